Source: an optimization exercise on an open RTL-to-GDS flow (aim: small area). Production flows keep margins and buffers that such runs may drop.
Only simulation tests tie the RTL to the original design; equivalence was not proved.
The runs stand in the order in which they began. Some may have run side by side, so a run need not build on the results above it, and the first need not be the original design.
The series may have gaps, and a smaller design here may also do less where the tests do not look.
Power and IR drop assume default switching activity.

<file path="flow/config.mk">
export PLATFORM = sky130hd
export DESIGN_NAME = axi_pcie_rq_tag_mgr
export DESIGN_NICKNAME = axi_pcie_rq_tag_mgr
export VERILOG_FILES = /design/flow/design.v
export SDC_FILE = /design/flow/constraint.sdc
export NUM_CORES = 4
export LEC_CHECK = 0
export CAP_MARGIN = 20
export CORE_MARGIN = 2
export CORE_UTILIZATION = 30
export SLEW_MARGIN = 20
</file>
<file path="flow/constraint.sdc">
create_clock -name core_clock -period 10.0 [get_ports {clk_i}]
set_input_delay 2.0000 -clock core_clock [delete_from_list [all_inputs] [get_ports {clk_i}]]
set_output_delay 2.0000 -clock core_clock [all_outputs]
set_load 0.01 [all_outputs]
</file>
<file path="flow/design.v">
module axi_pcie_rq_tag_mgr #(
    parameter int unsigned TAG_WIDTH      = 8,
    parameter int unsigned TAGS           = 64,
    parameter int unsigned TIMEOUT_CYCLES = 65536
) (
    input  logic                 clk_i,
    input  logic                 rst_ni,
    input  logic                 req_vld,
    input  logic [10:0]          req_len,
    output logic                 req_rdy,
    output logic [TAG_WIDTH-1:0] alloc_tag,
    input  logic                 cpl_vld,
    input  logic [TAG_WIDTH-1:0] cpl_tag,
    input  logic [10:0]          cpl_len,
    input  logic                 cpl_err,
    output logic                 cpl_unexp,
    output logic                 cpl_overrun,
    output logic [TAG_WIDTH:0]   free_cnt,
    output logic                 timeout_vld,
    output logic [TAG_WIDTH-1:0] timeout_tag
);
    localparam int unsigned IdxW = 6;
    typedef logic [IdxW-1:0] idx_t;
    logic [IdxW-1:0]    fifo_q [64];
    idx_t               head_q, tail_q;
    logic               tw_q;            
    logic [6:0]         cnt_q, cnt_d;
    logic               req_rdy_q;
    logic [1:0]         st_q   [64];     
    logic [10:0]        rem_q  [64];
    logic [15:0]        stl_q  [64];
    logic [15:0]        ts_q;
    idx_t               scan_q;
    logic               unexp_q, overrun_q;
    logic               to_vld_q;
    idx_t               to_tag_q;
    logic        pop, push, wrap;
    idx_t        pop_idx, cpl_idx, push_tag;
    logic        cpl_hit, cpl_rel, cpl_part, cpl_over, cpl_bad;
    logic [10:0] cpl_dw, cpl_rem, req_dw;
    logic [1:0]  scan_st;
    logic        to_hit;
    always_comb begin
        pop     = req_vld && req_rdy_q;
        pop_idx = (tw_q || (head_q < tail_q)) ? fifo_q[head_q] : head_q;
        cpl_idx = cpl_tag[IdxW-1:0];
        cpl_dw  = (cpl_len == 11'd0) ? 11'd1024 : cpl_len;
        req_dw  = (req_len == 11'd0) ? 11'd1024 : req_len;
        cpl_rem = rem_q[cpl_idx];
        cpl_hit   = cpl_vld && (cpl_tag[7:6] == 2'b00) && (st_q[cpl_idx] != 2'd0);
        cpl_bad   = cpl_vld && !cpl_hit;
        cpl_over  = cpl_hit && !cpl_err && (cpl_dw > cpl_rem);
        cpl_rel   = cpl_hit && (cpl_err || (cpl_dw >= cpl_rem));
        cpl_part  = cpl_hit && !cpl_rel;
        wrap      = (ts_q == 16'hFFFF);
        scan_st   = st_q[scan_q];
        to_hit    = !cpl_rel && ((scan_st == 2'd3) ||
                                 ((scan_st == 2'd2) && (ts_q >= stl_q[scan_q])));
        push      = cpl_rel || to_hit;
        push_tag  = cpl_rel ? cpl_idx : scan_q;
        cnt_d = cnt_q;
        if (push && !pop) begin
            cnt_d = cnt_q + 1'b1;
        end else if (pop && !push) begin
            cnt_d = cnt_q - 1'b1;
        end
    end
    always_ff @(posedge clk_i or negedge rst_ni) begin
        if (!rst_ni) begin
            head_q    <= '0;
            tail_q    <= '0;
            tw_q      <= 1'b0;
            cnt_q     <= 7'd64;
            req_rdy_q <= 1'b0;
            unexp_q   <= 1'b0;
            overrun_q <= 1'b0;
            ts_q      <= '0;
            scan_q    <= '0;
            to_vld_q  <= 1'b0;
            to_tag_q  <= '0;
        end else begin
            if (pop) begin
                head_q <= head_q + 1'b1;
            end
            if (push) begin
                tail_q <= tail_q + 1'b1;
                if (tail_q == 6'd63) begin
                    tw_q <= 1'b1;
                end
            end
            cnt_q     <= cnt_d;
            req_rdy_q <= (cnt_d != '0);
            unexp_q   <= cpl_bad;
            overrun_q <= cpl_over;
            ts_q      <= ts_q + 1'b1;
            if (!cpl_rel) begin
                scan_q <= scan_q + 1'b1;
            end
            to_vld_q <= to_hit;
            if (to_hit) begin
                to_tag_q <= scan_q;
            end
        end
    end
    always_ff @(posedge clk_i or negedge rst_ni) begin
        if (!rst_ni) begin
            for (int i = 0; i < 64; i++) begin
                st_q[i] <= 2'd0;
            end
        end else begin
            for (int i = 0; i < 64; i++) begin
                if (pop && (pop_idx == idx_t'(i))) begin
                    st_q[i] <= wrap ? 2'd2 : 2'd1;
                end else if ((cpl_rel && (cpl_idx == idx_t'(i))) ||
                             (to_hit && (scan_q == idx_t'(i)))) begin
                    st_q[i] <= 2'd0;
                end else if (wrap && (st_q[i] != 2'd0) && (st_q[i] != 2'd3)) begin
                    st_q[i] <= st_q[i] + 2'd1;
                end
            end
        end
    end
    always_ff @(posedge clk_i) begin
        if (pop) begin
            rem_q[pop_idx] <= req_dw;
            stl_q[pop_idx] <= ts_q;
        end
        if (cpl_part) begin
            rem_q[cpl_idx] <= cpl_rem - cpl_dw;
        end
        if (push) begin
            fifo_q[tail_q] <= push_tag;
        end
    end
    assign req_rdy     = req_rdy_q;
    assign alloc_tag   = {2'b00, pop_idx};
    assign free_cnt    = {2'b00, cnt_q};
    assign cpl_unexp   = unexp_q;
    assign cpl_overrun = overrun_q;
    assign timeout_vld = to_vld_q;
    assign timeout_tag = {2'b00, to_tag_q};
endmodule
</file>
<file path="flow/run.sh">
#!/bin/bash
# synth_recipe.tcl (not shown) runs the flow's synth.tcl, then flattens the netlist and writes it again
# the make line also repeats each setting of config.mk as NAME=value (left out here)
make -C /OpenROAD-flow-scripts/flow DESIGN_CONFIG=/design/flow/config.mk WORK_HOME=/design/flow/orfs CLKGATE_MAP_FILE= SYNTH_SCRIPT=/design/flow/synth_recipe.tcl finish
</file>
==> flow_metrics.env, run 1 <==
export IMPL_synth_top_area_cell="edfxtp_1"
export IMPL_dp_slack_ps=974
export IMPL_busiest_layer="met2"
export IMPL_cts_hold_buffers=0
export IMPL_status="finished clean"
export IMPL_row_count=217
export IMPL_arrival_ps=8770
export IMPL_syn_avg_cell_area_um2=16.0
export IMPL_relSlewSlack_pct=23.2
export IMPL_vias=63800
export IMPL_routed_wl_um=342000
export IMPL_switchingPower_mw=11.1
export IMPL_p_sw_share_pct=35.3
export IMPL_slowest_stage="nand2_1"
export IMPL_setup_viol=0
export IMPL_cp_max_fo=47
export IMPL_yosys_top_cells_area="edfxtp_1 60%, mux4_2 15%, dfrtp_1 4.2%"
export IMPL_vias_per_cell=5.57
export IMPL_yosys_top_cells_count="2,112 x edfxtp_1, 683 x mux4_2, 589 x nand2_1"
export IMPL_ir_drop_mv=0.313
export IMPL_synth_most_common_cell="edfxtp_1"
export IMPL_clock_latency_ps=980
export IMPL_antenna_found_initial=20
export IMPL_tightest_slew_ps=1150
export IMPL_clock_power_share_pct=28.7
export IMPL_grt_pass1_vias=63500
export IMPL_grt_pass1_wl_um=483000
export IMPL_ant_nets=0
export IMPL_netlist_area_mm2=0.106
export IMPL_dp_final_hpwl_um=220000
export IMPL_crit_path_start_kind="primary input"
export IMPL_h_tree_depth=4
export IMPL_drc=0
export IMPL_p_total_mw=31.4
export IMPL_synth_seq_cells=2292
export IMPL_synthDistinctLibCells=99
export IMPL_floorplan_initialDensity_pct=30.2
export IMPL_cts_setup_buffers=0
export IMPL_reg2reg_depth=17
export IMPL_postSynth_asyncResetShare_pct=7.85
export IMPL_r2r_slack_ps=2660
export IMPL_overflow=0
export IMPL_avgRoutedWirePerCell_um=29.9
export IMPL_internal_power_mw=20.3
export IMPL_hp_start="ts_q[0]$_DFF_PN0_"
export IMPL_setup_slack_ps=1760
export IMPL_clockRootBuffer="clkbuf_16"
export IMPL_worstPathRequired_ps=10530
export IMPL_final_fill_count=32900
export IMPL_cp_end_kind="flip-flop"
export IMPL_combPwrFrac_pct=31.4
export IMPL_r2r_end="fifo_q[5][1]$_DFFE_PP_"
export IMPL_cts_buffers=239
export IMPL_instances_no_fill=11400
export IMPL_yosysTopAreaCellShare_pct=60.0
export IMPL_hold_viol_final=0
export IMPL_clock_path_buffers=4
export IMPL_rsz0062_at_grt="false"
export IMPL_place_gp_congestion=0.983
export IMPL_grt_max_degree=119
export IMPL_final_max_slew_violation_count=0
export IMPL_drt_iter0_drc=7798
export IMPL_crit_start="cpl_tag[0]"
export IMPL_chipHeight_um=598
export IMPL_clk_pin_slew_worst_paths_ps=60
export IMPL_syn_inst=6602
export IMPL_synthToLayoutAreaGrowth_pct=13.7
export IMPL_critical_path_endpoint="fifo_q[5][1]$_DFFE_PP_"
export IMPL_worstReg2RegStart="scan_q[0]$_DFFE_PN0P_"
export IMPL_io_pins=64
export IMPL_drive_gt1_share_pct=26.3
export IMPL_nNetsFinal=6836
export IMPL_core_mm2=0.350
export IMPL_ys_warn_count=2
export IMPL_fp_dieW_um=598
export IMPL_ys_flop_type="edfxtp_1"
export IMPL_met1_usage_pct=24.4
export IMPL_final_util_pct=34.3
export IMPL_yosysSeqAreaShare_pct=64.3
export IMPL_place_inst=11000
export IMPL_power_density_mw_per_mm2=262
export IMPL_cts_tree="done"
export IMPL_maxCapViolCount=0
export IMPL_p_leak_nw=40.6
export IMPL_cts_sinks=2292
export IMPL_portBuffers=57
export IMPL_finalClockSkew_ps=128
export IMPL_fmax_mhz=121
export IMPL_pwr_share_seq_pct=40.0
export IMPL_tns_ps=0
export IMPL_hold_class="reg2reg"
export IMPL_cts_resized=0
export IMPL_criticalPathCategory="in2reg"
export IMPL_grt_met2_usage_pct=29.8
export IMPL_dr_pass1_iters=8
export IMPL_period_share_pct=82.4
export IMPL_grtUsageTotal_pct=18.7
export IMPL_crit_top_cell="mux4_2"
export IMPL_fin_crit_ps=8240
export IMPL_synth_edf_count=2112
export IMPL_crit_path_cell_trace="buf_8 > buf_12 > mux4_2 > mux4_2 > mux4_2 > ha_1 > nor2b_1 > o21ai_0 > a21oi_1 > o311ai_0 > a211oi_1 > or2_2 > or2_2 > a21oi_1 > nand2_1 > nor2_1"
export IMPL_met3_usage_pct=3.30
export IMPL_slowest_delay_ps=620
export IMPL_dieArea_mm2=0.357
state kept, by name, indices dropped and copies added (netlist names):
register   cells
to_vld_q       1
req_rdy_q      1
tail_q         6
to_tag_q       6
ts_q          16
overrun_q      1
head_q         6
st_q         128
stl_q       1024
unexp_q        1
fifo_q       384
cnt_q          7
tw_q           1
rem_q        704
scan_q         6
layout by cell type, fill, tap and decap left out, drive strengths merged, types with 24 or more instances in the layout:
master,count
edfxtp,2112
mux4,683
nand2,604
o21ai,401
mux2,366
clkbuf,273
buf,264
inv,252
nor2,207
dfrtp,179
ha,169
o22ai,124
clkinv,122
nand3,104
mux2i,97
a21oi,75
and3,66
a31oi,63
a22oi,62
nor3,58
clkdlybuf4s50,41
nor2b,38
a211oi,35
xnor2,34
nand4,29
bufinv,27
nand2b,24
power by group through the flow:
| stage | Clock, mW | Combinational, mW | Sequential [mW] |
|---|---|---|---|
| 5_1_grt | 9.48 | 10.4 | 12.6 |
| 6_report | 9.02 | 9.86 | 12.6 |
| 3_5_place_dp | 0 | 9.78 | 12.7 |
| 3_3_place_gp | 0 | 9.59 | 12.7 |
| 4_1_cts | 9.14 | 9.80 | 12.5 |
| 2_1_floorplan | 0 | 6.22 | 12.2 |
metal layers:
layer	wire, um	up-vias	share of wire (%)
li1	-	26200	-
met1	135000	33600	40
met2	160000	3231	47
met3	26700	732	7.8
met4	19800	8	5.8
met5	54	-	0.016
through the flow:
stage,instance area [um^2],hold WS [ps]
finish,120000,448
global route,120000,475
CTS,120000,448
detailed placement,112000,439
global placement,112000,426
floorplan,106000,467
worst min-delay path by stage:
stage / end / slack (ps) / depth (start not counted)
final: ts_q[0]$_DFF_PN0_ / 450 / 1
after global routing: ts_q[0]$_DFF_PN0_ / 480 / 1
after CTS: ts_q[0]$_DFF_PN0_ / 450 / 1
after detailed placement: ts_q[0]$_DFF_PN0_ / 440 / 1
after global placement: ts_q[0]$_DFF_PN0_ / 430 / 1
after floorplan: tail_q[2]$_DFFE_PN0P_ / 470 / 1
critical path: cells and delay by family:
kind	cells	cell delay [ps]
simple gates	5	2390
mux	3	1560
compound gates	5	1650
fa+ha+maj	1	310
buf+inv	2	750
layout make-up:
class | instances | area [um^2] | share of cell area (%)
diodes | 14 | 35.0 | 0.0291
repair buffers | 306 | 2590 | 2.16
clock inverters | 166 | 1640 | 1.36
flip-flops and latches | 2292 | 68000 | 56.5
well taps | 4599 | 5750 | 4.79
multi-input cells | 3544 | 35100 | 29.2
inverters | 248 | 931 | 0.774
clock buffers | 272 | 6180 | 5.14
logic make-up after synthesis:
family / count (synthesis) / share of synthesized area (%)
buffers and inverters: 771 / 2.89
XOR/XNOR: 49 / 0.406
AND/OR/NAND/NOR: 1220 / 5.34
adder cells (fa/ha/maj): 171 / 2.03
AO/OA/AOI/OAI: 952 / 5.68
multiplexers: 1146 / 19.4
flip-flops: 2292 / 64.3
other: 1 / 0.00355
==> run 2, diff against run 1 <==
==> flow/design.v (replaced) <==
module axi_pcie_rq_tag_mgr #(
    parameter int unsigned TAG_WIDTH      = 8,
    parameter int unsigned TAGS           = 64,
    parameter int unsigned TIMEOUT_CYCLES = 65536
) (
    input  logic                 clk_i,
    input  logic                 rst_ni,
    input  logic                 req_vld,
    input  logic [10:0]          req_len,
    output logic                 req_rdy,
    output logic [TAG_WIDTH-1:0] alloc_tag,
    input  logic                 cpl_vld,
    input  logic [TAG_WIDTH-1:0] cpl_tag,
    input  logic [10:0]          cpl_len,
    input  logic                 cpl_err,
    output logic                 cpl_unexp,
    output logic                 cpl_overrun,
    output logic [TAG_WIDTH:0]   free_cnt,
    output logic                 timeout_vld,
    output logic [TAG_WIDTH-1:0] timeout_tag
);
    typedef logic [5:0] idx_t;
    function automatic logic [63:0] dec64(idx_t v);
        dec64 = 64'd1 << v;
    endfunction
    logic [5:0]   fifo_q  [64];
    idx_t         head_q, tail_q;
    logic         tw_q;             
    logic         full_q;           
    logic         run_q;            
    logic [5:0]   diff;
    logic [1:0]   st_q    [64];     
    logic [10:0]  remn_q  [64];     
    logic [15:0]  stl_q   [64];
    logic [15:0]  ts_q;
    idx_t         scan_q;
    logic         unexp_q, overrun_q;
    logic         to_vld_q;
    idx_t         to_tag_q;
    logic        pop, push, wrap;
    idx_t        pop_idx, cpl_idx, push_tag, fifo_rd;
    logic        cpl_inr, cpl_hit, cpl_rel, cpl_over, cpl_bad, cpl_busy;
    logic [10:0] cpl_dw, cpl_rem, req_dw, remn_rd;
    logic [11:0] cpl_diff;
    logic [1:0]  scan_st;
    logic [15:0] scan_stl;
    logic        to_hit;
    logic [63:0] head_oh, pop_oh, cpl_oh, scan_oh, tail_oh;
    always_comb begin
        head_oh = dec64(head_q);
        cpl_idx = cpl_tag[5:0];
        cpl_oh  = dec64(cpl_idx);
        scan_oh = dec64(scan_q);
        tail_oh = dec64(tail_q);
        fifo_rd  = '0;
        remn_rd  = '0;
        cpl_busy = 1'b0;
        scan_st  = '0;
        scan_stl = '0;
        for (int i = 0; i < 64; i++) begin
            fifo_rd  = fifo_rd  | (fifo_q[i] & {6{head_oh[i]}});
            remn_rd  = remn_rd  | (remn_q[i] & {11{cpl_oh[i]}});
            cpl_busy = cpl_busy | ((st_q[i] != 2'd0) & cpl_oh[i]);
            scan_st  = scan_st  | (st_q[i] & {2{scan_oh[i]}});
            scan_stl = scan_stl | (stl_q[i] & {16{scan_oh[i]}});
        end
        pop     = req_vld && req_rdy;
        pop_idx = (tw_q || (head_q < tail_q)) ? fifo_rd : head_q;
        pop_oh  = dec64(pop_idx);
        cpl_dw  = {cpl_len[10] | (cpl_len == 11'd0), cpl_len[9:0]};
        req_dw  = {req_len[10] | (req_len == 11'd0), req_len[9:0]};
        cpl_rem = ~remn_rd;
        cpl_diff  = {1'b0, cpl_rem} - {1'b0, cpl_dw};
        cpl_inr   = cpl_vld && (cpl_tag[7:6] == 2'b00);
        cpl_hit   = cpl_inr && cpl_busy;
        cpl_bad   = cpl_vld && !cpl_hit;
        cpl_over  = cpl_hit && !cpl_err && cpl_diff[11];
        cpl_rel   = cpl_hit && (cpl_err || cpl_diff[11] || (cpl_diff[10:0] == 11'd0));
        wrap      = (ts_q == 16'hFFFF);
        to_hit    = !cpl_rel && scan_st[1] && (!scan_st[0] || (ts_q >= scan_stl));
        push      = cpl_rel || to_hit;
        push_tag  = cpl_rel ? cpl_idx : scan_q;
        diff      = tail_q - head_q;
    end
    always_ff @(posedge clk_i or negedge rst_ni) begin
        if (!rst_ni) begin
            head_q    <= '0;
            tail_q    <= '0;
            tw_q      <= 1'b0;
            full_q    <= 1'b1;
            run_q     <= 1'b0;
            unexp_q   <= 1'b0;
            overrun_q <= 1'b0;
            ts_q      <= '0;
            scan_q    <= '0;
            to_vld_q  <= 1'b0;
            to_tag_q  <= '0;
        end else begin
            if (pop) begin
                head_q <= head_q + 1'b1;
            end
            if (push) begin
                tail_q <= tail_q + 1'b1;
                if (tail_q == 6'd63) begin
                    tw_q <= 1'b1;
                end
            end
            if (push != pop) begin
                full_q <= push && (diff == 6'd63);
            end
            run_q     <= 1'b1;
            unexp_q   <= cpl_bad;
            overrun_q <= cpl_over;
            ts_q      <= ts_q + 1'b1;
            if (!cpl_rel) begin
                scan_q <= scan_q + 1'b1;
            end
            to_vld_q <= to_hit;
            if (to_hit) begin
                to_tag_q <= scan_q;
            end
        end
    end
    for (genvar i = 0; i < 64; i++) begin : g_tag
        logic pop_i, cw_i, rel_i;
        assign pop_i  = pop && pop_oh[i];
        assign cw_i   = cpl_inr && cpl_oh[i];
        assign rel_i  = (cpl_rel && cpl_oh[i]) || (to_hit && scan_oh[i]);
        always_ff @(posedge clk_i or negedge rst_ni) begin
            if (!rst_ni) begin
                st_q[i] <= 2'd0;
            end else if (pop_i) begin
                st_q[i] <= {wrap, 1'b1};
            end else if (rel_i) begin
                st_q[i] <= 2'b00;
            end else if (wrap) begin
                st_q[i] <= {st_q[i][1] | st_q[i][0], st_q[i][0] & ~st_q[i][1]};
            end
        end
        always_ff @(posedge clk_i) begin
            if (pop_i || cw_i) begin
                remn_q[i] <= ~(pop_i ? req_dw : cpl_diff[10:0]);
            end
            if (pop_i) begin
                stl_q[i] <= ts_q;
            end
            if (push && tail_oh[i]) begin
                fifo_q[i] <= push_tag;
            end
        end
    end
    assign req_rdy     = run_q && (full_q || (diff != 6'd0));
    assign alloc_tag   = {2'b00, pop_idx};
    assign free_cnt    = {2'b00, full_q, diff};
    assign cpl_unexp   = unexp_q;
    assign cpl_overrun = overrun_q;
    assign timeout_vld = to_vld_q;
    assign timeout_tag = {2'b00, to_tag_q};
endmodule
==> flow/flow/run.sh (new file) <==
#!/bin/bash
# The standard layout (standard.sh, unchanged synthesis), except that:
#  * clock-tree synthesis builds small sink clusters (to keep flip-flop clock
#    slew low) and inserts no dummy loads;
#  * the port buffers (one per input and output port, as in the standard flow)
#    are buf_1 cells instead of delay cells.
set -euo pipefail
export CTS_ARGS="-sink_clustering_enable -repair_clock_nets -dont_use_dummy_load -sink_clustering_size 25 -sink_clustering_max_diameter 90"
export BUFFER_PORTS_ARGS="-buffer_cell sky130_fd_sc_hd__buf_1"
bash standard.sh > standard_flow.log 2>&1
==> flow/standard.sh (new file) <==
#!/bin/bash
# synth_recipe.tcl (not shown) runs the flow's synth.tcl, then flattens the netlist and writes it again
# the make line also repeats each setting of config.mk as NAME=value (left out here)
make -C /OpenROAD-flow-scripts/flow DESIGN_CONFIG=/design/flow/config.mk WORK_HOME=/design/flow/orfs CLKGATE_MAP_FILE= SYNTH_SCRIPT=/design/flow/synth_recipe.tcl "${@:-finish}"
--- a/flow/config.mk
+++ b/flow/config.mk
@@ -9,3 +9,3 @@
 export CORE_MARGIN = 2
-export CORE_UTILIZATION = 30
+export CORE_UTILIZATION = 40
 export SLEW_MARGIN = 20
removed: flow/run.sh
==> run 2 against run 1 <==
  * Combinational power is about 10% lower
  * Synthesized area down 7.0%
  * Count of clock-buffer cells in the layout down 157
  * Sequential cell count decreased by 6
  * Cell count down 9.9%
  * Wire length rose by 33%
  * Global-route usage is 17 points higher
  * Core utilization rose by 9.7 points
  * Via count increased by 14%
  * Critical endpoint is now fifo_q[49][4]$_DFFE_PP_
  * Largest power group unchanged
==> flow_metrics.env, run 2 <==
export IMPL_portBuffers=57
export IMPL_drc=0
export IMPL_clock_path_buffers=3
export IMPL_cts_resized=0
export IMPL_crit_top_cell="buf_4"
export IMPL_syn_avg_cell_area_um2=14.0
export IMPL_clk_pin_slew_worst_paths_ps=100
export IMPL_syn_inst=7003
export IMPL_vias_per_cell=7.08
export IMPL_period_share_pct=96.0
export IMPL_final_cell_mix="2,112 x edfxtp_1, 714 x a22oi_1, 558 x mux2i_1"
export IMPL_crit_path_start_kind="primary input"
export IMPL_met3_usage_pct=10.8
export IMPL_relSlewSlack_pct=9.59
export IMPL_p_leak_nw=37.2
export IMPL_slowest_delay_ps=880
export IMPL_arrival_ps=10170
export IMPL_largest_reg_flops=1024
export IMPL_clock_power_share_pct=19.5
export IMPL_cts_setup_buffers=0
export IMPL_yosysTopAreaCellShare_pct=64.5
export IMPL_yosysSeqAreaShare_pct=68.9
export IMPL_worstReg2RegStart="scan_q[2]$_DFFE_PN0P_"
export IMPL_dieArea_mm2=0.250
export IMPL_power_density_mw_per_mm2=243
export IMPL_crit_start="cpl_tag[1]"
export IMPL_io_pins=64
export IMPL_criticalPathCategory="in2reg"
export IMPL_finalClockSkew_ps=104
export IMPL_hold_viol_final=0
export IMPL_cts_buffers=115
export IMPL_cp_max_fo=17
export IMPL_tns_ps=0
export IMPL_final_max_slew_violation_count=0
export IMPL_tightest_slew_ps=1360
export IMPL_fin_crit_ps=9600
export IMPL_row_count=181
export IMPL_fp_dieW_um=500
export IMPL_regMostFlops="stl_q"
export IMPL_internal_power_mw=16.1
export IMPL_core_mm2=0.244
export IMPL_met1_usage_pct=46.6
export IMPL_netlist_area_mm2=0.0983
export IMPL_synth_seq_cells=2286
export IMPL_fmax_mhz=104
export IMPL_drt_iter0_drc=14600
export IMPL_slowest_stage="nor4_1"
export IMPL_vias=73000
export IMPL_busiest_layer="met2"
export IMPL_cts_hold_buffers=0
export IMPL_drive_gt1_share_pct=12.1
export IMPL_place_gp_congestion=1.02
export IMPL_whs_ps=489
export IMPL_combPwrFrac_pct=33.9
export IMPL_grt_met2_usage_pct=51.0
export IMPL_switchingPower_mw=9.98
export IMPL_grtUsageTotal_pct=35.4
export IMPL_floorplan_initialDensity_pct=40.3
export IMPL_chipHeight_um=500
export IMPL_r2r_slack_ps=1910
export IMPL_avgRoutedWirePerCell_um=44.2
export IMPL_synth_top_area_cell="edfxtp_1"
export IMPL_overflow=0
export IMPL_layout_commonest_cell="edfxtp_1"
export IMPL_maxCapViolCount=0
export IMPL_cp_end_kind="flip-flop"
export IMPL_nNetsFinal=7178
export IMPL_p_sw_share_pct=38.3
export IMPL_synth_most_common_cell="edfxtp_1"
export IMPL_p_total_mw=26.1
export IMPL_hold_class="reg2reg"
export IMPL_setup_viol=0
export IMPL_routed_wl_um=455000
export IMPL_reg_largest_list="stl_q x1024, remn_q x704, fifo_q x384"
export IMPL_clock_latency_ps=840
export IMPL_cts_sinks=2286
export IMPL_status="finished clean"
export IMPL_yosys_top_cells_area="edfxtp_1 65%, mux2i_1 5.7%, a22oi_1 5.5%"
export IMPL_final_fill_count=21700
export IMPL_synth_edf_count=2112
export IMPL_ant_nets=0
export IMPL_yosys_top_cells_count="2,112 x edfxtp_1, 716 x a22oi_1, 558 x mux2i_1"
export IMPL_cts_tree="done"
export IMPL_dp_final_hpwl_um=287000
export IMPL_rsz0062_at_grt="false"
export IMPL_ys_warn_count=5
export IMPL_hp_start="to_tag_q[4]$_DFFE_PN0N_"
export IMPL_ys_flop_type="edfxtp_1"
export IMPL_postSynth_asyncResetShare_pct=7.61
export IMPL_synthToLayoutAreaGrowth_pct=9.29
export IMPL_dr_pass1_iters=7
export IMPL_clockRootBuffer="clkbuf_16"
export IMPL_grt_max_degree=158
export IMPL_grt_pass1_wl_um=602000
export IMPL_pwr_share_seq_pct=46.6
export IMPL_ir_drop_mv=0.313
export IMPL_h_tree_depth=3
export IMPL_worstPathRequired_ps=10570
export IMPL_antenna_found_initial=33
export IMPL_grt_pass1_vias=66700
export IMPL_synthDistinctLibCells=96
export IMPL_crit_path_cell_trace="buf_1 > nand2b_1 > nor2_1 > buf_4 > a22oi_1 > nand2_1 > nor4_1 > and4_1 > ha_1 > o2111a_1 > or4b_2 > and3_2 > nor4_1 > buf_4 > a311o_1 > a22o_1 > buf_12 > nor3b_1 > buf_4 > nand2_1 > buf_4 > nor2_1 > buf_4"
run 2: changes by cell type after synthesis, moves of 116 or more:
cell,delta
a22o_1,+161
a22oi_1,+654
ha_1,-116
inv_1,-128
mux2_2,-348
mux2i_1,+461
mux4_2,-680
nand4_1,+140
nor2_1,+131
o21ai_0,-148
run 2: logic make-up after synthesis:
kind of cell	synth area share [%]
XOR/XNOR	0.285
multiplexers	5.95
buffers and inverters	2.97
adder cells (fa/ha/maj)	0.715
AO/OA/AOI/OAI	12.5
other	0.00764
flip-flops	68.9
AND/OR/NAND/NOR	8.59
run 2: area by class of cell:
| cell class | count | area, um^2 | share of cell area, % |
|---|---|---|---|
| Antenna cell | 18 | 45.0 | 0.0419 |
| Clock buffer | 115 | 2880 | 2.68 |
| Inverter | 118 | 443 | 0.412 |
| Multi-Input combinational cell | 4032 | 28100 | 26.2 |
| Sequential cell | 2286 | 67800 | 63.1 |
| Tap cell | 3202 | 4010 | 3.73 |
| Timing Repair Buffer | 535 | 4120 | 3.83 |
run 2: path summary, 6_finish.rpt:
kind	endpoint	depth (start not counted)
setup reg to reg	fifo_q[49][4]$_DFFE_PP_	24
setup / recovery	fifo_q[49][4]$_DFFE_PP_	23
min in group asynchronous	ts_q[3]$_DFF_PN0_	1
max in group asynchronous	head_q[2]$_DFFE_PN0P_	2
hold reg to reg	to_tag_q[4]$_DFFE_PN0N_	2
hold / removal	to_tag_q[4]$_DFFE_PN0N_	2
run 2: metal layers:
layer	wire length (um)	up-vias	part of all wire [%]
met4	35300	24	7.7
met5	161	-	0.035
met3	66800	1523	15
li1	-	27600	-
met1	162000	37000	35
met2	192000	6903	42
run 2: power by group through the flow:
stage	Combinational, mW	Clock, mW	Sequential [mW]
floorplan	4.48	0	12.1
global placement	8.36	0	12.3
detailed placement	8.44	0	12.3
CTS	8.46	5.06	12.1
global route	8.99	5.34	12.2
finish	8.83	5.09	12.1
run 2: worst max-delay path, delay by kind of cell:
family | cells | cell delay [ps]
fa+ha+maj | 1 | 310
compound gates | 4 | 1670
simple gates | 11 | 4590
buf+inv | 7 | 1570
run 2: per-stage QoR:
step / setup slack [ps] / cells / util, % / area (um^2)
2_1_floorplan: 174 / 7008 / - / 98300
3_3_place_gp: 56.0 / 10200 / 42.8 / 104000
3_5_place_dp: 76.9 / 10200 / 42.8 / 104000
4_1_cts: 953 / 10300 / 44.0 / 107000
5_1_grt: 544 / 10300 / 44.0 / 107000
6_report: 397 / 10300 / 44.0 / 107000
==> run 3, diff against run 2 <==
==> flow/flow/run.sh (replaced) <==
#!/bin/bash
# The standard layout (standard.sh, unchanged synthesis), except that:
#  * clock-tree synthesis builds small sink clusters driven by clkbuf_8 cells
#    (root clkbuf_16), to keep flip-flop clock slew low, and inserts no dummy loads;
#  * the port buffers (one per input and output port, as in the standard flow)
#    are buf_1 cells instead of delay cells.
set -euo pipefail
export CTS_ARGS="-sink_clustering_enable -repair_clock_nets -dont_use_dummy_load -sink_clustering_size 16 -sink_clustering_max_diameter 70 -buf_list sky130_fd_sc_hd__clkbuf_8 -root_buf sky130_fd_sc_hd__clkbuf_16"
export BUFFER_PORTS_ARGS="-buffer_cell sky130_fd_sc_hd__buf_1"
bash standard.sh > standard_flow.log 2>&1
--- a/flow/config.mk
+++ b/flow/config.mk
@@ -9,3 +9,3 @@
 export CORE_MARGIN = 2
-export CORE_UTILIZATION = 40
+export CORE_UTILIZATION = 50
 export SLEW_MARGIN = 20
==> run 3 against run 2 <==
  * Now fails the layout checks on negative setup slack
  * Clock power fell by 9.2%
  * Clock skew fell by 2.9 ps
  * Combinational power fell by 0.9%
  * Largest power group unchanged
  * Die area fell by 20%
  * Core utilization rose by 10 points
  * Count of clock-buffer cells in the layout rose by 56
  * First-iteration DRC count rose by 5.6%
==> flow_metrics.env, run 3 <==
export IMPL_status="finished with violations"
export IMPL_violations="negative setup slack"
export IMPL_synthSimpleGateAreaFrac_pct=8.59
export IMPL_synthMuxAreaShare_pct=5.95
export IMPL_tightest_slew_ps=1310
export IMPL_crit_top_cell="buf_4"
export IMPL_vias=73800
export IMPL_cts_setup_buffers=0
export IMPL_yosys_top_cells_count="2,112 x edfxtp_1, 716 x a22oi_1, 558 x mux2i_1"
export IMPL_yosysSeqAreaShare_pct=68.9
export IMPL_placed_area_mm2=0.103
export IMPL_ys_warn_count=5
export IMPL_crit_path_cell_trace="buf_1 > or2_2 > nor2_1 > buf_4 > a22oi_1 > nand2_1 > nor4_1 > buf_4 > and4_1 > ha_1 > o2111a_1 > or4b_2 > and3_2 > nor4_1 > a311o_1 > a22o_1 > buf_12 > nor3b_1 > buf_4 > nand2_1 > nor2_1"
export IMPL_clockRootBuffer="clkbuf_16"
export IMPL_overflow=0
export IMPL_p_total_mw=25.6
export IMPL_ys_flop_type="edfxtp_1"
export IMPL_synthDistinctLibCells=96
export IMPL_period_share_pct=101
export IMPL_cts_sinks=2286
export IMPL_dp_final_hpwl_um=300000
export IMPL_cts_hold_buffers=0
export IMPL_yosysTopAreaCellShare_pct=64.5
export IMPL_layout_commonest_cell="edfxtp_1"
export IMPL_place_inst=9550
export IMPL_netlist_area_mm2=0.0983
export IMPL_floorplan_initialDensity_pct=50.4
export IMPL_p_leak_nw=36.9
export IMPL_fin_area_mm2=0.106
export IMPL_cp_max_fo=22
export IMPL_setup_slack_ps=-92.1
export IMPL_fin_crit_ps=10090
export IMPL_criticalPathCategory="in2reg"
export IMPL_synthAdderAreaFrac_pct=0.715
export IMPL_core_mm2=0.195
export IMPL_clk_pin_slew_worst_paths_ps=100
export IMPL_grt_pass1_wl_um=609000
export IMPL_nNetsFinal=7192
export IMPL_tns_ps=-2390
export IMPL_relSlewSlack_pct=12.4
export IMPL_final_cell_mix="2,112 x edfxtp_1, 716 x a22oi_1, 558 x mux2i_1"
export IMPL_whs_ps=501
export IMPL_r2r_slack_ps=1720
export IMPL_crit_start="cpl_tag[0]"
export IMPL_rsz0062_at_grt="false"
export IMPL_hold_class="reg2reg"
export IMPL_cts_resized=0
export IMPL_ir_drop_mv=0.217
export IMPL_worstPathRequired_ps=10500
export IMPL_arrival_ps=10590
export IMPL_h_tree_depth=4
export IMPL_instances_no_fill=9745
export IMPL_grt_max_degree=155
export IMPL_chipHeight_um=447
export IMPL_critical_path_endpoint="fifo_q[50][5]$_DFFE_PP_"
export IMPL_syn_inst=7003
export IMPL_row_count=162
export IMPL_final_util_pct=54.2
export IMPL_postSynth_asyncResetShare_pct=7.61
export IMPL_clock_latency_ps=910
export IMPL_power_density_mw_per_mm2=242
export IMPL_synthXorXnorAreaFrac_pct=0.285
export IMPL_setup_viol=60
export IMPL_ant_nets=0
export IMPL_antenna_found_initial=32
export IMPL_synth_most_common_cell="edfxtp_1"
export IMPL_synth_seq_cells=2286
export IMPL_cts_buffers=171
export IMPL_drt_iter0_drc=15400
export IMPL_clock_path_buffers=3
export IMPL_drive_gt1_share_pct=12.1
export IMPL_synth_top_area_cell="edfxtp_1"
export IMPL_place_gp_congestion=1.09
export IMPL_dieArea_mm2=0.200
export IMPL_syn_avg_cell_area_um2=14.0
export IMPL_slowest_stage="a311o_1"
export IMPL_synth_compound_area_share_pct=12.5
export IMPL_crit_path_start_kind="primary input"
export IMPL_worstReg2RegStart="scan_q[0]$_DFFE_PN0P_"
export IMPL_dp_slack_ps=254
export IMPL_synthToLayoutAreaGrowth_pct=7.62
export IMPL_finalClockSkew_ps=101
export IMPL_fp_dieW_um=447
export IMPL_portBuffers=57
export IMPL_largest_reg_flops=1024
export IMPL_cp_end_kind="flip-flop"
export IMPL_cts_tree="done"
export IMPL_yosys_top_cells_area="edfxtp_1 65%, mux2i_1 5.7%, a22oi_1 5.5%"
export IMPL_drc=0
export IMPL_maxCapViolCount=0
export IMPL_reg2reg_depth=21
export IMPL_dr_pass1_iters=7
export IMPL_synth_edf_count=2112
export IMPL_vias_per_cell=7.57
export IMPL_routed_wl_um=462000
export IMPL_final_max_slew_violation_count=0
export IMPL_slowest_delay_ps=970
export IMPL_fmax_mhz=99.1
export IMPL_regMostFlops="stl_q"
export IMPL_hold_viol_final=0
export IMPL_io_pins=64
export IMPL_r2r_end="st_q[37][1]$_DFFE_PN0P_"
export IMPL_grt_pass1_vias=67200
export IMPL_synth_comb_area_leader="compound AO/OA/AOI/OAI gates"
export IMPL_reg_largest_list="stl_q x1024, remn_q x704, fifo_q x384"
export IMPL_avgRoutedWirePerCell_um=47.4
export IMPL_grtUsageTotal_pct=45.5
## run 3: cell counts after synthesis
No cell type changed its count.
## run 3: layout make-up
cell class,count,area [um^2]
Fill cell,16300,89400
Inverter,118,443
Sequential cell,2286,67800
Timing Repair Buffer,493,3740
Tap cell,2624,3280
Antenna cell,21,52.6
Clock buffer,171,2360
Multi-Input combinational cell,4032,28100
## run 3: worst min-delay path by stage
stage | from | endpoint | slack, ps | cells after the start
4_1_cts | to_tag_q[3]$_DFFE_PN0N_ | to_tag_q[3]$_DFFE_PN0N_ | 490 | 2
6_report | to_tag_q[5]$_DFFE_PN0N_ | to_tag_q[5]$_DFFE_PN0N_ | 500 | 2
2_1_floorplan | tw_q$_DFFE_PN0P_ | tw_q$_DFFE_PN0P_ | 470 | 1
3_3_place_gp | to_tag_q[4]$_DFFE_PN0N_ | to_tag_q[4]$_DFFE_PN0N_ | 470 | 2
5_1_grt | to_tag_q[5]$_DFFE_PN0N_ | to_tag_q[5]$_DFFE_PN0N_ | 530 | 2
3_5_place_dp | to_tag_q[3]$_DFFE_PN0N_ | to_tag_q[3]$_DFFE_PN0N_ | 460 | 2
## run 3: cells by family (layout without fill, tap and decap cells)
logic type               after synthesis  count (layout)
buffers and inverters                690             782
adder cells (fa/ha/maj)               55              55
AND/OR/NAND/NOR                     1662            1662
other                                  2              28
flip-flops                          2286            2286
XOR/XNOR                              32              32
multiplexers                         578             578
AO/OA/AOI/OAI                       1698            1698
## run 3: layer usage
metal | part of all wire, % | vias up | track usage [%]
met2 | 41 | 7317 | 64.5
met3 | 15 | 1759 | 15.1
met4 | 8.5 | 26 | 30.1
met5 | 0.047 | - | 0.269
li1 | - | 27600 | -
met1 | 35 | 37100 | 59.7
## run 3: power by group
part           internal (mW)  switching (mW)  leakage, nW
sequential              11.7           0.502         21.3
combinational           2.24            6.51         14.4
clock                   1.54            3.08         1.23
## run 3: critical path, delay by kind of cell
kind | cells | cell delay [ps]
AOI/OAI and AO/OA | 4 | 2360
adders and majority gates | 1 | 330
and+or+nand+nor | 11 | 4590
buffers and inverters | 5 | 1240
==> run 4, diff against run 3 <==
--- a/flow/design.v
+++ b/flow/design.v
@@ -47,5 +47,11 @@
     logic        to_hit;
-    logic [63:0] head_oh, pop_oh, cpl_oh, scan_oh, tail_oh;
+    logic [63:0] pop_oh, cpl_oh, scan_oh, tail_oh;
+    logic [7:0]  head_lo, head_hi, cpl_lo, cpl_hi, scan_lo, scan_hi;
     always_comb begin
-        head_oh = dec64(head_q);
+        head_lo = 8'd1 << head_q[2:0];
+        head_hi = 8'd1 << head_q[5:3];
+        cpl_lo  = 8'd1 << cpl_tag[2:0];
+        cpl_hi  = 8'd1 << cpl_tag[5:3];
+        scan_lo = 8'd1 << scan_q[2:0];
+        scan_hi = 8'd1 << scan_q[5:3];
         cpl_idx = cpl_tag[5:0];
@@ -59,8 +65,21 @@
         scan_stl = '0;
-        for (int i = 0; i < 64; i++) begin
-            fifo_rd  = fifo_rd  | (fifo_q[i] & {6{head_oh[i]}});
-            remn_rd  = remn_rd  | (remn_q[i] & {11{cpl_oh[i]}});
-            cpl_busy = cpl_busy | ((st_q[i] != 2'd0) & cpl_oh[i]);
-            scan_st  = scan_st  | (st_q[i] & {2{scan_oh[i]}});
-            scan_stl = scan_stl | (stl_q[i] & {16{scan_oh[i]}});
+        for (int g = 0; g < 8; g++) begin
+            logic [5:0]  f;
+            logic [10:0] r;
+            logic        b;
+            logic [1:0]  ss;
+            logic [15:0] sl;
+            f = '0; r = '0; b = 1'b0; ss = '0; sl = '0;
+            for (int j = 0; j < 8; j++) begin
+                f  = f  | (fifo_q[8*g+j] & {6{head_lo[j]}});
+                r  = r  | (remn_q[8*g+j] & {11{cpl_lo[j]}});
+                b  = b  | ((st_q[8*g+j] != 2'd0) & cpl_lo[j]);
+                ss = ss | (st_q[8*g+j] & {2{scan_lo[j]}});
+                sl = sl | (stl_q[8*g+j] & {16{scan_lo[j]}});
+            end
+            fifo_rd  = fifo_rd  | (f  & {6{head_hi[g]}});
+            remn_rd  = remn_rd  | (r  & {11{cpl_hi[g]}});
+            cpl_busy = cpl_busy | (b  & cpl_hi[g]);
+            scan_st  = scan_st  | (ss & {2{scan_hi[g]}});
+            scan_stl = scan_stl | (sl & {16{scan_hi[g]}});
         end
==> run 4 against run 3 <==
  * Global-route usage fell by 12 points
  * Via count fell by 7.2%
  * Critical path depth fell by 3
  * Sequential share of layout area rose by 0.96 points
  * Clock skew fell by 24 ps
  * Largest cell class unchanged
  * Wire length fell by 25%
  * Highest routed layer unchanged
  * Count of clock-buffer cells in the layout fell by 2
  * Combinational power rose by 17%
  * Sequential cell count did not move
  * The run now finishes clean
  * First-iteration DRC count fell by 14%
  * Design area fell by 1.5%
  * Hold slack got worse by 51 ps
==> flow_metrics.env, run 4 <==
export IMPL_p_leak_nw=34.9
export IMPL_yosysSeqAreaShare_pct=69.1
export IMPL_period_share_pct=90.3
export IMPL_synth_edf_count=2112
export IMPL_drc=0
export IMPL_final_fill_count=16200
export IMPL_clk_pin_slew_worst_paths_ps=100
export IMPL_reg_largest_list="stl_q x1024, remn_q x704, fifo_q x384"
export IMPL_cts_sinks=2286
export IMPL_status="finished clean"
export IMPL_antenna_found_initial=17
export IMPL_place_inst=9397
export IMPL_cts_resized=0
export IMPL_wl_met2_um=155000
export IMPL_instances_no_fill=9584
export IMPL_rsz0062_at_grt="false"
export IMPL_place_gp_congestion=0.948
export IMPL_postSynth_asyncResetShare_pct=7.61
export IMPL_vias=68500
export IMPL_clock_latency_ps=860
export IMPL_synthSimpleGateAreaFrac_pct=6.28
export IMPL_synth_seq_cells=2286
export IMPL_worstPathRequired_ps=10440
export IMPL_synthDistinctLibCells=91
export IMPL_overflow=0
export IMPL_dp_final_hpwl_um=209000
export IMPL_synth_compound_area_share_pct=16.6
export IMPL_setup_slack_ps=971
export IMPL_regMostFlops="stl_q"
export IMPL_hold_class="reg2reg"
export IMPL_hold_viol_final=0
export IMPL_avgRoutedWirePerCell_um=36.0
export IMPL_fp_dieW_um=447
export IMPL_p_sw_share_pct=39.4
export IMPL_crit_path_start_kind="primary input"
export IMPL_ys_flop_type="edfxtp_1"
export IMPL_core_mm2=0.195
export IMPL_io_pins=64
export IMPL_wl_met1_um=131000
export IMPL_dp_slack_ps=325
export IMPL_tns_ps=0
export IMPL_criticalPathCategory="in2reg"
export IMPL_row_count=162
export IMPL_maxCapViolCount=0
export IMPL_synthToLayoutAreaGrowth_pct=6.21
export IMPL_fmax_mhz=111
export IMPL_clock_path_buffers=3
export IMPL_cts_tree="done"
export IMPL_fin_crit_ps=9030
export IMPL_vias_per_cell=7.15
export IMPL_syn_inst=7114
export IMPL_nNetsFinal=7035
export IMPL_cts_hold_buffers=0
export IMPL_highest_layer="met5"
export IMPL_clockRootBuffer="clkbuf_16"
export IMPL_dr_pass1_iters=10
export IMPL_ir_drop_mv=0.294
export IMPL_wl_met3_um=40400
export IMPL_internal_power_mw=16.2
export IMPL_cts_buffers=169
export IMPL_routed_wl_um=345000
export IMPL_pwr_share_seq_pct=44.9
export IMPL_portBuffers=57
export IMPL_drt_iter0_drc=13300
export IMPL_p_total_mw=26.7
export IMPL_whs_ps=450
export IMPL_yosysTopAreaCellShare_pct=64.6
export IMPL_cp_end_kind="flip-flop"
export IMPL_finalClockSkew_ps=77.5
export IMPL_grt_max_degree=136
export IMPL_grt_pass1_vias=64900
export IMPL_synthXorXnorAreaFrac_pct=0.357
export IMPL_ant_nets=0
export IMPL_ys_warn_count=5
export IMPL_placed_area_mm2=0.102
export IMPL_switchingPower_mw=10.5
export IMPL_cp_max_fo=22
export IMPL_tightest_slew_ps=1210
export IMPL_synthMuxAreaShare_pct=3.24
export IMPL_final_cell_mix="2,112 x edfxtp_1, 497 x nor2_1, 478 x a21oi_1"
export IMPL_final_util_pct=53.4
export IMPL_largest_reg_flops=1024
export IMPL_combPwrFrac_pct=38.3
export IMPL_cts_setup_buffers=0
export IMPL_clock_power_share_pct=16.8
export IMPL_yosys_top_cells_area="edfxtp_1 65%, dfrtp_1 4.4%, a222oi_1 3.8%"
export IMPL_power_density_mw_per_mm2=256
export IMPL_grtUsageTotal_pct=34.0
export IMPL_setup_viol=0
export IMPL_chipHeight_um=447
export IMPL_h_tree_depth=4
export IMPL_fin_area_mm2=0.104
export IMPL_synth_comb_area_leader="compound AO/OA/AOI/OAI gates"
export IMPL_floorplan_initialDensity_pct=50.3
export IMPL_drive_gt1_share_pct=10.2
export IMPL_worstReg2RegStart="scan_q[2]$_DFFE_PN0N_"
export IMPL_relSlewSlack_pct=18.1
export IMPL_syn_avg_cell_area_um2=13.8
export IMPL_crit_start="cpl_tag[2]"
export IMPL_layout_commonest_cell="edfxtp_1"
export IMPL_dieArea_mm2=0.200
export IMPL_grt_pass1_wl_um=487000
export IMPL_arrival_ps=9470
export IMPL_synth_top_area_cell="edfxtp_1"
export IMPL_final_max_slew_violation_count=0
export IMPL_netlist_area_mm2=0.0981
export IMPL_hp_start="ts_q[0]$_DFF_PN0_"
export IMPL_synth_most_common_cell="edfxtp_1"
export IMPL_yosys_top_cells_count="2,112 x edfxtp_1, 501 x nor2_1, 478 x a21oi_1"
export IMPL_synthAdderAreaFrac_pct=0.717
-- run 4: power by group through the flow --
stage	Combinational [mW]	Clock [mW]	Sequential, mW
4_1_cts	10.0	4.50	12.0
3_5_place_dp	10.0	0	12.2
5_1_grt	10.8	4.80	12.0
2_1_floorplan	6.21	0	12.0
6_report	10.2	4.48	12.0
3_3_place_gp	9.86	0	12.2
-- run 4: kinds of logic (layout without fill, tap and decap cells) --
kind of cell | count (synthesis) | after routing
flip-flops | 2286 | 2286
AO/OA/AOI/OAI | 2235 | 2235
AND/OR/NAND/NOR | 1338 | 1338
buffers and inverters | 844 | 668
multiplexers | 314 | 314
adder cells (fa/ha/maj) | 55 | 55
XOR/XNOR | 40 | 40
other | 2 | 24
-- run 4: worst max-delay path, cell delays in order --
cell	delay, ps
buf_1	730
nand2_1	220
nor2_4	620
buf_4	460
a22oi_1	120
a31oi_1	880
nor4_1	220
and3_1	290
ha_1	390
and2_1	230
a21boi_0	160
a31oi_1	560
xnor2_2	300
o41ai_4	400
buf_4	270
a21oi_1	310
or4b_1	780
nor2_1	470
-- run 4: path summary, 6_finish.rpt --
path	slack, ps	depth (start not counted)	to
worst max register to register	1850	16	fifo_q[16][0]$_DFFE_PP_
worst max-delay path	970	18	fifo_q[16][0]$_DFFE_PP_
min in group asynchronous	1250	1	tail_q[1]$_DFFE_PN0P_
worst min-delay path	450	1	ts_q[0]$_DFF_PN0_
worst min register to register	450	1	ts_q[0]$_DFF_PN0_
max in group asynchronous	7320	2	overrun_q$_DFF_PN0_
-- run 4: cell type report --
cell class	count	area [um^2]	area share [%]
Antenna cell	17	42.5	0.0408
Clock buffer	169	2340	2.24
Inverter	128	526	0.504
Multi-Input combinational cell	3989	27300	26.2
Sequential cell	2286	67800	65.1
Tap cell	2624	3280	3.15
Timing Repair Buffer	371	2920	2.80
-- run 4: layer usage --
layer | track usage (%) | up-vias
met5 | 0 | -
met1 | 47.1 | 34500
met2 | 51.5 | 5033
li1 | - | 28000
met3 | 7.20 | 924
met4 | 15.7 | 8
==> run 5, diff against run 4 <==
--- a/flow/design.v
+++ b/flow/design.v
@@ -25,2 +25,21 @@
     endfunction
+    function automatic logic [1:0] cmp11(logic [10:0] a, logic [10:0] b);
+        logic [15:0] g, e;
+        for (int k = 0; k < 16; k++) begin
+            if (k < 11) begin
+                g[k] = a[k] & ~b[k];
+                e[k] = ~(g[k] | (~a[k] & b[k]));
+            end else begin
+                g[k] = 1'b0;
+                e[k] = 1'b1;
+            end
+        end
+        for (int w = 1; w < 16; w = w * 2) begin
+            for (int k = 0; k + w < 16; k = k + 2 * w) begin
+                g[k] = g[k + w] | (e[k + w] & g[k]);
+                e[k] = e[k + w] & e[k];
+            end
+        end
+        cmp11 = {g[0], e[0]};
+    endfunction
     logic [5:0]   fifo_q  [64];
@@ -44,2 +63,3 @@
     logic [11:0] cpl_diff;
+    logic [1:0]  cpl_cmp;           
     logic [1:0]  scan_st;
@@ -95,4 +115,5 @@
         cpl_bad   = cpl_vld && !cpl_hit;
-        cpl_over  = cpl_hit && !cpl_err && cpl_diff[11];
-        cpl_rel   = cpl_hit && (cpl_err || cpl_diff[11] || (cpl_diff[10:0] == 11'd0));
+        cpl_cmp   = cmp11(cpl_dw, cpl_rem);
+        cpl_over  = cpl_hit && !cpl_err && cpl_cmp[1];
+        cpl_rel   = cpl_hit && (cpl_err || cpl_cmp[1] || cpl_cmp[0]);
         wrap      = (ts_q == 16'hFFFF);
--- a/flow/config.mk
+++ b/flow/config.mk
@@ -10,2 +10,3 @@
 export CORE_UTILIZATION = 50
+export SETUP_SLACK_MARGIN = 0.2
 export SLEW_MARGIN = 20
==> run 5 against run 4 <==
  * Highest routed layer unchanged
  * Maximum frequency is 9.2% higher
  * Register-to-register slack worse by 120 ps
  * Still clean
  * First-iteration DRC count is 16% lower
  * Via count is 6.5% lower
  * Non-clock buffer count is 27 lower
  * Clock power hardly changed
  * Wire length is 6.0% lower
  * Setup slack better by 760 ps
  * Die area hardly changed
  * Critical endpoint is now fifo_q[40][0]$_DFFE_PP_
  * Hold slack worse by 4.4 ps
  * Synthesized cell count is 7.1% lower
  * Design area is 0.29% lower
==> flow_metrics.env, run 5 <==
export IMPL_synth_seq_cells=2286
export IMPL_worstReg2RegStart="scan_q[0]$_DFFE_PN0N_"
export IMPL_h_tree_depth=4
export IMPL_setup_viol=0
export IMPL_clock_latency_ps=840
export IMPL_worstPathRequired_ps=10410
export IMPL_synth_most_common_cell="edfxtp_1"
export IMPL_largest_reg_flops=1024
export IMPL_chipHeight_um=447
export IMPL_tns_ps=0
export IMPL_relSlewSlack_pct=17.0
export IMPL_clock_path_buffers=3
export IMPL_fin_area_mm2=0.104
export IMPL_cp_max_fo=39
export IMPL_io_pins=64
export IMPL_min_path_cells=1
export IMPL_r2r_end="fifo_q[40][0]$_DFFE_PP_"
export IMPL_floorplan_initialDensity_pct=50.3
export IMPL_portBuffers=57
export IMPL_cp_end_kind="flip-flop"
export IMPL_ys_warn_count=5
export IMPL_final_cell_mix="2,112 x edfxtp_1, 626 x mux2i_1, 395 x a22oi_1"
export IMPL_syn_avg_cell_area_um2=14.8
export IMPL_routed_wl_um=324000
export IMPL_hold_viol_final=0
export IMPL_nNetsFinal=6586
export IMPL_whs_ps=446
export IMPL_hp_start="ts_q[0]$_DFF_PN0_"
export IMPL_power_density_mw_per_mm2=251
export IMPL_tightest_slew_ps=1240
export IMPL_overflow=0
export IMPL_postSynth_asyncResetShare_pct=7.61
export IMPL_cts_hold_buffers=0
export IMPL_syn_inst=6607
export IMPL_grt_pass1_vias=61600
export IMPL_grtUsageTotal_pct=31.9
export IMPL_fmax_mhz=121
export IMPL_dp_final_hpwl_um=193000
export IMPL_synth_top_area_cell="edfxtp_1"
export IMPL_rsz0062_at_grt="false"
export IMPL_avgRoutedWirePerCell_um=35.6
export IMPL_yosys_top_cells_area="edfxtp_1 65%, mux2i_1 6.4%, dfrtp_1 4.4%"
export IMPL_vias_per_cell=7.03
export IMPL_clk_pin_slew_worst_paths_ps=100
export IMPL_holdPathEnd="ts_q[0]$_DFF_PN0_"
export IMPL_synthDistinctLibCells=88
export IMPL_row_count=162
export IMPL_layout_commonest_cell="edfxtp_1"
export IMPL_fin_crit_ps=8270
export IMPL_cts_resized=0
export IMPL_reg2reg_depth=16
export IMPL_p_total_mw=26.1
export IMPL_cts_buffers=170
export IMPL_yosysSeqAreaShare_pct=69.1
export IMPL_ir_drop_mv=0.226
export IMPL_drive_gt1_share_pct=11.1
export IMPL_hold_class="reg2reg"
export IMPL_clockRootBuffer="clkbuf_16"
export IMPL_dieArea_mm2=0.200
export IMPL_grt_pass1_wl_um=460000
export IMPL_regMostFlops="stl_q"
export IMPL_netlist_area_mm2=0.0981
export IMPL_ys_flop_type="edfxtp_1"
export IMPL_yosysTopAreaCellShare_pct=64.7
export IMPL_core_mm2=0.195
export IMPL_fp_dieW_um=447
export IMPL_vias=64000
export IMPL_cts_setup_buffers=0
export IMPL_placed_area_mm2=0.101
export IMPL_maxCapViolCount=0
export IMPL_antenna_found_initial=12
export IMPL_place_gp_congestion=0.932
export IMPL_synth_edf_count=2112
export IMPL_status="finished clean"
export IMPL_finalClockSkew_ps=99.2
export IMPL_r2r_slack_ps=1730
export IMPL_synthToLayoutAreaGrowth_pct=5.98
export IMPL_final_util_pct=53.3
export IMPL_yosys_top_cells_count="2,112 x edfxtp_1, 627 x mux2i_1, 416 x clkbuf_1"
export IMPL_ant_nets=0
export IMPL_crit_path_start_kind="flip-flop"
export IMPL_reg_largest_list="stl_q x1024, remn_q x704, fifo_q x384"
export IMPL_cts_tree="done"
export IMPL_final_max_slew_violation_count=0
export IMPL_drt_iter0_drc=11100
export IMPL_drc=0
export IMPL_cts_sinks=2286
export IMPL_period_share_pct=82.7
export IMPL_p_leak_nw=34.7
export IMPL_criticalPathCategory="reg2reg"
export IMPL_final_fill_count=16100
export IMPL_arrival_ps=8680
export IMPL_dr_pass1_iters=10
export IMPL_grt_max_degree=103
run 5: cell type report:
type                            instances  area [um^2]  area share, %
Tap cell                             2624         3280           3.16
Multi-Input combinational cell       3564        27400           26.4
Sequential cell                      2286        67800           65.2
Inverter                              116          443          0.426
Timing Repair Buffer                  344         2620           2.52
Clock buffer                          170         2350           2.26
Antenna cell                            8         20.0         0.0193
run 5: critical path: stages, from the launching register on:
cell and delay (ps):
dfrtp_1 660, inv_1 340, ha_4 460, and2_1 440, buf_4 320, a222oi_1 360
a21oi_1 160, nor4_1 580, o221ai_1 680, a21oi_1 740, ha_1 260, nand4_1 90
o21ai_0 610, o21ai_1 280, nand2_1 440, nand3_1 660, nor2_1 700
run 5: how the worst max path moves through the flow:
stage               cells after the start                       to             startpoint  slack (ps)
floorplan                              20   fifo_q[0][0]$_DFFE_PP_             cpl_tag[0]        1040
global placement                       19  st_q[47][0]$_DFFE_PN0P_             cpl_tag[1]        1460
global route                           16  fifo_q[40][3]$_DFFE_PP_  scan_q[0]$_DFFE_PN0N_        1820
detailed placement                     19  st_q[45][0]$_DFFE_PN0P_             cpl_tag[0]        1450
CTS                                    16  fifo_q[40][3]$_DFFE_PP_  scan_q[0]$_DFFE_PN0N_        2040
finish                                 16  fifo_q[40][0]$_DFFE_PP_  scan_q[0]$_DFFE_PN0N_        1730
run 5: layer usage:
metal / vias up / global-route usage [%] / wire, um
met5: - / 0 / 53
met4: 8 / 14.6 / 16200
met3: 705 / 6.14 / 32800
met2: 4005 / 49.2 / 148000
met1: 32900 / 44.1 / 127000
li1: 26400 / - / -
run 5: per-stage QoR:
step | cells | setup WS [ps]
2_1_floorplan | 6612 | 1040
3_3_place_gp | 8930 | 1460
3_5_place_dp | 8931 | 1450
4_1_cts | 9101 | 2040
5_1_grt | 9108 | 1820
6_report | 9112 | 1730
run 5: report_power, final:
part,internal [mW],switching [mW],total (mW)
Combinational,2.95,6.73,9.68
Clock,1.53,2.94,4.47
Sequential,11.6,0.399,12.0
Total,16.0,10.1,26.1
run 5: logic make-up (layout without fill, tap and decap cells):
kind of cell             Yosys count  in the layout  synth area share [%]
flip-flops                      2286           2286                  69.1
AO/OA/AOI/OAI                   1835           1835                  14.4
AND/OR/NAND/NOR                  961            961                  5.10
buffers and inverters            762            630                  3.39
multiplexers                     656            656                  6.73
adder cells (fa/ha/maj)           69             69                 0.896
XOR/XNOR                          36             36                 0.322
other                              2             15               0.00766
==> run 6, diff against run 5 <==
--- a/flow/config.mk
+++ b/flow/config.mk
@@ -10,3 +10,2 @@
 export CORE_UTILIZATION = 50
-export SETUP_SLACK_MARGIN = 0.2
 export SLEW_MARGIN = 20
==> run 6 against run 5 <==
  * Register-to-register slack is essentially flat
  * Clock power hardly changed
  * First-iteration DRC count stayed put
  * Sequential share of layout area did not move
  * Critical path type unchanged
  * Largest cell class unchanged
  * Largest power group unchanged
==> flow_metrics.env, run 6 <==
export IMPL_status="finished clean"
export IMPL_clock_path_buffers=3
export IMPL_yosys_top_cells_count="2,112 x edfxtp_1, 627 x mux2i_1, 416 x clkbuf_1"
export IMPL_worstPathRequired_ps=10410
export IMPL_clk_pin_slew_worst_paths_ps=100
export IMPL_floorplan_initialDensity_pct=50.3
export IMPL_setup_slack_ps=1730
export IMPL_finalClockSkew_ps=99.2
export IMPL_drive_gt1_share_pct=11.1
export IMPL_netlist_area_mm2=0.0981
export IMPL_regMostFlops="stl_q"
export IMPL_vias=64000
export IMPL_syn_avg_cell_area_um2=14.8
export IMPL_synthToLayoutAreaGrowth_pct=5.98
export IMPL_layout_commonest_cell="edfxtp_1"
export IMPL_drc=0
export IMPL_io_pins=64
export IMPL_fp_dieW_um=447
export IMPL_place_gp_congestion=0.932
export IMPL_hold_class="reg2reg"
export IMPL_busiest_layer="met2"
export IMPL_ys_flop_type="edfxtp_1"
export IMPL_yosys_top_cells_area="edfxtp_1 65%, mux2i_1 6.4%, dfrtp_1 4.4%"
export IMPL_nNetsFinal=6586
export IMPL_reg_largest_list="stl_q x1024, remn_q x704, fifo_q x384"
export IMPL_cts_buffers=170
export IMPL_p_leak_nw=34.7
export IMPL_final_fill_count=16100
export IMPL_dieArea_mm2=0.200
export IMPL_met1_usage_pct=44.1
export IMPL_grt_pass1_wl_um=460000
export IMPL_final_cell_mix="2,112 x edfxtp_1, 626 x mux2i_1, 395 x a22oi_1"
export IMPL_synth_edf_count=2112
export IMPL_tightest_slew_ps=1240
export IMPL_tns_ps=0
export IMPL_rsz0062_at_grt="false"
export IMPL_overflow=0
export IMPL_h_tree_depth=4
export IMPL_setup_viol=0
export IMPL_cp_max_fo=39
export IMPL_synth_top_area_cell="edfxtp_1"
export IMPL_ir_drop_mv=0.226
export IMPL_reg2reg_depth=16
export IMPL_grtUsageTotal_pct=31.9
export IMPL_postSynth_asyncResetShare_pct=7.61
export IMPL_core_mm2=0.195
export IMPL_p_total_mw=26.1
export IMPL_yosysTopAreaCellShare_pct=64.7
export IMPL_met3_usage_pct=6.14
export IMPL_worstReg2RegStart="scan_q[0]$_DFFE_PN0N_"
export IMPL_cp_end_kind="flip-flop"
export IMPL_drt_iter0_drc=11100
export IMPL_yosysSeqAreaShare_pct=69.1
export IMPL_row_count=162
export IMPL_crit_path_start_kind="flip-flop"
export IMPL_vias_per_cell=7.03
export IMPL_final_util_pct=53.3
export IMPL_grt_met2_usage_pct=49.2
export IMPL_cts_setup_buffers=0
export IMPL_clockRootBuffer="clkbuf_16"
export IMPL_r2r_end="fifo_q[40][0]$_DFFE_PP_"
export IMPL_final_max_slew_violation_count=0
export IMPL_syn_inst=6607
export IMPL_antenna_found_initial=12
export IMPL_maxCapViolCount=0
export IMPL_avgRoutedWirePerCell_um=35.6
export IMPL_routed_wl_um=324000
export IMPL_hold_viol_final=0
export IMPL_grt_max_degree=103
export IMPL_r2r_slack_ps=1730
export IMPL_dr_pass1_iters=10
export IMPL_period_share_pct=82.7
export IMPL_power_density_mw_per_mm2=251
export IMPL_ant_nets=0
export IMPL_relSlewSlack_pct=17.0
export IMPL_synth_seq_cells=2286
export IMPL_cts_hold_buffers=0
export IMPL_cts_resized=0
export IMPL_fin_crit_ps=8270
export IMPL_largest_reg_flops=1024
export IMPL_ys_warn_count=5
export IMPL_fmax_mhz=121
export IMPL_arrival_ps=8680
export IMPL_synthDistinctLibCells=88
export IMPL_crit_start="scan_q[0]$_DFFE_PN0N_"
export IMPL_clock_latency_ps=840
export IMPL_grt_pass1_vias=61600
export IMPL_cts_tree="done"
export IMPL_dp_final_hpwl_um=193000
export IMPL_synth_most_common_cell="edfxtp_1"
export IMPL_critical_path_endpoint="fifo_q[40][0]$_DFFE_PP_"
export IMPL_chipHeight_um=447
export IMPL_cts_sinks=2286
export IMPL_criticalPathCategory="reg2reg"
export IMPL_dp_slack_ps=1450
export IMPL_portBuffers=57
[run 6: cells by family (layout without fill, tap and decap cells)]
| group | count (synthesis) | count (layout) | synth area share (%) |
|---|---|---|---|
| other | 2 | 15 | 0.00766 |
| buffers and inverters | 762 | 630 | 3.39 |
| AND/OR/NAND/NOR | 961 | 961 | 5.10 |
| XOR/XNOR | 36 | 36 | 0.322 |
| adder cells (fa/ha/maj) | 69 | 69 | 0.896 |
| AO/OA/AOI/OAI | 1835 | 1835 | 14.4 |
| multiplexers | 656 | 656 | 6.73 |
| flip-flops | 2286 | 2286 | 69.1 |
[run 6: cell type report]
class                   instances  area [um^2]  share of cell area [%]
clock buffers                 170         2350                    2.26
multi-input cells            3564        27400                    26.4
diodes                          8         20.0                  0.0193
repair buffers                344         2620                    2.52
inverters                     116          443                   0.426
well taps                    2624         3280                    3.16
flip-flops and latches       2286        67800                    65.2
[run 6: how the worst min path moves through the flow]
stage,start,to,cells past startpoint
3_5_place_dp,ts_q[0]$_DFF_PN0_,ts_q[0]$_DFF_PN0_,1
3_3_place_gp,ts_q[0]$_DFF_PN0_,ts_q[0]$_DFF_PN0_,1
4_1_cts,ts_q[0]$_DFF_PN0_,ts_q[0]$_DFF_PN0_,1
6_report,ts_q[0]$_DFF_PN0_,ts_q[0]$_DFF_PN0_,1
5_1_grt,ts_q[0]$_DFF_PN0_,ts_q[0]$_DFF_PN0_,1
2_1_floorplan,full_q$_DFFE_PN1P_,full_q$_DFFE_PN1P_,1
[run 6: metrics by stage]
step | instances | hold slack [ps] | instance area [um^2]
4_1_cts | 9101 | 443 | 104000
5_1_grt | 9108 | 466 | 104000
3_3_place_gp | 8930 | 424 | 101000
2_1_floorplan | 6612 | 470 | 98100
6_report | 9112 | 446 | 104000
3_5_place_dp | 8931 | 429 | 101000
[run 6: critical path: stages, from the launching register on]
cell	delay, ps
dfrtp_1	660
inv_1	340
ha_4	460
and2_1	440
buf_4	320
a222oi_1	360
a21oi_1	160
nor4_1	580
o221ai_1	680
a21oi_1	740
ha_1	260
nand4_1	90
o21ai_0	610
o21ai_1	280
nand2_1	440
nand3_1	660
nor2_1	700
[run 6: power by group]
part           leakage, nW  internal, mW  switching [mW]
combinational         12.6          2.95            6.73
clock                 1.23          1.53            2.94
sequential            20.8          11.6           0.399
[run 6: per-layer routing]
metal | vias up | part of all wire (%) | wire, um
li1 | 26400 | - | -
met1 | 32900 | 39 | 127000
met2 | 4005 | 46 | 148000
met3 | 705 | 10 | 32800
met4 | 8 | 5.0 | 16200
met5 | - | 0.016 | 53
==> run 7, diff against run 6 <==
--- a/flow/config.mk
+++ b/flow/config.mk
@@ -9,3 +9,4 @@
 export CORE_MARGIN = 2
-export CORE_UTILIZATION = 50
+export CORE_UTILIZATION = 55
+export SETUP_SLACK_MARGIN = 0.2
 export SLEW_MARGIN = 20
==> run 7 against run 6 <==
  * Synthesized cell count is the same
  * Sequential cell count unchanged
  * Non-clock buffer count rose by 4
  * First-iteration DRC count rose by 1.3%
==> flow_metrics.env, run 7 <==
export IMPL_status="finished clean"
export IMPL_syn_inst=6607
export IMPL_synth_top_area_cell="edfxtp_1"
export IMPL_h_tree_depth=4
export IMPL_power_density_mw_per_mm2=252
export IMPL_hold_class="reg2reg"
export IMPL_tightest_slew_ps=1210
export IMPL_r2r_slack_ps=1540
export IMPL_rsz0062_at_grt="false"
export IMPL_ir_drop_mv=0.311
export IMPL_chipHeight_um=426
export IMPL_drive_gt1_share_pct=11.3
export IMPL_synth_edf_count=2112
export IMPL_clock_path_buffers=3
export IMPL_synthDistinctLibCells=88
export IMPL_vias_per_cell=7.30
export IMPL_worstPathRequired_ps=10490
export IMPL_fmax_mhz=118
export IMPL_avgRoutedWirePerCell_um=37.0
export IMPL_criticalPathCategory="reg2reg"
export IMPL_cts_sinks=2286
export IMPL_cts_setup_buffers=0
export IMPL_postSynth_asyncResetShare_pct=7.61
export IMPL_cts_resized=0
export IMPL_final_cell_mix="2,112 x edfxtp_1, 626 x mux2i_1, 395 x a22oi_1"
export IMPL_cp_end_kind="flip-flop"
export IMPL_synthToLayoutAreaGrowth_pct=5.73
export IMPL_grtUsageTotal_pct=35.7
export IMPL_final_max_slew_violation_count=0
export IMPL_grt_pass1_vias=61800
export IMPL_arrival_ps=8940
export IMPL_maxCapViolCount=0
export IMPL_tns_ps=0
export IMPL_cts_buffers=168
export IMPL_fin_area_mm2=0.104
export IMPL_grt_pass1_wl_um=464000
export IMPL_yosys_top_cells_area="edfxtp_1 65%, mux2i_1 6.4%, dfrtp_1 4.4%"
export IMPL_place_gp_congestion=0.931
export IMPL_nNetsFinal=6588
export IMPL_fin_crit_ps=8460
export IMPL_yosysSeqAreaShare_pct=69.1
export IMPL_grt_max_degree=105
export IMPL_reg_largest_list="stl_q x1024, remn_q x704, fifo_q x384"
export IMPL_core_mm2=0.177
export IMPL_synth_most_common_cell="edfxtp_1"
export IMPL_finalClockSkew_ps=87.4
export IMPL_crit_path_start_kind="flip-flop"
export IMPL_dieArea_mm2=0.182
export IMPL_yosysTopAreaCellShare_pct=64.7
export IMPL_relSlewSlack_pct=19.2
export IMPL_layout_commonest_cell="edfxtp_1"
export IMPL_floorplan_initialDensity_pct=55.5
export IMPL_setup_viol=0
export IMPL_clockRootBuffer="clkbuf_16"
export IMPL_netlist_area_mm2=0.0981
export IMPL_antenna_found_initial=11
export IMPL_hold_viol_final=0
export IMPL_dr_pass1_iters=10
export IMPL_fp_dieW_um=426
export IMPL_synth_seq_cells=2286
export IMPL_clock_latency_ps=840
export IMPL_clk_pin_slew_worst_paths_ps=100
export IMPL_ys_warn_count=5
export IMPL_placed_area_mm2=0.101
export IMPL_p_leak_nw=34.7
export IMPL_ant_nets=0
export IMPL_syn_avg_cell_area_um2=14.8
export IMPL_period_share_pct=84.6
export IMPL_cts_tree="done"
export IMPL_ys_flop_type="edfxtp_1"
export IMPL_p_total_mw=26.1
export IMPL_whs_ps=442
export IMPL_row_count=154
export IMPL_yosys_top_cells_count="2,112 x edfxtp_1, 627 x mux2i_1, 416 x clkbuf_1"
export IMPL_cp_max_fo=32
export IMPL_cts_hold_buffers=0
export IMPL_drc=0
export IMPL_io_pins=64
export IMPL_largest_reg_flops=1024
export IMPL_overflow=0
export IMPL_final_fill_count=13700
export IMPL_regMostFlops="stl_q"
export IMPL_dp_final_hpwl_um=199000
export IMPL_vias=64400
export IMPL_portBuffers=57
export IMPL_routed_wl_um=327000
export IMPL_drt_iter0_drc=11300
-- run 7: final timing paths --
kind | startpoint | to | cells past startpoint
hold / removal | ts_q[0]$_DFF_PN0_ | ts_q[0]$_DFF_PN0_ | 1
max in group asynchronous | rst_ni | scan_q[2]$_DFFE_PN0N_ | 3
setup / recovery | scan_q[0]$_DFFE_PN0N_ | fifo_q[1][1]$_DFFE_PP_ | 18
hold reg to reg | ts_q[0]$_DFF_PN0_ | ts_q[0]$_DFF_PN0_ | 1
setup reg to reg | scan_q[0]$_DFFE_PN0N_ | fifo_q[1][1]$_DFFE_PP_ | 18
min in group asynchronous | rst_ni | ts_q[2]$_DFF_PN0_ | 1
-- run 7: through the flow --
step,setup WS [ps],util (%),std cells
6_report,1540,58.7,8831
4_1_cts,1790,58.6,8819
3_3_place_gp,1110,57.3,8648
5_1_grt,1470,58.7,8824
2_1_floorplan,1040,-,6612
3_5_place_dp,1040,57.3,8651
-- run 7: area by class of cell --
cell class              count  area (um^2)  share of cell area, %
multi-input cells        3564        27500                   26.5
repair buffers            348         2710                   2.61
diodes                      9         22.5                 0.0217
clock buffers             168         2320                   2.24
well taps                2340         2930                   2.82
flip-flops and latches   2286        67800                   65.4
inverters                 116          443                  0.427
-- run 7: cells by family (layout without fill, tap and decap cells) --
| logic type | Yosys count | in the layout | synth area share, % |
|---|---|---|---|
| AOI/OAI and AO/OA | 1835 | 1835 | 14.4 |
| muxes | 656 | 656 | 6.73 |
| adders and majority gates | 69 | 69 | 0.896 |
| DFF | 2286 | 2286 | 69.1 |
| and+or+nand+nor | 961 | 961 | 5.10 |
| xor gates and xnor gates | 36 | 36 | 0.322 |
| other | 2 | 16 | 0.00766 |
| buffers and inverters | 762 | 632 | 3.39 |
-- run 7: power by group --
group	total, mW	switching (mW)	internal (mW)
Sequential	12.0	0.415	11.6
Clock	4.45	2.94	1.52
Combinational	9.70	6.71	2.98
Total	26.1	10.1	16.1
-- run 7: critical path, stage by stage, from the launching register on --
cell	delay, ps
dfrtp_1	710
inv_1	360
ha_4	420
and2_2	530
buf_4	400
a222oi_1	360
a21oi_1	250
or4_1	630
nor4_1	590
ha_1	360
o21ai_0	140
o21ai_0	100
a2111oi_0	790
o21ai_0	460
o21ai_1	400
nand2_1	330
buf_4	300
nand3_1	600
nor2_1	340
-- run 7: metal layers --
| layer | wire length (um) | track usage (%) | part of all wire (%) |
|---|---|---|---|
| met5 | 49 | 0 | 0.015 |
| met4 | 15900 | 14.5 | 4.9 |
| met1 | 127000 | 50.7 | 39 |
| met3 | 34300 | 6.12 | 10 |
| met2 | 149000 | 55.1 | 46 |

[separate check: timing with driven ports]
No port has a modelled driver above. Below, the same layouts with a new extraction and two added sets of constraints. Step 1 (the two cells are an assumption about what drives the block):
set clk [get_ports {clk_i}]
set_driving_cell -lib_cell sky130_fd_sc_hd__clkbuf_16 $clk
set_driving_cell -lib_cell sky130_fd_sc_hd__buf_2 [delete_from_list [all_inputs] $clk]
Step 2 also shifts input and output timing later by t, the mid clock arrival at the registers, as if the neighbouring blocks saw the same clock. Three values: no drivers, after step 1, after step 2; two values: the first two.
| run | t, ns | setup WS [ns] | worst register clock-pin slew, ns |
|---|---|---|---|
| run 1 | 1.015 | 1.759 / 1.582 / 0.567 | 0.08 / 0.08 |
| run 2 | 0.889 | 0.397 / 0.388 / -0.501 | 0.11 / 0.11 |
| run 3 | 0.954 | -0.092 / -0.099 / -1.054 | 0.12 / 0.12 |
| run 4 | 0.911 | 0.971 / 1.033 / 0.122 | 0.11 / 0.11 |
| run 5 | 0.879 | 1.731 / 1.731 / 1.119 | 0.12 / 0.12 |
| run 6 | 0.879 | 1.731 / 1.731 / 1.119 | 0.12 / 0.12 |
| run 7 | 0.878 | 1.544 / 1.544 / 0.883 | 0.12 / 0.12 |
Met with ideal ports but missed after step 2: setup timing in run 2. The setup slack of run 1, which loses most, moves by -0.177 ns with the drivers and by -1.192 ns with both steps.
